This design comes from an exercise in tuning for a short achievable clock period and few clock cycles on the open sky130 flow, not from production work. Where RTL was checked, it was by simulation tests only, not by an equivalence proof against the original. The runs stand in the order in which they began. Some may have run side by side, so a run need not build on the results above it, and the first need not be the original design. Some runs may be left out. An edit can pass the tests and still lose a function that they never use. Function not checked in runs 3 and 5: the RTL went through the layout flow alone. Power is estimated from default activity; no workload was simulated.

`flow/run.sh`:
```
#!/bin/bash
# synth_recipe.tcl (not shown) runs the flow's synth.tcl, then flattens the netlist and writes it again
# the make line also repeats each setting of config.mk as NAME=value (left out here)
make -C /OpenROAD-flow-scripts/flow DESIGN_CONFIG=/design/flow/config.mk WORK_HOME=/design/flow/orfs CLKGATE_MAP_FILE= SYNTH_SCRIPT=/design/flow/synth_recipe.tcl finish
```
`flow/config.mk`:
```
export PLATFORM = sky130hd
export DESIGN_NAME = m6502_top
export DESIGN_NICKNAME = m6502_top
export VERILOG_FILES = /design/flow/design.v
export SDC_FILE = /design/flow/constraint.sdc
export NUM_CORES = 8
export LEC_CHECK = 0
export CAP_MARGIN = 20
export CORE_MARGIN = 2
export CORE_UTILIZATION = 30
export PLACE_DENSITY = 0.45
export SLEW_MARGIN = 20
export SYNTH_MEMORY_MAX_BITS = 16384
```
`flow/constraint.sdc`:
```
create_clock -name core_clock -period 10.0 [get_ports {raw_clk}]
set_input_delay 2.0000 -clock core_clock [delete_from_list [all_inputs] [get_ports {raw_clk}]]
set_output_delay 2.0000 -clock core_clock [all_outputs]
set_load 0.01 [all_outputs]
```
`flow/design.v`:
```
`timescale 1ns/1ps
`default_nettype none
package cpu_pkg;
  typedef logic [7:0]                byte_t;
  typedef logic [15:0]               addr_t;
  typedef logic [10-1:0] ram_index_t;
  typedef logic [2:0] flags_t;
  localparam int FLAG_N = 2;
  localparam int FLAG_Z = 1;
  localparam int FLAG_C = 0;
  typedef enum logic [1:0] {
    GROUP_CTRL    = 2'b00,
    GROUP_ALU     = 2'b01,
    GROUP_X       = 2'b10,
    GROUP_ILLEGAL = 2'b11
  } op_group_e;
  typedef enum logic [2:0] {
    ALU_ORA, ALU_AND, ALU_EOR, ALU_ADC, ALU_STA, ALU_LDA, ALU_CMP, ALU_SBC
  } alu_op_e;
  typedef enum logic [2:0] {
    MODE_IMPLIED, MODE_IMMEDIATE, MODE_ZERO_PAGE, MODE_ABSOLUTE, MODE_RELATIVE
  } addr_mode_e;
  typedef enum logic [3:0] {
    ST_FETCH_OP_ISSUE, ST_FETCH_OP_CAPTURE, ST_DECODE,
    ST_FETCH_LO_ISSUE, ST_FETCH_LO_CAPTURE,
    ST_FETCH_HI_ISSUE, ST_FETCH_HI_CAPTURE,
    ST_FETCH_ARG_ISSUE, ST_FETCH_ARG_CAPTURE,
    ST_EXECUTE, ST_WRITEBACK, ST_STORE_ISSUE, ST_STORE_FINISH,
    ST_HALTED, ST_ERROR
  } core_state_e;
endpackage
`default_nettype wire
`timescale 1ns/1ps
`default_nettype none
module program_loader (
  input  wire                 raw_clk,
  input  wire                 button_reset,
  input  wire                 load_strobe,
  input  wire cpu_pkg::byte_t load_data,
  input  wire                 load_last,
  input  wire cpu_pkg::addr_t core_address,
  input  wire cpu_pkg::byte_t core_wdata,
  input  wire                 core_write,
  output cpu_pkg::ram_index_t ram_index,
  output cpu_pkg::byte_t      ram_wdata,
  output logic                ram_write,
  output logic                run
);
  cpu_pkg::ram_index_t write_ptr;
  always_ff @(posedge raw_clk)
  begin
    if (!button_reset)
    begin
      write_ptr <= cpu_pkg::ram_index_t'(16'h0200);
      run       <= 1'b0;
    end
    else if (load_strobe && !run)
    begin
      write_ptr <= write_ptr + 1'b1;
      if (load_last)
        run <= 1'b1;
    end
  end
  assign ram_index = run ? core_address[10-1:0] : write_ptr;
  assign ram_wdata = run ? core_wdata : load_data;
  assign ram_write = run ? core_write : load_strobe;
endmodule
`default_nettype wire
`timescale 1ns/1ps
`default_nettype none
module program_ram (
  input  wire                     raw_clk,
  input  wire cpu_pkg::ram_index_t ram_index,
  input  wire cpu_pkg::byte_t     ram_wdata,
  input  wire                     ram_write,
  output cpu_pkg::byte_t          mem_rdata
);
  localparam int DEPTH = 2 ** 10;
  cpu_pkg::byte_t mem [0:DEPTH-1];
  always_ff @(posedge raw_clk)
  begin
    if (ram_write)
      mem[ram_index] <= ram_wdata;
    mem_rdata <= mem[ram_index];
  end
endmodule
`default_nettype wire
`timescale 1ns/1ps
`default_nettype none
module cpu_alu (
  input  wire cpu_pkg::alu_op_e alu_op,
  input  wire cpu_pkg::byte_t   alu_a,
  input  wire cpu_pkg::byte_t   alu_b,
  input  wire                   carry_in,
  output cpu_pkg::byte_t        alu_result,
  output cpu_pkg::flags_t       alu_flags
);
  cpu_pkg::byte_t      addend;
  logic       carry_op;
  logic [8:0] sum;
  logic       carry_out;
  assign addend   = (alu_op == cpu_pkg::ALU_SBC || alu_op == cpu_pkg::ALU_CMP) ? ~alu_b : alu_b;
  assign carry_op = (alu_op == cpu_pkg::ALU_CMP) ? 1'b1 : carry_in;
  assign sum      = {1'b0, alu_a} + {1'b0, addend} + {8'h00, carry_op};
  always_comb
  begin
    alu_result = sum[7:0];
    carry_out  = carry_in;
    case (alu_op)
      cpu_pkg::ALU_ORA: alu_result = alu_a | alu_b;
      cpu_pkg::ALU_AND: alu_result = alu_a & alu_b;
      cpu_pkg::ALU_EOR: alu_result = alu_a ^ alu_b;
      cpu_pkg::ALU_STA: alu_result = alu_a;
      cpu_pkg::ALU_LDA: alu_result = alu_b;
      cpu_pkg::ALU_ADC: carry_out = sum[8];
      cpu_pkg::ALU_CMP: carry_out = sum[8];
      cpu_pkg::ALU_SBC: carry_out = sum[8];
    endcase
  end
  always_comb
  begin
    alu_flags         = '0;
    alu_flags[cpu_pkg::FLAG_N] = alu_result[7];
    alu_flags[cpu_pkg::FLAG_Z] = (alu_result == 8'h00);
    alu_flags[cpu_pkg::FLAG_C] = carry_out;
  end
endmodule
`default_nettype wire
`timescale 1ns/1ps
`default_nettype none
module cpu_core (
  input  wire                   raw_clk,
  input  wire                   button_reset,
  input  wire                   run,
  input  wire cpu_pkg::byte_t   mem_rdata,
  output cpu_pkg::addr_t        mem_address,
  output cpu_pkg::byte_t        mem_wdata,
  output logic                  mem_write,
  output cpu_pkg::alu_op_e      alu_op,
  output cpu_pkg::byte_t        alu_a,
  output cpu_pkg::byte_t        alu_b,
  output logic                  carry_in,
  input  wire cpu_pkg::byte_t   alu_result,
  input  wire cpu_pkg::flags_t  alu_flags,
  output cpu_pkg::byte_t        reg_a,
  output cpu_pkg::byte_t        reg_y,
  output cpu_pkg::addr_t        pc,
  output logic                  halted
);
  cpu_pkg::core_state_e state;
  cpu_pkg::addr_mode_e  addr_mode;
  cpu_pkg::addr_mode_e  dec_mode;
  cpu_pkg::op_group_e   op_group;
  cpu_pkg::byte_t       opcode;
  cpu_pkg::byte_t       operand;
  cpu_pkg::byte_t       result;
  cpu_pkg::byte_t       reg_x;
  cpu_pkg::byte_t       xfer_value;
  cpu_pkg::byte_t       store_value;
  cpu_pkg::addr_t       ea;
  cpu_pkg::flags_t      flags;
  cpu_pkg::flags_t      result_flags;
  logic [2:0]  operation;
  logic [2:0]  mode_field;
  logic        dec_legal;
  logic        is_store;
  logic        is_jmp;
  logic        branch_taken;
  logic        operand_at_pc;
  assign op_group   = cpu_pkg::op_group_e'(opcode[1:0]);
  assign operation  = opcode[7:5];
  assign mode_field = opcode[4:2];
  assign is_store      = (operation == 3'b100) &&
                         (addr_mode == cpu_pkg::MODE_ZERO_PAGE || addr_mode == cpu_pkg::MODE_ABSOLUTE);
  assign is_jmp        = (op_group == cpu_pkg::GROUP_CTRL) && (operation == 3'b010);
  assign operand_at_pc = (addr_mode == cpu_pkg::MODE_IMMEDIATE) || (addr_mode == cpu_pkg::MODE_RELATIVE);
  assign alu_op   = (op_group == cpu_pkg::GROUP_ALU) ? cpu_pkg::alu_op_e'(operation) : cpu_pkg::ALU_LDA;
  assign alu_a    = reg_a;
  assign alu_b    = operand;
  assign carry_in = flags[cpu_pkg::FLAG_C];
  assign mem_address = (state == cpu_pkg::ST_STORE_ISSUE ||
                        (state == cpu_pkg::ST_FETCH_ARG_ISSUE && !operand_at_pc)) ? ea : pc;
  assign mem_wdata   = result;
  assign mem_write   = (state == cpu_pkg::ST_STORE_ISSUE);
  assign halted      = (state == cpu_pkg::ST_HALTED) || (state == cpu_pkg::ST_ERROR);
  always_comb
  begin
    case (mode_field)
      3'b001:  dec_mode = cpu_pkg::MODE_ZERO_PAGE;
      3'b011:  dec_mode = cpu_pkg::MODE_ABSOLUTE;
      3'b100:  dec_mode = cpu_pkg::MODE_RELATIVE;
      3'b000:  dec_mode = (opcode == 8'h00) ? cpu_pkg::MODE_IMPLIED : cpu_pkg::MODE_IMMEDIATE;
      3'b010:  dec_mode = (op_group == cpu_pkg::GROUP_ALU) ? cpu_pkg::MODE_IMMEDIATE : cpu_pkg::MODE_IMPLIED;
      default: dec_mode = cpu_pkg::MODE_IMPLIED;
    endcase
    dec_legal = 1'b0;
    case (op_group)
      cpu_pkg::GROUP_CTRL:
        case (mode_field)
          3'b000:  dec_legal = (operation == 3'b000) || (operation == 3'b101);
          3'b001:  dec_legal = (operation[2:1] == 2'b10);
          3'b011:  dec_legal = (operation[2:1] == 2'b10) || (operation == 3'b010);
          3'b100:  dec_legal = (operation[2:1] != 2'b01);
          3'b010:  dec_legal = operation[2];
          3'b110:  dec_legal = (operation == 3'b100);
          default: dec_legal = 1'b0;
        endcase
      cpu_pkg::GROUP_ALU:
        dec_legal = (mode_field == 3'b001) || (mode_field == 3'b011) ||
                    (mode_field == 3'b010 && operation != 3'b100);
      cpu_pkg::GROUP_X:
        case (mode_field)
          3'b000:         dec_legal = (operation == 3'b101);
          3'b001, 3'b011: dec_legal = (operation[2:1] == 2'b10);
          3'b010:         dec_legal = operation[2] && (operation != 3'b111);
          default:        dec_legal = 1'b0;
        endcase
      cpu_pkg::GROUP_ILLEGAL:
        dec_legal = 1'b0;
    endcase
  end
  always_comb
  begin
    case (opcode)
      8'h88:   xfer_value = reg_y - 8'd1;
      8'hc8:   xfer_value = reg_y + 8'd1;
      8'he8:   xfer_value = reg_x + 8'd1;
      8'hca:   xfer_value = reg_x - 8'd1;
      8'h8a:   xfer_value = reg_x;
      8'h98:   xfer_value = reg_y;
      default: xfer_value = reg_a;
    endcase
    case (op_group)
      cpu_pkg::GROUP_CTRL: store_value = reg_y;
      cpu_pkg::GROUP_X:    store_value = reg_x;
      default:    store_value = reg_a;
    endcase
    case (operation)
      3'b000:  branch_taken = !flags[cpu_pkg::FLAG_N];
      3'b001:  branch_taken = flags[cpu_pkg::FLAG_N];
      3'b100:  branch_taken = !flags[cpu_pkg::FLAG_C];
      3'b101:  branch_taken = flags[cpu_pkg::FLAG_C];
      3'b110:  branch_taken = !flags[cpu_pkg::FLAG_Z];
      default: branch_taken = flags[cpu_pkg::FLAG_Z];
    endcase
  end
  always_ff @(posedge raw_clk)
  begin
    if (!button_reset)
    begin
      state     <= cpu_pkg::ST_FETCH_OP_ISSUE;
      addr_mode <= cpu_pkg::MODE_IMPLIED;
      reg_a     <= '0;
      reg_x     <= '0;
      reg_y     <= '0;
      flags     <= '0;
      pc        <= 16'h0200;
    end
    else
    begin
      case (state)
        cpu_pkg::ST_FETCH_OP_ISSUE:
          if (run)
            state <= cpu_pkg::ST_FETCH_OP_CAPTURE;
        cpu_pkg::ST_FETCH_OP_CAPTURE:
        begin
          opcode <= mem_rdata;
          pc     <= pc + 16'd1;
          state  <= cpu_pkg::ST_DECODE;
        end
        cpu_pkg::ST_DECODE:
        begin
          addr_mode <= dec_mode;
          if (!dec_legal)
            state <= cpu_pkg::ST_ERROR;
          else if (opcode == 8'h00)
            state <= cpu_pkg::ST_HALTED;
          else if (dec_mode == cpu_pkg::MODE_IMPLIED)
            state <= cpu_pkg::ST_EXECUTE;
          else if (dec_mode == cpu_pkg::MODE_IMMEDIATE || dec_mode == cpu_pkg::MODE_RELATIVE)
            state <= cpu_pkg::ST_FETCH_ARG_ISSUE;
          else
            state <= cpu_pkg::ST_FETCH_LO_ISSUE;
        end
        cpu_pkg::ST_FETCH_LO_ISSUE:
          state <= cpu_pkg::ST_FETCH_LO_CAPTURE;
        cpu_pkg::ST_FETCH_LO_CAPTURE:
        begin
          ea <= {8'h00, mem_rdata};
          pc <= pc + 16'd1;
          if (addr_mode == cpu_pkg::MODE_ABSOLUTE)
            state <= cpu_pkg::ST_FETCH_HI_ISSUE;
          else if (is_store)
            state <= cpu_pkg::ST_EXECUTE;
          else
            state <= cpu_pkg::ST_FETCH_ARG_ISSUE;
        end
        cpu_pkg::ST_FETCH_HI_ISSUE:
          state <= cpu_pkg::ST_FETCH_HI_CAPTURE;
        cpu_pkg::ST_FETCH_HI_CAPTURE:
        begin
          ea[15:8] <= mem_rdata;
          pc       <= pc + 16'd1;
          state    <= (is_store || is_jmp) ? cpu_pkg::ST_EXECUTE : cpu_pkg::ST_FETCH_ARG_ISSUE;
        end
        cpu_pkg::ST_FETCH_ARG_ISSUE:
          state <= cpu_pkg::ST_FETCH_ARG_CAPTURE;
        cpu_pkg::ST_FETCH_ARG_CAPTURE:
        begin
          operand <= mem_rdata;
          if (operand_at_pc)
            pc <= pc + 16'd1;
          state <= cpu_pkg::ST_EXECUTE;
        end
        cpu_pkg::ST_EXECUTE:
        begin
          result       <= is_store ? store_value : alu_result;
          result_flags <= alu_flags;
          state        <= cpu_pkg::ST_FETCH_OP_ISSUE;
          if (is_store)
            state <= cpu_pkg::ST_STORE_ISSUE;
          else if (addr_mode == cpu_pkg::MODE_IMPLIED)
          begin
            flags[cpu_pkg::FLAG_N] <= xfer_value[7];
            flags[cpu_pkg::FLAG_Z] <= (xfer_value == 8'h00);
            case (opcode)
              8'h88, 8'ha8, 8'hc8: reg_y <= xfer_value;
              8'haa, 8'hca, 8'he8: reg_x <= xfer_value;
              default:             reg_a <= xfer_value;
            endcase
          end
          else if (addr_mode == cpu_pkg::MODE_RELATIVE)
          begin
            if (branch_taken)
              pc <= pc + {{8{operand[7]}}, operand};
          end
          else if (is_jmp)
            pc <= ea;
          else
            state <= cpu_pkg::ST_WRITEBACK;
        end
        cpu_pkg::ST_WRITEBACK:
        begin
          flags <= result_flags;
          case (op_group)
            cpu_pkg::GROUP_CTRL: reg_y <= result;
            cpu_pkg::GROUP_X:    reg_x <= result;
            default:
              if (alu_op != cpu_pkg::ALU_CMP)
                reg_a <= result;
          endcase
          state <= cpu_pkg::ST_FETCH_OP_ISSUE;
        end
        cpu_pkg::ST_STORE_ISSUE:
          state <= cpu_pkg::ST_STORE_FINISH;
        cpu_pkg::ST_STORE_FINISH:
          state <= cpu_pkg::ST_FETCH_OP_ISSUE;
        cpu_pkg::ST_HALTED:
          state <= cpu_pkg::ST_HALTED;
        default:
          state <= cpu_pkg::ST_ERROR;
      endcase
    end
  end
endmodule
`default_nettype wire
`timescale 1ns/1ps
`default_nettype none
module led_scanner (
  input  wire                 raw_clk,
  input  wire                 button_reset,
  input  wire cpu_pkg::byte_t reg_a,
  input  wire cpu_pkg::byte_t reg_y,
  input  wire cpu_pkg::addr_t pc,
  output cpu_pkg::byte_t      leds,
  output logic [3:0]          column
);
  logic [6-1:0] scan_count;
  logic [2:0]            slot;
  logic [3:0]            column_code;
  cpu_pkg::byte_t                 shown;
  assign slot = scan_count[6-1 -: 3];
  always_comb
  begin
    case (slot[2:1])
      2'b00:   {column_code, shown} = {4'b0111, reg_a};
      2'b01:   {column_code, shown} = {4'b1011, reg_y};
      2'b10:   {column_code, shown} = {4'b1101, pc[7:0]};
      default: {column_code, shown} = {4'b1110, pc[15:8]};
    endcase
  end
  always_ff @(posedge raw_clk)
  begin
    if (!button_reset)
    begin
      scan_count <= '0;
      column     <= 4'b1111;
      leds       <= 8'hff;
    end
    else
    begin
      scan_count <= scan_count + 1'b1;
      column     <= slot[0] ? 4'b1111 : column_code;
      leds       <= slot[0] ? 8'hff : ~shown;
    end
  end
endmodule
`default_nettype wire
`timescale 1ns/1ps
`default_nettype none
module m6502_top (
  input  wire                 raw_clk,
  input  wire                 button_reset,
  input  wire                 load_strobe,
  input  wire cpu_pkg::byte_t load_data,
  input  wire                 load_last,
  output cpu_pkg::byte_t      leds,
  output logic [3:0]          column,
  output logic                halted
);
  cpu_pkg::addr_t      core_address;
  cpu_pkg::byte_t      core_wdata;
  logic       core_write;
  cpu_pkg::byte_t      mem_rdata;
  logic       run;
  cpu_pkg::ram_index_t ram_index;
  cpu_pkg::byte_t      ram_wdata;
  logic       ram_write;
  cpu_pkg::alu_op_e    alu_op;
  cpu_pkg::byte_t      alu_a;
  cpu_pkg::byte_t      alu_b;
  logic       carry_in;
  cpu_pkg::byte_t      alu_result;
  cpu_pkg::flags_t     alu_flags;
  cpu_pkg::byte_t      reg_a;
  cpu_pkg::byte_t      reg_y;
  cpu_pkg::addr_t      pc;
  program_loader u_loader (
    .raw_clk      (raw_clk),
    .button_reset (button_reset),
    .load_strobe  (load_strobe),
    .load_data    (load_data),
    .load_last    (load_last),
    .core_address (core_address),
    .core_wdata   (core_wdata),
    .core_write   (core_write),
    .ram_index    (ram_index),
    .ram_wdata    (ram_wdata),
    .ram_write    (ram_write),
    .run          (run)
  );
  program_ram u_ram (
    .raw_clk   (raw_clk),
    .ram_index (ram_index),
    .ram_wdata (ram_wdata),
    .ram_write (ram_write),
    .mem_rdata (mem_rdata)
  );
  cpu_core u_core (
    .raw_clk      (raw_clk),
    .button_reset (button_reset),
    .run          (run),
    .mem_rdata    (mem_rdata),
    .mem_address  (core_address),
    .mem_wdata    (core_wdata),
    .mem_write    (core_write),
    .alu_op       (alu_op),
    .alu_a        (alu_a),
    .alu_b        (alu_b),
    .carry_in     (carry_in),
    .alu_result   (alu_result),
    .alu_flags    (alu_flags),
    .reg_a        (reg_a),
    .reg_y        (reg_y),
    .pc           (pc),
    .halted       (halted)
  );
  cpu_alu u_alu (
    .alu_op     (alu_op),
    .alu_a      (alu_a),
    .alu_b      (alu_b),
    .carry_in   (carry_in),
    .alu_result (alu_result),
    .alu_flags  (alu_flags)
  );
  led_scanner u_scanner (
    .raw_clk      (raw_clk),
    .button_reset (button_reset),
    .reg_a        (reg_a),
    .reg_y        (reg_y),
    .pc           (pc),
    .leds         (leds),
    .column       (column)
  );
endmodule
`default_nettype wire
```
==> impl_metrics.yaml, run 1 <==
logic_synthesis:
  ys_warn_count: 5
  synth_comb_area_leader: "multiplexers"
  synth_edf_count: 8235
  synth-simple-area-share_pct: 4.20
  syn_nets: 16873
  netlist_area_um2: 324000
  ys_seq_elements: 8322
  muxShareOfSynthArea_pct: 12.7
  synth-compound-area-share_pct: 4.06
  synth_xor_area_share_pct: 0.149
  synthArstFlopShare_pct: 0
  seq_area_frac_synth_pct: 77.0
  synth_ff_type: "edfxtp_1"
  synth.avg_cell_area_um2: 19.3
  synthAdderAreaFrac_pct: 0.240
  synthDistinctLibCells: 82
  synthCells: 16802
worst_hold_path:
  worstHoldPathType: "flip-flop to flip-flop"
  hold_start: "u_scanner.scan_count[0]"
detailed_routing:
  first_iter_violations: 25785
  via_per_inst: 5.44
  postRouteWirelength_um: 1180000
  drc: 0
  first_pass_iters: 6
  postRouteAntennaNets: 0
  vias: 176579
  wl_per_cell_um: 36.2
power_and_ir_drop:
  p_leak_nw: 113
  pwr-share-clk_pct: 41.5
  internal_power_mw: 59.5
  switching_share_pct: 24.2
  power.density_nw_per_um2: 211
  ir_drop_v: 0.000180
  power_mw: 78.5
  p_switching_mw: 19.0
  power.share.combinational_pct: 9.1
  p_seq_share_pct: 49.3
global_route:
  overflow: 0
  grt_pass1_wl_um: 1580000
  grt_usage_pct: 21.0
  antenna_found_initial: 130
  grt_pass1_vias: 171853
  grt_max_degree: 168
clock_network:
  cts_made_buffers: 914
  insertion_delay_ns: 1.17
  ctsRootBufferMaster: "clkbuf_16"
  cts_tree: "built"
  post_cts_buffers: 0
  cts_max_level: 6
  cts_resized: 0
  cts_hold_buf: 0
  cts.sink_count: 8322
  cts_buffer_depth: 5
  path_clk_slew_ns: 0.06
final_layout:
  drive_gt1_share_pct: 20.2
  fillers: 100856
  fin_nets: 17394
  final-seq-area_um2: 249000
  syn_to_final_growth_pct: 15.1
  multi_input_area_um2: 70400
setup_path:
  cp_slowest_stage_delay_ns: 0.98
  timing.rr.start: "u_core.state[1]"
  path_max_fanout: 42
  slowest_stage: "and3_4"
  crit_required_ns: 11.04
  critical_path.endpoint_type: "flip-flop"
  r2r_setup_slack_ns: 1.52
  criticalPathCategory: "flip-flop to flip-flop"
  r2r-end: "u_ram.mem_rdata[5]"
  crit_path_end: "u_ram.mem_rdata[5]"
  critPathLaunchType: "flip-flop"
  cp_num_cells: 16
  critical_path_buf_inv_count: 4
  crit_path_start: "u_core.state[1]"
  crit_family: "simple AND/OR/NAND/NOR gates"
  ff2ff_path_depth: 16
  cp_cell_sequence: "nand4b_1, nand3_1, o41a_2, buf_4, and3_4, buf_12, buf_12, mux4_2, a22oi_1, nand3_1, nor2_1, nor4_1, nor4_1, buf_4, nand4_1, or4_1"
  crit_arrival_ns: 9.52
timing:
  hold_viol_final: 0
  setup_violations: 0
  fin_skew_ns: 0.115
  fmax_mhz: 118
  period_share_pct: 84.8
  min_period_ns: 8.48
  slew_violations: 0
  setup_tns_ns: 0
  relSlewSlack_pct: 14.8
  tightest_slew_ns: 1.27
  fin_hold_ws_ns: 0.477
  rsz0062_at_grt: "false"
floorplan:
  die_h_um: 1040
  boundaryPins: 25
  die_area_um2: 1090000
  rows: 381
  die_w_um: 1040
  initial_core_util_pct: 30.1
  core_um2: 1080000
flow_run:
  max_cap_violations: 0
placed_design:
  portBuffers: 24
  dp_hpwl_um: 728000
  gp_congestion: 0.827
outcome:
  outcome: "complete, no violations"
cell usage after synthesis (all sizes together), types with 35 or more instances:
| library cell | instances | area, um^2 |
|---|---|---|
| mux4 | 1553 | 35000 |
| a31oi | 190 | 1190 |
| and3 | 60 | 375 |
| nor2b | 35 | 219 |
| nand2 | 1165 | 4380 |
| o21ai | 114 | 571 |
| ha | 54 | 676 |
| a22o | 110 | 963 |
| o22ai | 277 | 1730 |
| buf | 549 | 3390 |
| nor3 | 54 | 270 |
| inv | 57 | 214 |
| nor4 | 107 | 676 |
| a221oi | 100 | 888 |
| xnor2 | 42 | 368 |
| mux2i | 586 | 5870 |
| edfxtp | 8235 | 247000 |
| a21oi | 317 | 1590 |
| a211oi | 36 | 270 |
| clkbuf | 536 | 2010 |
| a22oi | 573 | 4300 |
| nor2 | 1130 | 4240 |
| dfxtp | 87 | 1740 |
| nand4 | 99 | 619 |
| nand3 | 425 | 2130 |
cell type report:
cell class | count | area share [%]
flip-flops and latches | 8322 | 66.8
multi-input cells | 7338 | 18.9
clock buffers | 1107 | 6.38
well taps | 14362 | 4.82
repair buffers | 690 | 1.82
clock inverters | 529 | 1.17
inverters | 57 | 0.0574
diodes | 44 | 0.0296
per-stage QoR:
| step | util (%) | std cells | area [um^2] | worst slack, ns |
|---|---|---|---|---|
| after floorplan | - | 16802 | 324000 | 3.13 |
| after global placement | 32.0 | 30746 | 344000 | 1.32 |
| after detailed placement | 32.0 | 30767 | 344000 | 1.59 |
| after CTS | 34.6 | 32403 | 372000 | 1.60 |
| after global routing | 34.6 | 32413 | 373000 | 1.49 |
| final | 34.6 | 32449 | 373000 | 1.52 |
cells by family after synthesis:
kind of cell | Yosys count
multiplexers | 2152
adder cells (fa/ha/maj) | 59
AO/OA/AOI/OAI | 1903
buffers and inverters | 1142
flip-flops | 8322
AND/OR/NAND/NOR | 3169
XOR/XNOR | 55
power by group through the flow:
stage,combinational (mW),sequential (mW),clock (mW)
floorplan,4.11,39.6,0
global placement,7.16,39.4,0
detailed placement,7.21,39.4,0
CTS,7.22,38.7,33.1
global route,7.44,38.7,34.3
finish,7.18,38.7,32.6
registers in the layout, summed over array words and instances, names as in the netlist, 8 cells and up:
signal              cells
u_ram.mem            8192
u_core.ea              16
u_core.pc              16
u_loader.write_ptr     10
u_core.opcode           8
u_core.operand          8
u_core.reg_a            8
u_core.reg_x            8
u_core.reg_y            8
u_core.result           8
u_ram.mem_rdata         8
u_scanner.leds          8
how the worst min path moves through the flow:
| stage | to | cells after the start |
|---|---|---|
| 3_5_place_dp | u_scanner.scan_count[0] | 1 |
| 6_report | u_scanner.scan_count[0] | 1 |
| 3_3_place_gp | u_scanner.scan_count[0] | 1 |
| 4_1_cts | u_scanner.scan_count[0] | 1 |
| 5_1_grt | u_scanner.scan_count[0] | 1 |
| 2_1_floorplan | u_core.ea[0] | 0 |
layout by cell type, fill, tap and decap left out, types with 256 or more instances in the layout:
| cell type | synthesis | layout |
|---|---|---|
| nand3_1 | 425 | 415 |
| o22ai_1 | 277 | 276 |
| mux2i_1 | 586 | 586 |
| buf_4 | 77 | 541 |
| mux4_2 | 1553 | 1553 |
| edfxtp_1 | 8235 | 8235 |
| nor2_1 | 1130 | 1081 |
| a21oi_1 | 317 | 311 |
| clkbuf_16 | 0 | 921 |
| clkinv_1 | 0 | 256 |
| nand2_1 | 1164 | 1111 |
| a22oi_1 | 573 | 573 |
metal layers:
layer	part of all wire, %	track usage [%]
met5	0.013	0
met4	3.3	6.64
met3	8.5	3.98
met2	45	32.2
met1	43	30.3
Testbench counts, summed over its fixed seeds: cycles 237,626.
==> run 2: changes to the inputs <==
==> flow/design.v (replaced) <==
`timescale 1ns/1ps
`default_nettype none
package cpu_pkg;
  typedef logic [7:0]                byte_t;
  typedef logic [15:0]               addr_t;
  typedef logic [10-1:0] ram_index_t;
  typedef logic [2:0] flags_t;
  localparam int FLAG_N = 2;
  localparam int FLAG_Z = 1;
  localparam int FLAG_C = 0;
  typedef enum logic [1:0] {
    GROUP_CTRL    = 2'b00,
    GROUP_ALU     = 2'b01,
    GROUP_X       = 2'b10,
    GROUP_ILLEGAL = 2'b11
  } op_group_e;
  typedef enum logic [2:0] {
    ALU_ORA, ALU_AND, ALU_EOR, ALU_ADC, ALU_STA, ALU_LDA, ALU_CMP, ALU_SBC
  } alu_op_e;
  typedef enum logic [2:0] {
    MODE_IMPLIED, MODE_IMMEDIATE, MODE_ZERO_PAGE, MODE_ABSOLUTE, MODE_RELATIVE
  } addr_mode_e;
  typedef enum logic [3:0] {
    ST_FETCH_OP_ISSUE, ST_FETCH_OP_CAPTURE, ST_DECODE,
    ST_FETCH_LO_ISSUE, ST_FETCH_LO_CAPTURE,
    ST_FETCH_HI_ISSUE, ST_FETCH_HI_CAPTURE,
    ST_FETCH_ARG_ISSUE, ST_FETCH_ARG_CAPTURE,
    ST_EXECUTE, ST_WRITEBACK, ST_STORE_ISSUE, ST_STORE_FINISH,
    ST_HALTED, ST_ERROR
  } core_state_e;
endpackage
`default_nettype wire
`timescale 1ns/1ps
`default_nettype none
module program_loader (
  input  wire                 raw_clk,
  input  wire                 button_reset,
  input  wire                 load_strobe,
  input  wire cpu_pkg::byte_t load_data,
  input  wire                 load_last,
  output logic                pend_write,
  output cpu_pkg::ram_index_t pend_index,
  output cpu_pkg::byte_t      pend_data,
  output logic                start
);
  cpu_pkg::ram_index_t write_ptr;
  logic                loaded;
  logic                take;
  assign take  = button_reset && load_strobe && !loaded;
  assign start = take && load_last;
  always_ff @(posedge raw_clk)
  begin
    pend_write <= take;
    pend_data  <= load_data;
    pend_index <= write_ptr;
  end
  always_ff @(posedge raw_clk)
  begin
    if (!button_reset)
    begin
      write_ptr <= cpu_pkg::ram_index_t'(16'h0200);
      loaded    <= 1'b0;
    end
    else if (take)
    begin
      write_ptr <= write_ptr + 1'b1;
      if (load_last)
        loaded <= 1'b1;
    end
  end
endmodule
`default_nettype wire
`timescale 1ns/1ps
`default_nettype none
module program_ram (
  input  wire                      raw_clk,
  input  wire                      write,
  input  wire cpu_pkg::ram_index_t write_index,
  input  wire cpu_pkg::byte_t      write_data,
  input  wire [1023:0]             fetch_sel,
  output logic [63:0]              fetch_banks,
  input  wire [1023:0]             data_sel,
  output cpu_pkg::byte_t           data_rdata
);
  logic [8191:0] mem;
  for (genvar i = 0; i < 1024; i++)
  begin : g_byte
    always_ff @(posedge raw_clk)
      if (write && write_index == i)
        mem[i*8 +: 8] <= write_data;
  end
  for (genvar b = 0; b < 8; b++)
  begin : g_bit
    logic [1023:0] column;
    for (genvar i = 0; i < 1024; i++)
    begin : g_col
      assign column[i] = mem[i*8 + b];
    end
    assign data_rdata[b] = |(column & data_sel);
    for (genvar j = 0; j < 8; j++)
    begin : g_bank
      logic [127:0] bank_column;
      for (genvar r = 0; r < 128; r++)
      begin : g_row
        assign bank_column[r] = mem[(r*8 + j)*8 + b];
      end
      assign fetch_banks[j*8 + b] = |(bank_column & fetch_sel[j*128 +: 128]);
    end
  end
endmodule
`default_nettype wire
`timescale 1ns/1ps
`default_nettype none
module cpu_alu (
  input  wire cpu_pkg::alu_op_e alu_op,
  input  wire cpu_pkg::byte_t   alu_a,
  input  wire cpu_pkg::byte_t   alu_b,
  input  wire                   carry_in,
  output cpu_pkg::byte_t        alu_result,
  output logic                  carry_out
);
  cpu_pkg::byte_t addend;
  logic           carry_op;
  logic [8:0]     sum;
  assign addend   = (alu_op == cpu_pkg::ALU_SBC || alu_op == cpu_pkg::ALU_CMP) ? ~alu_b : alu_b;
  assign carry_op = (alu_op == cpu_pkg::ALU_CMP) ? 1'b1 : carry_in;
  assign sum      = {1'b0, alu_a} + {1'b0, addend} + {8'h00, carry_op};
  always_comb
  begin
    alu_result = sum[7:0];
    carry_out  = carry_in;
    case (alu_op)
      cpu_pkg::ALU_ORA: alu_result = alu_a | alu_b;
      cpu_pkg::ALU_AND: alu_result = alu_a & alu_b;
      cpu_pkg::ALU_EOR: alu_result = alu_a ^ alu_b;
      cpu_pkg::ALU_STA: alu_result = alu_a;
      cpu_pkg::ALU_LDA: alu_result = alu_b;
      cpu_pkg::ALU_ADC: carry_out = sum[8];
      cpu_pkg::ALU_CMP: carry_out = sum[8];
      cpu_pkg::ALU_SBC: carry_out = sum[8];
    endcase
  end
endmodule
`default_nettype wire
`timescale 1ns/1ps
`default_nettype none
module cpu_core (
  input  wire                      raw_clk,
  input  wire                      button_reset,
  input  wire                      start,
  output logic [1023:0]            fetch_sel,
  input  wire [63:0]               fetch_banks,
  output logic [1023:0]            data_sel,
  input  wire cpu_pkg::byte_t      data_rdata,
  input  wire                      pend_write,
  input  wire cpu_pkg::ram_index_t pend_index,
  output logic                     store_write,
  output cpu_pkg::ram_index_t      store_index,
  output cpu_pkg::byte_t           store_data,
  output cpu_pkg::byte_t           reg_a,
  output cpu_pkg::byte_t           reg_y,
  output cpu_pkg::addr_t           pc,
  output logic                     halted
);
  function automatic logic op_legal(cpu_pkg::byte_t op);
    logic [2:0] o, m;
    o = op[7:5];
    m = op[4:2];
    case (op[1:0])
      2'b00:
        case (m)
          3'b000:  op_legal = (o == 3'b000) || (o == 3'b101);
          3'b001:  op_legal = (o[2:1] == 2'b10);
          3'b011:  op_legal = (o[2:1] == 2'b10) || (o == 3'b010);
          3'b100:  op_legal = (o[2:1] != 2'b01);
          3'b010:  op_legal = o[2];
          3'b110:  op_legal = (o == 3'b100);
          default: op_legal = 1'b0;
        endcase
      2'b01:
        op_legal = (m == 3'b001) || (m == 3'b011) || (m == 3'b010 && o != 3'b100);
      2'b10:
        case (m)
          3'b000:         op_legal = (o == 3'b101);
          3'b001, 3'b011: op_legal = (o[2:1] == 2'b10);
          3'b010:         op_legal = o[2] && (o != 3'b111);
          default:        op_legal = 1'b0;
        endcase
      default: op_legal = 1'b0;
    endcase
  endfunction
  function automatic logic op_implied(cpu_pkg::byte_t op);
    case (op)
      8'haa, 8'ha8, 8'h8a, 8'h98, 8'he8, 8'hca, 8'hc8, 8'h88: op_implied = 1'b1;
      default: op_implied = 1'b0;
    endcase
  endfunction
  function automatic logic op_branch(cpu_pkg::byte_t op);
    op_branch = (op[4:0] == 5'b10000) && (op[7:6] != 2'b01);
  endfunction
  function automatic logic op_memory(cpu_pkg::byte_t op);
    op_memory = (op[4:2] == 3'b001) || (op[4:2] == 3'b011);
  endfunction
  function automatic logic op_store(cpu_pkg::byte_t op);
    op_store = op_memory(op) && (op[7:5] == 3'b100);
  endfunction
  function automatic logic op_sets_nz(cpu_pkg::byte_t op);
    op_sets_nz = !op_store(op) && (op[1:0] == 2'b01 || op[7:5] == 3'b101 || op_implied(op));
  endfunction
  function automatic logic op_sets_c(cpu_pkg::byte_t op);
    op_sets_c = (op[1:0] == 2'b01) && (op[7:5] == 3'b011 || op[7:6] == 2'b11);
  endfunction
  function automatic logic op_writes_a(cpu_pkg::byte_t op);
    op_writes_a = ((op[1:0] == 2'b01) && op[7:5] != 3'b100 && op[7:5] != 3'b110) ||
                  op == 8'h8a || op == 8'h98;
  endfunction
  function automatic logic op_writes_x(cpu_pkg::byte_t op);
    op_writes_x = ((op[1:0] == 2'b10) && op[7:5] == 3'b101) || op == 8'he8 || op == 8'hca;
  endfunction
  function automatic logic op_writes_y(cpu_pkg::byte_t op);
    op_writes_y = ((op[1:0] == 2'b00) && op[7:5] == 3'b101) || op == 8'hc8 || op == 8'h88;
  endfunction
  function automatic logic branch_taken(logic [2:0] o, logic n, logic z, logic c);
    case (o[2:1])
      2'b00:   branch_taken = n == o[0];
      2'b10:   branch_taken = c == o[0];
      default: branch_taken = z == o[0];
    endcase
  endfunction
  function automatic logic [1023:0] bank_rows(cpu_pkg::ram_index_t index);
    logic [15:0]  lo16;
    logic [7:0]   hi8;
    logic [127:0] row;
    for (int k = 0; k < 16; k++)
      lo16[k] = (index[6:3] == k);
    for (int k = 0; k < 8; k++)
      hi8[k] = (index[9:7] == k);
    for (int r = 0; r < 128; r++)
      row[r] = lo16[r % 16] & hi8[r / 16];
    for (int j = 0; j < 8; j++)
      for (int r = 0; r < 128; r++)
        bank_rows[j*128 + r] = (index[2:0] > j) ? row[(r + 127) % 128] : row[r];
  endfunction
  function automatic logic [1023:0] decode_index(cpu_pkg::ram_index_t index);
    logic [15:0] a16, b16;
    logic [3:0]  c4;
    for (int k = 0; k < 16; k++)
    begin
      a16[k] = (index[3:0] == k);
      b16[k] = (index[7:4] == k);
    end
    for (int k = 0; k < 4; k++)
      c4[k] = (index[9:8] == k);
    for (int i = 0; i < 1024; i++)
      decode_index[i] = a16[i % 16] & b16[(i / 16) % 16] & c4[i / 256];
  endfunction
  function automatic logic in_three(cpu_pkg::ram_index_t address, cpu_pkg::ram_index_t first);
    cpu_pkg::ram_index_t d;
    d = address - first;
    in_three = (d < 3);
  endfunction
  logic                f_run;
  logic                ir_valid;
  cpu_pkg::byte_t      ir_op, ir_b1, ir_b2;
  cpu_pkg::addr_t      ir_pc;
  cpu_pkg::ram_index_t wbase;
  logic                m_valid;
  cpu_pkg::byte_t      m_op;
  cpu_pkg::byte_t      m_imm;
  cpu_pkg::ram_index_t m_ea;
  logic                x_valid;
  cpu_pkg::byte_t      x_op;
  cpu_pkg::byte_t      x_operand;
  cpu_pkg::ram_index_t x_ea;
  logic                x_forward;
  cpu_pkg::byte_t      last_store;
  cpu_pkg::byte_t      reg_x;
  cpu_pkg::byte_t      nz_src;
  logic                flag_c;
  logic [1:0]          halt_pipe;
  logic m_store, m_memop, x_store, x_imp, x_ldx, x_ldy;
  logic mx_sets_nz, mx_sets_c, mx_wa, mx_wx, mx_wy;
  logic [2:0] x_o;
  assign m_memop = op_memory(m_op);
  assign m_store = m_valid && op_store(m_op);
  assign x_store = x_valid && op_store(x_op);
  assign x_o     = x_op[7:5];
  assign x_imp   = op_implied(x_op);
  assign x_ldx   = (x_op[1:0] == 2'b10) && (x_o == 3'b101) && !x_imp;
  assign x_ldy   = (x_op[1:0] == 2'b00) && (x_o == 3'b101) && !x_imp;
  assign mx_sets_nz = (m_valid && op_sets_nz(m_op)) || (x_valid && op_sets_nz(x_op));
  assign mx_sets_c  = (m_valid && op_sets_c(m_op)) || (x_valid && op_sets_c(x_op));
  assign mx_wa      = (m_valid && op_writes_a(m_op)) || (x_valid && op_writes_a(x_op));
  assign mx_wx      = (m_valid && op_writes_x(m_op)) || (x_valid && op_writes_x(x_op));
  assign mx_wy      = (m_valid && op_writes_y(m_op)) || (x_valid && op_writes_y(x_op));
  cpu_pkg::byte_t      op, b1, b2;
  cpu_pkg::byte_t      imp_value;
  cpu_pkg::addr_t      target, ir_pc_next;
  cpu_pkg::ram_index_t f_ea, ir_first, wnext;
  logic [1:0]          ir_len_m1, win_off;
  logic                f_imp, f_br, f_jmp, f_stop, f_len3, f_pair, f_store;
  logic                imp_src_busy, br_wait, pair_wait;
  logic                br_go, pair_go, hold, issue, stop, redirect, stale;
  cpu_pkg::byte_t      win [0:7];
  cpu_pkg::byte_t      nb0, nb1, nb2;
  logic [2:0]          s0, s1, s2;
  assign op = ir_op;
  assign b1 = ir_b1;
  assign b2 = ir_b2;
  assign f_imp   = op_implied(op);
  assign f_br    = op_branch(op);
  assign f_jmp   = (op == 8'h4c);
  assign f_stop  = !op_legal(op) || (op == 8'h00);
  assign f_len3  = (op[4:2] == 3'b011);
  assign f_pair  = f_imp && op_branch(b1);
  assign f_store = op_store(op);
  assign f_ea    = f_len3 ? {b2[10-9:0], b1} : cpu_pkg::ram_index_t'(b1);
  assign ir_len_m1 = f_pair ? 2'd2 : f_len3 ? 2'd2 : f_imp ? 2'd0 : 2'd1;
  always_comb
  begin
    case (op)
      8'he8:   imp_value = reg_x + 8'd1;
      8'hca:   imp_value = reg_x - 8'd1;
      8'h8a:   imp_value = reg_x;
      8'hc8:   imp_value = reg_y + 8'd1;
      8'h88:   imp_value = reg_y - 8'd1;
      8'h98:   imp_value = reg_y;
      default: imp_value = reg_a;
    endcase
    case (op)
      8'he8, 8'hca, 8'h8a: imp_src_busy = mx_wx;
      8'hc8, 8'h88, 8'h98: imp_src_busy = mx_wy;
      default:             imp_src_busy = mx_wa;
    endcase
  end
  assign br_go   = branch_taken(op[7:5], nz_src[7], nz_src == 8'h00, flag_c);
  assign pair_go = branch_taken(b1[7:5], imp_value[7], imp_value == 8'h00, flag_c);
  assign br_wait   = f_br && ((op[7:6] == 2'b10) ? mx_sets_c : mx_sets_nz);
  assign pair_wait = f_pair && (imp_src_busy || ((b1[7:6] == 2'b10) && mx_sets_c));
  assign hold     = ir_valid && (br_wait || pair_wait);
  assign issue    = f_run && ir_valid && !hold && !f_stop;
  assign stop     = f_run && ir_valid && f_stop;
  assign redirect = issue && (f_jmp || (f_br && br_go) || (f_pair && pair_go));
  always_comb
  begin
    if (f_jmp)
      target = {b2, b1};
    else if (f_pair)
      target = ir_pc + 16'd3 + {{8{b2[7]}}, b2};
    else
      target = ir_pc + 16'd2 + {{8{b1[7]}}, b1};
  end
  assign win_off    = ir_valid ? ir_len_m1 : 2'd0;
  assign ir_first   = wbase + cpu_pkg::ram_index_t'(win_off);
  assign ir_pc_next = ir_pc + (ir_valid ? 16'(ir_len_m1) + 16'd1 : 16'd0);
  assign stale = (x_store && in_three(x_ea, ir_first)) ||
                 (m_store && in_three(m_ea, ir_first)) ||
                 (issue && f_store && in_three(f_ea, ir_first)) ||
                 (pend_write && in_three(pend_index, ir_first));
  for (genvar j = 0; j < 8; j++)
  begin : g_win
    assign win[j] = fetch_banks[j*8 +: 8];
  end
  assign s0  = wbase[2:0] + 3'(win_off);
  assign s1  = s0 + 3'd1;
  assign s2  = s0 + 3'd2;
  assign nb0 = win[s0];
  assign nb1 = win[s1];
  assign nb2 = win[s2];
  localparam int NBT = 4;
  logic [NBT-1:0]      bt_valid;
  cpu_pkg::addr_t      bt_pc     [NBT];
  logic [23:0]         bt_key    [NBT];
  cpu_pkg::addr_t      bt_target [NBT];
  cpu_pkg::ram_index_t bt_after  [NBT];
  logic [23:0]         bt_bytes  [NBT];
  logic [1:0]          bt_next;
  logic                fill_pending;
  cpu_pkg::addr_t      fill_pc;
  logic [23:0]         fill_key;
  logic [NBT-1:0]      bt_match;
  logic                bt_hit, bt_safe, use_bt;
  cpu_pkg::addr_t      hit_target;
  cpu_pkg::ram_index_t hit_after;
  logic [23:0]         hit_bytes;
  always_comb
  begin
    hit_target = '0;
    hit_after  = '0;
    hit_bytes  = '0;
    for (int i = 0; i < NBT; i++)
    begin
      bt_match[i] = bt_valid[i] && bt_pc[i] == ir_pc && bt_key[i] == {op, b1, b2};
      hit_target  = hit_target | (bt_match[i] ? bt_target[i] : '0);
      hit_after   = hit_after | (bt_match[i] ? bt_after[i] : '0);
      hit_bytes   = hit_bytes | (bt_match[i] ? bt_bytes[i] : '0);
    end
  end
  assign bt_hit  = |bt_match;
  assign bt_safe = !(x_store && in_three(x_ea, hit_target[10-1:0])) &&
                   !(m_store && in_three(m_ea, hit_target[10-1:0]));
  assign use_bt  = redirect && bt_hit && bt_safe;
  always_ff @(posedge raw_clk)
  begin
    if (!button_reset)
    begin
      bt_valid     <= '0;
      bt_next      <= '0;
      fill_pending <= 1'b0;
    end
    else
    begin
      for (int i = 0; i < NBT; i++)
        if (x_store && in_three(x_ea, bt_target[i][10-1:0]))
          bt_valid[i] <= 1'b0;
      if (f_run && !hold && !stop)
      begin
        fill_pending <= redirect && !bt_hit;
        fill_pc      <= ir_pc;
        fill_key     <= {op, b1, b2};
        if (fill_pending && !ir_valid && !stale)
        begin
          bt_valid[bt_next]  <= 1'b1;
          bt_pc[bt_next]     <= fill_pc;
          bt_key[bt_next]    <= fill_key;
          bt_target[bt_next] <= ir_pc;
          bt_after[bt_next]  <= ir_first + 1'b1;
          bt_bytes[bt_next]  <= {nb0, nb1, nb2};
          bt_next            <= bt_next + 1'b1;
        end
      end
    end
  end
  always_comb
  begin
    if (use_bt)
      wnext = hit_after;
    else if (redirect)
      wnext = target[10-1:0];
    else if (stale)
      wnext = ir_first;
    else
      wnext = ir_first + 1'b1;
  end
  always_ff @(posedge raw_clk)
  begin
    if (!button_reset)
    begin
      f_run     <= 1'b0;
      ir_valid  <= 1'b0;
      ir_pc     <= 16'h0200;
      wbase     <= 16'h0200;
      fetch_sel <= bank_rows(16'h0200);
      halt_pipe <= '0;
      halted    <= 1'b0;
      pc        <= 16'h0200;
    end
    else
    begin
      if (start)
        f_run <= 1'b1;
      if (stop)
      begin
        f_run <= 1'b0;
        pc    <= ir_pc + 16'd1;
      end
      halt_pipe <= {halt_pipe[0], stop || halt_pipe[0]};
      halted    <= halt_pipe[1];
      if (f_run && !hold && !stop)
      begin
        ir_pc     <= use_bt ? hit_target : redirect ? target : ir_pc_next;
        ir_valid  <= use_bt || (!redirect && !stale);
        {ir_op, ir_b1, ir_b2} <= use_bt ? hit_bytes : {nb0, nb1, nb2};
        wbase     <= wnext;
        fetch_sel <= bank_rows(wnext);
      end
    end
  end
  always_ff @(posedge raw_clk)
  begin
    if (!button_reset)
    begin
      m_valid <= 1'b0;
      x_valid <= 1'b0;
    end
    else
    begin
      m_valid <= issue && !f_br && !f_jmp;
      x_valid <= m_valid;
    end
  end
  always_ff @(posedge raw_clk)
  begin
    m_op       <= op;
    m_imm      <= b1;
    m_ea       <= f_ea;
    data_sel   <= decode_index(f_ea);
    x_op       <= m_op;
    x_operand  <= m_memop ? data_rdata : m_imm;
    x_ea       <= m_ea;
    x_forward  <= x_store && m_memop && (x_ea == m_ea);
    last_store <= store_data;
  end
  cpu_pkg::byte_t operand;
  cpu_pkg::byte_t addend;
  cpu_pkg::byte_t alu_result;
  cpu_pkg::byte_t xfer_value;
  logic [8:0]     sum;
  assign operand = x_forward ? last_store : x_operand;
  assign addend  = (x_o[2:1] == 2'b11) ? ~operand : operand;
  assign sum     = {1'b0, reg_a} + {1'b0, addend} + {8'h00, (x_o == 3'b110) ? 1'b1 : flag_c};
  always_comb
  begin
    case (x_o)
      3'b000:  alu_result = reg_a | operand;
      3'b001:  alu_result = reg_a & operand;
      3'b010:  alu_result = reg_a ^ operand;
      3'b101:  alu_result = operand;
      default: alu_result = sum[7:0];
    endcase
    case (x_op)
      8'he8:   xfer_value = reg_x + 8'd1;
      8'hca:   xfer_value = reg_x - 8'd1;
      8'h8a:   xfer_value = reg_x;
      8'hc8:   xfer_value = reg_y + 8'd1;
      8'h88:   xfer_value = reg_y - 8'd1;
      8'h98:   xfer_value = reg_y;
      default: xfer_value = reg_a;
    endcase
    case (x_op[1:0])
      2'b00:   store_data = reg_y;
      2'b10:   store_data = reg_x;
      default: store_data = reg_a;
    endcase
  end
  assign store_write = x_store;
  assign store_index = x_ea;
  always_ff @(posedge raw_clk)
  begin
    if (!button_reset)
    begin
      reg_a  <= '0;
      reg_x  <= '0;
      reg_y  <= '0;
      nz_src <= 8'h01;
      flag_c <= 1'b0;
    end
    else if (x_valid && !x_store)
    begin
      if (x_imp)
      begin
        nz_src <= xfer_value;
        case (x_op)
          8'h88, 8'ha8, 8'hc8: reg_y <= xfer_value;
          8'haa, 8'hca, 8'he8: reg_x <= xfer_value;
          default:             reg_a <= xfer_value;
        endcase
      end
      else if (x_ldx)
      begin
        nz_src <= operand;
        reg_x  <= operand;
      end
      else if (x_ldy)
      begin
        nz_src <= operand;
        reg_y  <= operand;
      end
      else
      begin
        nz_src <= alu_result;
        if (x_o == 3'b011 || x_o[2:1] == 2'b11)
          flag_c <= sum[8];
        if (x_o != 3'b110)
          reg_a <= alu_result;
      end
    end
  end
endmodule
`default_nettype wire
`timescale 1ns/1ps
`default_nettype none
module led_scanner (
  input  wire                 raw_clk,
  input  wire                 button_reset,
  input  wire cpu_pkg::byte_t reg_a,
  input  wire cpu_pkg::byte_t reg_y,
  input  wire cpu_pkg::addr_t pc,
  output cpu_pkg::byte_t      leds,
  output logic [3:0]          column
);
  logic [6-1:0] scan_count;
  logic [2:0]            slot;
  logic [3:0]            column_code;
  cpu_pkg::byte_t                 shown;
  assign slot = scan_count[6-1 -: 3];
  always_comb
  begin
    case (slot[2:1])
      2'b00:   {column_code, shown} = {4'b0111, reg_a};
      2'b01:   {column_code, shown} = {4'b1011, reg_y};
      2'b10:   {column_code, shown} = {4'b1101, pc[7:0]};
      default: {column_code, shown} = {4'b1110, pc[15:8]};
    endcase
  end
  always_ff @(posedge raw_clk)
  begin
    if (!button_reset)
    begin
      scan_count <= '0;
      column     <= 4'b1111;
      leds       <= 8'hff;
    end
    else
    begin
      scan_count <= scan_count + 1'b1;
      column     <= slot[0] ? 4'b1111 : column_code;
      leds       <= slot[0] ? 8'hff : ~shown;
    end
  end
endmodule
`default_nettype wire
`timescale 1ns/1ps
`default_nettype none
module m6502_top (
  input  wire                 raw_clk,
  input  wire                 button_reset,
  input  wire                 load_strobe,
  input  wire cpu_pkg::byte_t load_data,
  input  wire                 load_last,
  output cpu_pkg::byte_t      leds,
  output logic [3:0]          column,
  output logic                halted
);
  logic                pend_write;
  cpu_pkg::ram_index_t pend_index;
  cpu_pkg::byte_t      pend_data;
  logic                start;
  logic [1023:0]       fetch_sel;
  logic [63:0]         fetch_banks;
  logic [1023:0]       data_sel;
  cpu_pkg::byte_t      data_rdata;
  logic                store_write;
  cpu_pkg::ram_index_t store_index;
  cpu_pkg::byte_t      store_data;
  cpu_pkg::byte_t      reg_a;
  cpu_pkg::byte_t      reg_y;
  cpu_pkg::addr_t      pc;
  program_loader u_loader (
    .raw_clk      (raw_clk),
    .button_reset (button_reset),
    .load_strobe  (load_strobe),
    .load_data    (load_data),
    .load_last    (load_last),
    .pend_write   (pend_write),
    .pend_index   (pend_index),
    .pend_data    (pend_data),
    .start        (start)
  );
  program_ram u_ram (
    .raw_clk     (raw_clk),
    .write       (pend_write || store_write),
    .write_index (pend_write ? pend_index : store_index),
    .write_data  (pend_write ? pend_data : store_data),
    .fetch_sel   (fetch_sel),
    .fetch_banks (fetch_banks),
    .data_sel    (data_sel),
    .data_rdata  (data_rdata)
  );
  cpu_core u_core (
    .raw_clk      (raw_clk),
    .button_reset (button_reset),
    .start        (start),
    .fetch_sel    (fetch_sel),
    .fetch_banks  (fetch_banks),
    .data_sel     (data_sel),
    .data_rdata   (data_rdata),
    .pend_write   (pend_write),
    .pend_index   (pend_index),
    .store_write  (store_write),
    .store_index  (store_index),
    .store_data   (store_data),
    .reg_a        (reg_a),
    .reg_y        (reg_y),
    .pc           (pc),
    .halted       (halted)
  );
  led_scanner u_scanner (
    .raw_clk      (raw_clk),
    .button_reset (button_reset),
    .reg_a        (reg_a),
    .reg_y        (reg_y),
    .pc           (pc),
    .leds         (leds),
    .column       (column)
  );
endmodule
`default_nettype wire
--- a/flow/config.mk
+++ b/flow/config.mk
@@ -5,9 +5,11 @@
 export SDC_FILE = /design/flow/constraint.sdc
 export NUM_CORES = 8
 export LEC_CHECK = 0
+export ABC_CLOCK_PERIOD_IN_PS = 4000
 export CAP_MARGIN = 20
 export CORE_MARGIN = 2
-export CORE_UTILIZATION = 30
-export PLACE_DENSITY = 0.45
+export CORE_UTILIZATION = 45
+export PLACE_DENSITY = 0.6
+export SETUP_SLACK_MARGIN = 5
 export SLEW_MARGIN = 20
 export SYNTH_MEMORY_MAX_BITS = 16384
==> run 2 against run 1 <==
Against the previous run:
- synthesized cell count is 92% higher
- the flow now stops in global routing
- synthesized area is 36% higher
==> impl_metrics.yaml, run 2 <==
outcome:
  outcome: "aborted with a tool error"
  haltStage: "global routing"
  stop_error: "[ERROR GRT-0116] Global routing finished with congestion. Check the congestion regions in the DRC Viewer."
floorplan:
  boundaryPins: 25
  die_w_um: 995
  die_h_um: 995
  rows: 363
  initial_core_util_pct: 45.2
clock_network:
  cts_max_level: 7
  ctsRootBufferMaster: "clkbuf_16"
  cts_hold_buf: 0
  cts.sink_count: 10854
  cts_made_buffers: 1130
  cts_buffer_depth: 5
global_route:
  overflow: 391308
  grt_usage_pct: 144
  grt_pass1_vias: 511084
  grt_max_degree: 239
  grt_pass1_wl_um: 8680000
logic_synthesis:
  synthTopCellsByArea: "edfxtp_1 (59%), dfxtp_1 (10%), a221oi_1 (6.0%)"
  netlist_area_um2: 442000
  ys_seq_elements: 10854
  synthDistinctLibCells: 127
  synth_top_area_share_pct: 58.6
  synth_ff_type: "edfxtp_1"
  synthCells: 32276
  synth_common_cells: "edfxtp_1 (8616), a221oi_1 (3013), a22o_1 (2839)"
  seq_area_frac_synth_pct: 68.7
  synth.most_common_cell: "edfxtp_1"
  syn_nets: 32493
  synth_top_area_cell: "edfxtp_1"
  ys_warn_count: 5
  synth_edf_count: 8616
  synthArstFlopShare_pct: 0
  synth.avg_cell_area_um2: 13.7
placed_design:
  dp_hpwl_um: 4910000
  post-place-ws_ns: 0.494
  gp_congestion: 3.76
  portBuffers: 24
run 2: power by group through the flow:
stage | Combinational [mW] | Clock, mW | Sequential (mW)
detailed placement | 3.59 | 0 | 49.8
global placement | 3.57 | 0 | 49.8
CTS | 4.39 | 42.8 | 48.8
floorplan | 1.51 | 0 | 49.7
run 2: cells by family after synthesis:
kind of cell / count (synthesis) / share of synthesized area [%]
adder cells (fa/ha/maj): 208 / 0.615
AND/OR/NAND/NOR: 6932 / 7.39
AO/OA/AOI/OAI: 10513 / 19.3
multiplexers: 157 / 0.392
XOR/XNOR: 323 / 0.650
flip-flops: 10854 / 68.7
buffers and inverters: 3289 / 2.87
run 2: repair_timing:
| item | CTS |
|---|---|
| setup buffers | 902 |
| pin swaps | 692 |
| endpoints found under the setup margin | 6406 |
| gates cloned | 223 |
| gates resized for setup | 2459 |
run 2: worst max-delay path by stage:
stage / startpoint / end / slack [ns] / depth (start not counted)
after floorplan: u_core.ir_op[0] / u_core.fetch_sel[886] / 2.83 / 30
after global placement: u_core.ir_b2[7] / u_core.fetch_sel[733] / 0.51 / 22
after detailed placement: u_core.ir_b2[7] / u_core.fetch_sel[723] / 0.49 / 22
after CTS: u_core.ir_op[2] / u_core.fetch_sel[81] / 2.94 / 30
run 2: per-layer routing:
layer / GRT overflow / global-route usage (%)
met4: 23652 / 109
met3: 31630 / 106
met5: 2508 / 92.8
met2: 196014 / 189
met1: 137504 / 150
run 2: through the flow:
| stage | power [mW] | instance area, um^2 | std cells | util, % |
|---|---|---|---|---|
| 2_1_floorplan | 51.2 | 442000 | 32276 | - |
| 3_3_place_gp | 53.3 | 473000 | 45122 | 48.4 |
| 3_5_place_dp | 53.4 | 475000 | 45256 | 48.6 |
| 4_1_cts | 96.0 | 537000 | 48439 | 54.9 |
Testbench counts for the RTL of run 2, summed over its fixed seeds: cycles 39,993.
==> run 3: changes to the inputs <==
--- a/flow/design.v
+++ b/flow/design.v
@@ -75,36 +75,46 @@
 module program_ram (
   input  wire                      raw_clk,
   input  wire                      write,
-  input  wire cpu_pkg::ram_index_t write_index,
+  input  wire [63:0]               write_sel,
   input  wire cpu_pkg::byte_t      write_data,
-  input  wire [1023:0]             fetch_sel,
+  input  wire [191:0]              fetch_sel,
   output logic [63:0]              fetch_banks,
-  input  wire [1023:0]             data_sel,
+  input  wire [63:0]               data_sel,
   output cpu_pkg::byte_t           data_rdata
 );
   logic [8191:0] mem;
   for (genvar i = 0; i < 1024; i++)
   begin : g_byte
     always_ff @(posedge raw_clk)
-      if (write && write_index == i)
+      if (write && write_sel[i % 32] && write_sel[32 + i / 32])
         mem[i*8 +: 8] <= write_data;
   end
   for (genvar b = 0; b < 8; b++)
   begin : g_bit
-    logic [1023:0] column;
-    for (genvar i = 0; i < 1024; i++)
-    begin : g_col
-      assign column[i] = mem[i*8 + b];
+    logic [31:0] group;
+    for (genvar h = 0; h < 32; h++)
+    begin : g_group
+      logic [31:0] column;
+      for (genvar k = 0; k < 32; k++)
+      begin : g_col
+        assign column[k] = mem[(h*32 + k)*8 + b];
+      end
+      assign group[h] = |(column & data_sel[31:0]);
     end
-    assign data_rdata[b] = |(column & data_sel);
+    assign data_rdata[b] = |(group & data_sel[63:32]);
     for (genvar j = 0; j < 8; j++)
     begin : g_bank
-      logic [127:0] bank_column;
-      for (genvar r = 0; r < 128; r++)
-      begin : g_row
-        assign bank_column[r] = mem[(r*8 + j)*8 + b];
+      logic [7:0] bank_group;
+      for (genvar h = 0; h < 8; h++)
+      begin : g_group
+        logic [15:0] column;
+        for (genvar k = 0; k < 16; k++)
+        begin : g_row
+          assign column[k] = mem[((h*16 + k)*8 + j)*8 + b];
+        end
+        assign bank_group[h] = |(column & fetch_sel[j*24 +: 16]);
       end
-      assign fetch_banks[j*8 + b] = |(bank_column & fetch_sel[j*128 +: 128]);
+      assign fetch_banks[j*8 + b] = |(bank_group & fetch_sel[j*24 + 16 +: 8]);
     end
   end
 endmodule
@@ -148,14 +158,14 @@
   input  wire                      raw_clk,
   input  wire                      button_reset,
   input  wire                      start,
-  output logic [1023:0]            fetch_sel,
+  output logic [191:0]             fetch_sel,
   input  wire [63:0]               fetch_banks,
-  output logic [1023:0]            data_sel,
+  output logic [63:0]              data_sel,
   input  wire cpu_pkg::byte_t      data_rdata,
   input  wire                      pend_write,
   input  wire cpu_pkg::ram_index_t pend_index,
   output logic                     store_write,
-  output cpu_pkg::ram_index_t      store_index,
+  output logic [63:0]              store_sel,
   output cpu_pkg::byte_t           store_data,
   output cpu_pkg::byte_t           reg_a,
   output cpu_pkg::byte_t           reg_y,
@@ -227,32 +237,23 @@
       default: branch_taken = z == o[0];
     endcase
   endfunction
-  function automatic logic [1023:0] bank_rows(cpu_pkg::ram_index_t index);
-    logic [15:0]  lo16;
-    logic [7:0]   hi8;
-    logic [127:0] row;
-    for (int k = 0; k < 16; k++)
-      lo16[k] = (index[6:3] == k);
-    for (int k = 0; k < 8; k++)
-      hi8[k] = (index[9:7] == k);
-    for (int r = 0; r < 128; r++)
-      row[r] = lo16[r % 16] & hi8[r / 16];
+  function automatic logic [191:0] bank_rows(cpu_pkg::ram_index_t index);
+    logic [6:0] row;
     for (int j = 0; j < 8; j++)
-      for (int r = 0; r < 128; r++)
-        bank_rows[j*128 + r] = (index[2:0] > j) ? row[(r + 127) % 128] : row[r];
+    begin
+      row = 7'((index + cpu_pkg::ram_index_t'(7 - j)) >> 3);
+      for (int k = 0; k < 16; k++)
+        bank_rows[j*24 + k] = (row[3:0] == k);
+      for (int k = 0; k < 8; k++)
+        bank_rows[j*24 + 16 + k] = (row[6:4] == k);
+    end
   endfunction
-  function automatic logic [1023:0] decode_index(cpu_pkg::ram_index_t index);
-    logic [15:0] a16, b16;
-    logic [3:0]  c4;
-    for (int k = 0; k < 16; k++)
-    begin
-      a16[k] = (index[3:0] == k);
-      b16[k] = (index[7:4] == k);
-    end
-    for (int k = 0; k < 4; k++)
-      c4[k] = (index[9:8] == k);
-    for (int i = 0; i < 1024; i++)
-      decode_index[i] = a16[i % 16] & b16[(i / 16) % 16] & c4[i / 256];
+  function automatic logic [63:0] decode_index(cpu_pkg::ram_index_t index);
+    for (int k = 0; k < 32; k++)
+    begin
+      decode_index[k]      = (index[4:0] == k);
+      decode_index[32 + k] = (index[9:5] == k);
+    end
   endfunction
   function automatic logic in_three(cpu_pkg::ram_index_t address, cpu_pkg::ram_index_t first);
     cpu_pkg::ram_index_t d;
@@ -296,7 +297,7 @@
   cpu_pkg::byte_t      op, b1, b2;
   cpu_pkg::byte_t      imp_value;
   cpu_pkg::addr_t      target, ir_pc_next;
-  cpu_pkg::ram_index_t f_ea, ir_first, wnext;
+  cpu_pkg::ram_index_t f_ea;
   logic [1:0]          ir_len_m1, win_off;
   logic                f_imp, f_br, f_jmp, f_stop, f_len3, f_pair, f_store;
   logic                imp_src_busy, br_wait, pair_wait;
@@ -341,22 +342,25 @@
   assign issue    = f_run && ir_valid && !hold && !f_stop;
   assign stop     = f_run && ir_valid && f_stop;
   assign redirect = issue && (f_jmp || (f_br && br_go) || (f_pair && pair_go));
-  always_comb
-  begin
-    if (f_jmp)
-      target = {b2, b1};
-    else if (f_pair)
-      target = ir_pc + 16'd3 + {{8{b2[7]}}, b2};
-    else
-      target = ir_pc + 16'd2 + {{8{b1[7]}}, b1};
-  end
+  cpu_pkg::addr_t br_target, pair_target;
+  assign br_target   = ir_pc + 16'd2 + {{8{b1[7]}}, b1};
+  assign pair_target = ir_pc + 16'd3 + {{8{b2[7]}}, b2};
+  assign target      = ({16{f_jmp}} & {b2, b1}) |
+                       ({16{!f_jmp && f_pair}} & pair_target) |
+                       ({16{!f_jmp && !f_pair}} & br_target);
   assign win_off    = ir_valid ? ir_len_m1 : 2'd0;
-  assign ir_first   = wbase + cpu_pkg::ram_index_t'(win_off);
   assign ir_pc_next = ir_pc + (ir_valid ? 16'(ir_len_m1) + 16'd1 : 16'd0);
-  assign stale = (x_store && in_three(x_ea, ir_first)) ||
-                 (m_store && in_three(m_ea, ir_first)) ||
-                 (issue && f_store && in_three(f_ea, ir_first)) ||
-                 (pend_write && in_three(pend_index, ir_first));
+  function automatic logic near_window(cpu_pkg::ram_index_t address, cpu_pkg::ram_index_t base,
+                                       logic [1:0] off);
+    cpu_pkg::ram_index_t d;
+    d = address - base;
+    near_window = (d == cpu_pkg::ram_index_t'(off)) || (d == cpu_pkg::ram_index_t'(off) + 1'b1) ||
+                  (d == cpu_pkg::ram_index_t'(off) + 2'd2);
+  endfunction
+  assign stale = (x_store && near_window(x_ea, wbase, win_off)) ||
+                 (m_store && near_window(m_ea, wbase, win_off)) ||
+                 (issue && f_store && near_window(f_ea, wbase, win_off)) ||
+                 (pend_write && near_window(pend_index, wbase, win_off));
   for (genvar j = 0; j < 8; j++)
   begin : g_win
     assign win[j] = fetch_banks[j*8 +: 8];
@@ -370,93 +374,74 @@
   localparam int NBT = 4;
   logic [NBT-1:0]      bt_valid;
   cpu_pkg::addr_t      bt_pc     [NBT];
-  logic [23:0]         bt_key    [NBT];
   cpu_pkg::addr_t      bt_target [NBT];
   cpu_pkg::ram_index_t bt_after  [NBT];
   logic [23:0]         bt_bytes  [NBT];
   logic [1:0]          bt_next;
   logic                fill_pending;
   cpu_pkg::addr_t      fill_pc;
-  logic [23:0]         fill_key;
   logic [NBT-1:0]      bt_match;
   logic                bt_hit, bt_safe, use_bt;
   cpu_pkg::addr_t      hit_target;
   cpu_pkg::ram_index_t hit_after;
   logic [23:0]         hit_bytes;
+  logic [NBT-1:0]      bt_ok;
+  logic                fill_hit;
+  assign fill_hit = x_store && in_three(x_ea, fill_pc[10-1:0]);
+  logic [191:0]        rows_hit;
   always_comb
   begin
     hit_target = '0;
     hit_after  = '0;
     hit_bytes  = '0;
+    rows_hit   = '0;
     for (int i = 0; i < NBT; i++)
     begin
-      bt_match[i] = bt_valid[i] && bt_pc[i] == ir_pc && bt_key[i] == {op, b1, b2};
+      bt_match[i] = bt_valid[i] && bt_pc[i] == ir_pc;
+      bt_ok[i]    = !(x_store && in_three(x_ea, bt_target[i][10-1:0])) &&
+                    !(m_store && in_three(m_ea, bt_target[i][10-1:0]));
       hit_target  = hit_target | (bt_match[i] ? bt_target[i] : '0);
       hit_after   = hit_after | (bt_match[i] ? bt_after[i] : '0);
       hit_bytes   = hit_bytes | (bt_match[i] ? bt_bytes[i] : '0);
+      rows_hit    = rows_hit | (bt_match[i] ? bank_rows(bt_after[i]) : '0);
     end
   end
   assign bt_hit  = |bt_match;
-  assign bt_safe = !(x_store && in_three(x_ea, hit_target[10-1:0])) &&
-                   !(m_store && in_three(m_ea, hit_target[10-1:0]));
+  assign bt_safe = |(bt_match & bt_ok);
   assign use_bt  = redirect && bt_hit && bt_safe;
+  logic           win_valid;
+  logic           f_move, f_load, f_setup;
+  logic [3:0]     step;
+  logic [191:0]   rows_step [4];
+  cpu_pkg::ram_index_t wstep [4];
+  assign f_move  = f_run && !hold && !stop;
+  assign f_load  = f_move && (ir_valid || win_valid);
+  assign f_setup = f_move && !ir_valid && !win_valid;
+  for (genvar k = 0; k < 4; k++)
+  begin : g_step
+    assign wstep[k]     = wbase + cpu_pkg::ram_index_t'(k);
+    assign rows_step[k] = bank_rows(wstep[k]);
+    assign step[k]      = f_load && !use_bt && ((stale ? win_off : win_off + 2'd1) == k);
+  end
   always_ff @(posedge raw_clk)
   begin
     if (!button_reset)
     begin
+      f_run        <= 1'b0;
+      ir_valid     <= 1'b0;
+      win_valid    <= 1'b1;
+      ir_pc        <= 16'h0200;
+      wbase        <= 16'h0200;
+      fetch_sel    <= bank_rows(16'h0200);
+      halt_pipe    <= '0;
+      halted       <= 1'b0;
+      pc           <= 16'h0200;
       bt_valid     <= '0;
       bt_next      <= '0;
       fill_pending <= 1'b0;
     end
     else
     begin
-      for (int i = 0; i < NBT; i++)
-        if (x_store && in_three(x_ea, bt_target[i][10-1:0]))
-          bt_valid[i] <= 1'b0;
-      if (f_run && !hold && !stop)
-      begin
-        fill_pending <= redirect && !bt_hit;
-        fill_pc      <= ir_pc;
-        fill_key     <= {op, b1, b2};
-        if (fill_pending && !ir_valid && !stale)
-        begin
-          bt_valid[bt_next]  <= 1'b1;
-          bt_pc[bt_next]     <= fill_pc;
-          bt_key[bt_next]    <= fill_key;
-          bt_target[bt_next] <= ir_pc;
-          bt_after[bt_next]  <= ir_first + 1'b1;
-          bt_bytes[bt_next]  <= {nb0, nb1, nb2};
-          bt_next            <= bt_next + 1'b1;
-        end
-      end
-    end
-  end
-  always_comb
-  begin
-    if (use_bt)
-      wnext = hit_after;
-    else if (redirect)
-      wnext = target[10-1:0];
-    else if (stale)
-      wnext = ir_first;
-    else
-      wnext = ir_first + 1'b1;
-  end
-  always_ff @(posedge raw_clk)
-  begin
-    if (!button_reset)
-    begin
-      f_run     <= 1'b0;
-      ir_valid  <= 1'b0;
-      ir_pc     <= 16'h0200;
-      wbase     <= 16'h0200;
-      fetch_sel <= bank_rows(16'h0200);
-      halt_pipe <= '0;
-      halted    <= 1'b0;
-      pc        <= 16'h0200;
-    end
-    else
-    begin
       if (start)
         f_run <= 1'b1;
       if (stop)
@@ -466,13 +451,63 @@
       end
       halt_pipe <= {halt_pipe[0], stop || halt_pipe[0]};
       halted    <= halt_pipe[1];
-      if (f_run && !hold && !stop)
+      fetch_sel <= ({192{use_bt}} & rows_hit) |
+                   ({192{step[1]}} & rows_step[1]) |
+                   ({192{step[2]}} & rows_step[2]) |
+                   ({192{step[3]}} & rows_step[3]) |
+                   ({192{!use_bt && !step[1] && !step[2] && !step[3]}} & rows_step[0]);
+      if (f_setup)
+        win_valid <= 1'b1;
+      if (f_load)
       begin
-        ir_pc     <= use_bt ? hit_target : redirect ? target : ir_pc_next;
-        ir_valid  <= use_bt || (!redirect && !stale);
-        {ir_op, ir_b1, ir_b2} <= use_bt ? hit_bytes : {nb0, nb1, nb2};
-        wbase     <= wnext;
-        fetch_sel <= bank_rows(wnext);
+        if (use_bt)
+        begin
+          ir_pc    <= hit_target;
+          ir_valid <= 1'b1;
+          wbase    <= hit_after;
+          {ir_op, ir_b1, ir_b2} <= hit_bytes;
+        end
+        else if (redirect)
+        begin
+          ir_pc     <= target;
+          ir_valid  <= 1'b0;
+          win_valid <= 1'b0;
+          wbase     <= target[10-1:0];
+        end
+        else
+        begin
+          ir_pc    <= ir_pc_next;
+          ir_valid <= !stale;
+          wbase    <= stale ? wstep[win_off] : wstep[win_off + 2'd1];
+          {ir_op, ir_b1, ir_b2} <= {nb0, nb1, nb2};
+        end
+      end
+      for (int i = 0; i < NBT; i++)
+        if (x_store && (in_three(x_ea, bt_target[i][10-1:0]) ||
+                        in_three(x_ea, bt_pc[i][10-1:0])))
+          bt_valid[i] <= 1'b0;
+      if (fill_hit)
+        fill_pending <= 1'b0;
+      if (f_load)
+      begin
+        if (ir_valid)
+        begin
+          fill_pending <= redirect && !bt_hit;
+          fill_pc      <= ir_pc;
+        end
+        else
+        begin
+          fill_pending <= 1'b0;
+          if (fill_pending && !stale && !fill_hit)
+          begin
+            bt_valid[bt_next]  <= 1'b1;
+            bt_pc[bt_next]     <= fill_pc;
+            bt_target[bt_next] <= ir_pc;
+            bt_after[bt_next]  <= wstep[1];
+            bt_bytes[bt_next]  <= {nb0, nb1, nb2};
+            bt_next            <= bt_next + 1'b1;
+          end
+        end
       end
     end
   end
@@ -498,6 +533,7 @@
     x_op       <= m_op;
     x_operand  <= m_memop ? data_rdata : m_imm;
     x_ea       <= m_ea;
+    store_sel  <= data_sel;
     x_forward  <= x_store && m_memop && (x_ea == m_ea);
     last_store <= store_data;
   end
@@ -534,7 +570,6 @@
     endcase
   end
   assign store_write = x_store;
-  assign store_index = x_ea;
   always_ff @(posedge raw_clk)
   begin
     if (!button_reset)
@@ -636,12 +671,13 @@
   cpu_pkg::ram_index_t pend_index;
   cpu_pkg::byte_t      pend_data;
   logic                start;
-  logic [1023:0]       fetch_sel;
+  logic [191:0]        fetch_sel;
   logic [63:0]         fetch_banks;
-  logic [1023:0]       data_sel;
+  logic [63:0]         data_sel;
   cpu_pkg::byte_t      data_rdata;
   logic                store_write;
-  cpu_pkg::ram_index_t store_index;
+  logic [63:0]         store_sel;
+  logic [63:0]         pend_sel;
   cpu_pkg::byte_t      store_data;
   cpu_pkg::byte_t      reg_a;
   cpu_pkg::byte_t      reg_y;
@@ -657,10 +693,15 @@
     .pend_data    (pend_data),
     .start        (start)
   );
+  for (genvar k = 0; k < 32; k++)
+  begin : g_pend_sel
+    assign pend_sel[k]      = (pend_index[4:0] == k);
+    assign pend_sel[32 + k] = (pend_index[9:5] == k);
+  end
   program_ram u_ram (
     .raw_clk     (raw_clk),
     .write       (pend_write || store_write),
-    .write_index (pend_write ? pend_index : store_index),
+    .write_sel   (pend_write ? pend_sel : store_sel),
     .write_data  (pend_write ? pend_data : store_data),
     .fetch_sel   (fetch_sel),
     .fetch_banks (fetch_banks),
@@ -678,7 +719,7 @@
     .pend_write   (pend_write),
     .pend_index   (pend_index),
     .store_write  (store_write),
-    .store_index  (store_index),
+    .store_sel    (store_sel),
     .store_data   (store_data),
     .reg_a        (reg_a),
     .reg_y        (reg_y),
==> flow/flow/run.sh (new file) <==
#!/bin/bash
# The standard layout, with timing repair aimed at a shorter period than the 10 ns target.
set -euo pipefail
bash standard.sh SETUP_SLACK_MARGIN=6.5 finish > flow_standard.log 2>&1
==> flow/standard.sh (new file) <==
#!/bin/bash
# synth_recipe.tcl (not shown) runs the flow's synth.tcl, then flattens the netlist and writes it again
# the make line also repeats each setting of config.mk as NAME=value (left out here)
make -C /OpenROAD-flow-scripts/flow DESIGN_CONFIG=/design/flow/config.mk WORK_HOME=/design/flow/orfs CLKGATE_MAP_FILE= SYNTH_SCRIPT=/design/flow/synth_recipe.tcl "${@:-finish}"
--- a/flow/config.mk
+++ b/flow/config.mk
@@ -10,6 +10,5 @@
 export CORE_MARGIN = 2
 export CORE_UTILIZATION = 45
 export PLACE_DENSITY = 0.6
-export SETUP_SLACK_MARGIN = 5
 export SLEW_MARGIN = 20
 export SYNTH_MEMORY_MAX_BITS = 16384
removed: flow/run.sh
==> run 3 against run 2 <==
Against the previous run:
- the flow again stops in global routing
- synthesized cell count shrank 6.1%
- synthesized area fell by 8.4%
==> impl_metrics.yaml, run 3 <==
floorplan:
  die_h_um: 952
  initial_core_util_pct: 45.1
  boundaryPins: 25
  rows: 348
  die_w_um: 952
placed_design:
  dp_hpwl_um: 2560000
  gp_congestion: 1.31
  dpl-instance-area_um2: 440000
  portBuffers: 24
  post-place-ws_ns: 2.86
logic_synthesis:
  synthArstFlopShare_pct: 0
  synth_common_cells: "edfxtp_1 (8496), a22oi_1 (4612), a221oi_1 (2005)"
  netlist_area_um2: 404000
  synth_top_area_cell: "edfxtp_1"
  synth.most_common_cell: "edfxtp_1"
  ys_warn_count: 7
  synthDistinctLibCells: 119
  synthCells: 30299
  synthTopCellsByArea: "edfxtp_1 (63%), a22oi_1 (8.6%), a221oi_1 (4.3%)"
  seq_area_frac_synth_pct: 65.6
  syn_nets: 30614
  synth_edf_count: 8496
  synth_top_area_share_pct: 63.1
  synth_ff_type: "edfxtp_1"
  synth.avg_cell_area_um2: 13.3
  ys_seq_elements: 9007
outcome:
  outcome: "aborted with a tool error"
  haltStage: "global routing"
  stop_error: "[ERROR GRT-0116] Global routing finished with congestion. Check the congestion regions in the DRC Viewer."
clock_network:
  cts_buffer_depth: 5
  ctsRootBufferMaster: "clkbuf_16"
  cts_made_buffers: 960
  cts_hold_buf: 0
  cts_max_level: 6
  cts.sink_count: 9007
global_route:
  grt_pass1_wl_um: 5490000
  grt_max_degree: 248
  grt_usage_pct: 91.1
  grt_pass1_vias: 459439
  overflow: 6098
[run 3: cell count changes after synthesis, sizes merged, moves of 468 or more]
cell	before	now
clkbuf	2812	1755
dfxtp	2238	511
nand2	1455	818
nor2	2509	1989
a221oi	3025	2005
buf	292	760
a22o	2840	1939
a22oi	2596	4612
[run 3: power groups by stage]
stage	combinational [mW]	sequential, mW	clock, mW
floorplan	1.17	42.0	0
global placement	2.75	42.0	0
detailed placement	2.75	42.0	0
CTS	3.29	41.2	37.7
[run 3: how the worst max path moves through the flow]
stage | end | depth (start not counted)
detailed placement | u_core.fetch_sel[77] | 15
global placement | u_core.fetch_sel[71] | 15
floorplan | u_core.fetch_sel[185] | 24
CTS | u_core.fetch_sel[67] | 20
[run 3: repair_timing]
item | 4_1_cts
setup endpoints to repair | 13141
resized for setup | 3291
pin swaps | 946
setup buffers | 1641
gates cloned | 194
[run 3: cell families after synthesis]
logic type      share of synthesized area (%)
xor+xnor                                 1.43
compound gates                           21.3
simple gates                             7.61
flops                                    65.6
mux                                     0.345
buf+inv                                  2.69
fa+ha+maj                               0.978
[run 3: per-stage QoR]
| stage | utilization [%] | instances |
|---|---|---|
| after floorplan | - | 30299 |
| after global placement | 48.9 | 42320 |
| after detailed placement | 49.1 | 42371 |
| after CTS | 56.9 | 45989 |
[run 3: layer usage]
metal  global-route usage, %  GRT overflow
met3                    87.5           931
met5                    78.6           117
met1                    91.2           835
met2                    96.2          2437
met4                    88.4          1778
==> run 4: changes to the inputs <==
==> flow/design.v (replaced) <==
`timescale 1ns/1ps
`default_nettype none
package cpu_pkg;
  typedef logic [7:0]                byte_t;
  typedef logic [15:0]               addr_t;
  typedef logic [10-1:0] ram_index_t;
  typedef logic [2:0] flags_t;
  localparam int FLAG_N = 2;
  localparam int FLAG_Z = 1;
  localparam int FLAG_C = 0;
  typedef enum logic [1:0] {
    GROUP_CTRL    = 2'b00,
    GROUP_ALU     = 2'b01,
    GROUP_X       = 2'b10,
    GROUP_ILLEGAL = 2'b11
  } op_group_e;
  typedef enum logic [2:0] {
    ALU_ORA, ALU_AND, ALU_EOR, ALU_ADC, ALU_STA, ALU_LDA, ALU_CMP, ALU_SBC
  } alu_op_e;
  typedef enum logic [2:0] {
    MODE_IMPLIED, MODE_IMMEDIATE, MODE_ZERO_PAGE, MODE_ABSOLUTE, MODE_RELATIVE
  } addr_mode_e;
  typedef enum logic [3:0] {
    ST_FETCH_OP_ISSUE, ST_FETCH_OP_CAPTURE, ST_DECODE,
    ST_FETCH_LO_ISSUE, ST_FETCH_LO_CAPTURE,
    ST_FETCH_HI_ISSUE, ST_FETCH_HI_CAPTURE,
    ST_FETCH_ARG_ISSUE, ST_FETCH_ARG_CAPTURE,
    ST_EXECUTE, ST_WRITEBACK, ST_STORE_ISSUE, ST_STORE_FINISH,
    ST_HALTED, ST_ERROR
  } core_state_e;
endpackage
`default_nettype wire
`timescale 1ns/1ps
`default_nettype none
module program_loader (
  input  wire                 raw_clk,
  input  wire                 button_reset,
  input  wire                 load_strobe,
  input  wire cpu_pkg::byte_t load_data,
  input  wire                 load_last,
  output logic                pend_write,
  output cpu_pkg::ram_index_t pend_index,
  output cpu_pkg::byte_t      pend_data,
  output logic                start
);
  cpu_pkg::ram_index_t write_ptr;
  logic                loaded;
  logic                take;
  assign take  = button_reset && load_strobe && !loaded;
  assign start = take && load_last;
  always_ff @(posedge raw_clk)
  begin
    pend_write <= take;
    pend_data  <= load_data;
    pend_index <= write_ptr;
  end
  always_ff @(posedge raw_clk)
  begin
    if (!button_reset)
    begin
      write_ptr <= cpu_pkg::ram_index_t'(16'h0200);
      loaded    <= 1'b0;
    end
    else if (take)
    begin
      write_ptr <= write_ptr + 1'b1;
      if (load_last)
        loaded <= 1'b1;
    end
  end
endmodule
`default_nettype wire
`timescale 1ns/1ps
`default_nettype none
module program_ram (
  input  wire                      raw_clk,
  input  wire                      ram_write,
  input  wire cpu_pkg::ram_index_t ram_windex,
  input  wire cpu_pkg::byte_t      ram_wdata,
  input  wire [1:0]                fetch_lo,
  input  wire [4*(10-2)-1:0] fetch_rows,
  output cpu_pkg::byte_t           fetch_b0,
  output cpu_pkg::byte_t           fetch_b1,
  output cpu_pkg::byte_t           fetch_b2,
  input  wire cpu_pkg::ram_index_t data_index,
  output cpu_pkg::byte_t           data_rdata
);
  localparam int ROWS = 2 ** (10 - 2);
  cpu_pkg::byte_t            bank_f [0:3];
  cpu_pkg::byte_t            bank_d [0:3];
  for (genvar j = 0; j < 4; j++)
  begin : g_bank
    cpu_pkg::byte_t            mem [0:ROWS-1];
    logic [10-3:0] frow;
    assign frow = fetch_rows[j*(10-2) +: 10-2];
    always_ff @(posedge raw_clk)
      if (ram_write && ram_windex[1:0] == j)
        mem[ram_windex[10-1:2]] <= ram_wdata;
    assign bank_f[j] = mem[frow];
    assign bank_d[j] = mem[data_index[10-1:2]];
  end
  assign fetch_b0   = bank_f[fetch_lo];
  assign fetch_b1   = bank_f[fetch_lo + 2'd1];
  assign fetch_b2   = bank_f[fetch_lo + 2'd2];
  assign data_rdata = bank_d[data_index[1:0]];
endmodule
`default_nettype wire
`timescale 1ns/1ps
`default_nettype none
module cpu_alu (
  input  wire cpu_pkg::alu_op_e alu_op,
  input  wire cpu_pkg::byte_t   alu_a,
  input  wire cpu_pkg::byte_t   alu_b,
  input  wire                   carry_in,
  output cpu_pkg::byte_t        alu_result,
  output logic                  carry_out
);
  cpu_pkg::byte_t addend;
  logic           carry_op;
  logic [8:0]     sum;
  assign addend   = (alu_op == cpu_pkg::ALU_SBC || alu_op == cpu_pkg::ALU_CMP) ? ~alu_b : alu_b;
  assign carry_op = (alu_op == cpu_pkg::ALU_CMP) ? 1'b1 : carry_in;
  assign sum      = {1'b0, alu_a} + {1'b0, addend} + {8'h00, carry_op};
  always_comb
  begin
    alu_result = sum[7:0];
    carry_out  = carry_in;
    case (alu_op)
      cpu_pkg::ALU_ORA: alu_result = alu_a | alu_b;
      cpu_pkg::ALU_AND: alu_result = alu_a & alu_b;
      cpu_pkg::ALU_EOR: alu_result = alu_a ^ alu_b;
      cpu_pkg::ALU_STA: alu_result = alu_a;
      cpu_pkg::ALU_LDA: alu_result = alu_b;
      cpu_pkg::ALU_ADC: carry_out = sum[8];
      cpu_pkg::ALU_CMP: carry_out = sum[8];
      cpu_pkg::ALU_SBC: carry_out = sum[8];
    endcase
  end
endmodule
`default_nettype wire
`timescale 1ns/1ps
`default_nettype none
module cpu_core (
  input  wire                      raw_clk,
  input  wire                      button_reset,
  input  wire                      start,
  output logic [1:0]               fetch_lo,
  output logic [4*(10-2)-1:0] fetch_rows,
  input  wire cpu_pkg::byte_t      fetch_b0,
  input  wire cpu_pkg::byte_t      fetch_b1,
  input  wire cpu_pkg::byte_t      fetch_b2,
  output cpu_pkg::ram_index_t      data_index,
  input  wire cpu_pkg::byte_t      data_rdata,
  input  wire                      pend_write,
  input  wire cpu_pkg::ram_index_t pend_index,
  output logic                     store_write,
  output cpu_pkg::byte_t           store_data,
  output cpu_pkg::byte_t           reg_a,
  output cpu_pkg::byte_t           reg_y,
  output cpu_pkg::addr_t           pc,
  output logic                     halted
);
  cpu_pkg::addr_t      fpc;
  logic [4*(10-2)-1:0] frows;
  logic                resync;
  logic                f_run;
  logic                e_valid;
  cpu_pkg::byte_t      e_op;
  cpu_pkg::byte_t      e_imm;
  cpu_pkg::ram_index_t e_ea;
  cpu_pkg::byte_t      reg_x;
  cpu_pkg::byte_t      nz_src;
  logic                flag_c;
  logic                halt_pending;
  function automatic logic op_legal(cpu_pkg::byte_t op);
    logic [2:0] o, m;
    o = op[7:5];
    m = op[4:2];
    case (op[1:0])
      2'b00:
        case (m)
          3'b000:  op_legal = (o == 3'b000) || (o == 3'b101);
          3'b001:  op_legal = (o[2:1] == 2'b10);
          3'b011:  op_legal = (o[2:1] == 2'b10) || (o == 3'b010);
          3'b100:  op_legal = (o[2:1] != 2'b01);
          3'b010:  op_legal = o[2];
          3'b110:  op_legal = (o == 3'b100);
          default: op_legal = 1'b0;
        endcase
      2'b01:
        op_legal = (m == 3'b001) || (m == 3'b011) || (m == 3'b010 && o != 3'b100);
      2'b10:
        case (m)
          3'b000:         op_legal = (o == 3'b101);
          3'b001, 3'b011: op_legal = (o[2:1] == 2'b10);
          3'b010:         op_legal = o[2] && (o != 3'b111);
          default:        op_legal = 1'b0;
        endcase
      default: op_legal = 1'b0;
    endcase
  endfunction
  function automatic logic op_implied(cpu_pkg::byte_t op);
    case (op)
      8'haa, 8'ha8, 8'h8a, 8'h98, 8'he8, 8'hca, 8'hc8, 8'h88: op_implied = 1'b1;
      default: op_implied = 1'b0;
    endcase
  endfunction
  function automatic logic op_branch(cpu_pkg::byte_t op);
    op_branch = (op[4:0] == 5'b10000) && (op[7:6] != 2'b01);
  endfunction
  function automatic logic branch_taken(logic [2:0] o, logic n, logic z, logic c);
    case (o[2:1])
      2'b00:   branch_taken = n == o[0];
      2'b10:   branch_taken = c == o[0];
      default: branch_taken = z == o[0];
    endcase
  endfunction
  logic [2:0] e_o, e_m;
  logic [1:0] e_g;
  logic       e_memop, e_store, e_alu, e_ldx, e_ldy, e_imp;
  logic       e_sets_nz, e_sets_c, e_wa, e_wx, e_wy;
  assign e_o     = e_op[7:5];
  assign e_m     = e_op[4:2];
  assign e_g     = e_op[1:0];
  assign e_memop = (e_m == 3'b001) || (e_m == 3'b011);
  assign e_imp   = op_implied(e_op);
  assign e_store = e_valid && e_memop && (e_o == 3'b100);
  assign e_alu   = (e_g == 2'b01) && (e_o != 3'b100);
  assign e_ldx   = (e_g == 2'b10) && (e_o == 3'b101) && !e_imp;
  assign e_ldy   = (e_g == 2'b00) && (e_o == 3'b101) && !e_imp;
  assign e_sets_nz = e_valid && (e_alu || e_ldx || e_ldy || e_imp);
  assign e_sets_c  = e_valid && e_alu && (e_o == 3'b011 || e_o[2:1] == 2'b11);
  assign e_wa      = e_valid && ((e_alu && e_o != 3'b110) || e_op == 8'h8a || e_op == 8'h98);
  assign e_wx      = e_valid && (e_ldx || e_op == 8'haa || e_op == 8'he8 || e_op == 8'hca);
  assign e_wy      = e_valid && (e_ldy || e_op == 8'ha8 || e_op == 8'hc8 || e_op == 8'h88);
  cpu_pkg::byte_t      op, b1, b2;
  cpu_pkg::ram_index_t fa0, fa1, fa2;
  cpu_pkg::addr_t      seq1, seq2, seq3, br_target, pair_target, npc;
  cpu_pkg::byte_t      imp_value;
  logic                f_imp, f_br, f_jmp, f_stop, f_len3, f_pair, b1_br;
  logic                imp_src_busy, br_wait, pair_wait, f_hold;
  logic                br_go, pair_go, issue, stop;
  assign op = fetch_b0;
  assign b1 = fetch_b1;
  assign b2 = fetch_b2;
  assign fetch_lo   = fpc[1:0];
  assign fetch_rows = frows;
  assign fa0 = fpc[10-1:0];
  assign fa1 = fa0 + 1'b1;
  assign fa2 = fa0 + 2'd2;
  assign f_imp  = op_implied(op);
  assign f_br   = op_branch(op);
  assign b1_br  = op_branch(b1);
  assign f_jmp  = (op == 8'h4c);
  assign f_stop = !op_legal(op) || (op == 8'h00);
  assign f_len3 = (op[4:2] == 3'b011);
  assign f_pair = f_imp && b1_br;
  always_comb
  begin
    case (op)
      8'he8:   imp_value = reg_x + 8'd1;
      8'hca:   imp_value = reg_x - 8'd1;
      8'h8a:   imp_value = reg_x;
      8'hc8:   imp_value = reg_y + 8'd1;
      8'h88:   imp_value = reg_y - 8'd1;
      8'h98:   imp_value = reg_y;
      default: imp_value = reg_a;
    endcase
    case (op)
      8'he8, 8'hca, 8'h8a: imp_src_busy = e_wx;
      8'hc8, 8'h88, 8'h98: imp_src_busy = e_wy;
      default:             imp_src_busy = e_wa;
    endcase
  end
  assign br_go   = branch_taken(op[7:5], nz_src[7], nz_src == 8'h00, flag_c);
  assign pair_go = branch_taken(b1[7:5], imp_value[7], imp_value == 8'h00, flag_c);
  assign br_wait   = f_br && ((op[7:6] == 2'b10) ? e_sets_c : e_sets_nz);
  assign pair_wait = f_pair && (imp_src_busy || ((b1[7:6] == 2'b10) && e_sets_c));
  assign f_hold = (e_store && (e_ea == fa0 || e_ea == fa1 || e_ea == fa2)) ||
                  (pend_write && (pend_index == fa0 || pend_index == fa1 || pend_index == fa2));
  assign issue = f_run && !resync && !f_hold && !f_stop && !br_wait && !pair_wait;
  assign stop  = f_run && !resync && !f_hold && f_stop;
  assign seq1        = fpc + 16'd1;
  assign seq2        = fpc + 16'd2;
  assign seq3        = fpc + 16'd3;
  function automatic cpu_pkg::addr_t add_offset(cpu_pkg::addr_t base, cpu_pkg::byte_t off);
    logic [8:0]     lo;
    cpu_pkg::byte_t hi;
    lo = {1'b0, base[7:0]} + {1'b0, off};
    case ({off[7], lo[8]})
      2'b01:   hi = base[15:8] + 8'd1;
      2'b10:   hi = base[15:8] - 8'd1;
      default: hi = base[15:8];
    endcase
    add_offset = {hi, lo[7:0]};
  endfunction
  assign br_target   = add_offset(seq2, b1);
  assign pair_target = add_offset(seq3, b2);
  localparam int RW = 10 - 2;
  logic [4*RW-1:0] rows_seq1, rows_seq2, rows_seq3, rows_br, rows_pair, rows_sync, nrows;
  cpu_pkg::ram_index_t off1, off2;
  assign off1 = {{(10-8){b1[7]}}, b1};
  assign off2 = {{(10-8){b2[7]}}, b2};
  for (genvar j = 0; j < 4; j++)
  begin : g_rows
    cpu_pkg::ram_index_t s1, s2, s3, t1, t2, sy;
    assign s1 = fa0 + cpu_pkg::ram_index_t'(4 - j);
    assign s2 = fa0 + cpu_pkg::ram_index_t'(5 - j);
    assign s3 = fa0 + cpu_pkg::ram_index_t'(6 - j);
    assign sy = fa0 + cpu_pkg::ram_index_t'(3 - j);
    assign t1 = s2 + off1;
    assign t2 = s3 + off2;
    assign rows_seq1[j*RW +: RW] = s1[10-1:2];
    assign rows_seq2[j*RW +: RW] = s2[10-1:2];
    assign rows_seq3[j*RW +: RW] = s3[10-1:2];
    assign rows_br[j*RW +: RW]   = t1[10-1:2];
    assign rows_pair[j*RW +: RW] = t2[10-1:2];
    assign rows_sync[j*RW +: RW] = sy[10-1:2];
  end
  always_comb
  begin
    if (f_pair)
      nrows = pair_go ? rows_pair : rows_seq3;
    else if (f_br)
      nrows = br_go ? rows_br : rows_seq2;
    else if (f_len3)
      nrows = rows_seq3;
    else if (f_imp)
      nrows = rows_seq1;
    else
      nrows = rows_seq2;
  end
  always_comb
  begin
    if (f_jmp)
      npc = {b2, b1};
    else if (f_pair)
      npc = pair_go ? pair_target : seq3;
    else if (f_br)
      npc = br_go ? br_target : seq2;
    else if (f_len3)
      npc = seq3;
    else if (f_imp)
      npc = seq1;
    else
      npc = seq2;
  end
  always_ff @(posedge raw_clk)
  begin
    if (!button_reset)
    begin
      fpc          <= 16'h0200;
      frows        <= {4{RW'(16'h0200 >> 2)}};
      resync       <= 1'b0;
      f_run        <= 1'b0;
      e_valid      <= 1'b0;
      halt_pending <= 1'b0;
      halted       <= 1'b0;
      pc           <= 16'h0200;
    end
    else
    begin
      if (start)
        f_run <= 1'b1;
      if (issue)
      begin
        fpc    <= npc;
        frows  <= nrows;
        resync <= f_jmp;
      end
      else if (resync)
      begin
        frows  <= rows_sync;
        resync <= 1'b0;
      end
      if (stop)
      begin
        f_run        <= 1'b0;
        halt_pending <= 1'b1;
        pc           <= seq1;
      end
      halted  <= halt_pending;
      e_valid <= issue && !f_br && !f_jmp;
    end
  end
  always_ff @(posedge raw_clk)
  begin
    e_op  <= op;
    e_imm <= b1;
    e_ea  <= f_len3 ? {b2[10-9:0], b1} : cpu_pkg::ram_index_t'(b1);
  end
  cpu_pkg::byte_t operand;
  cpu_pkg::byte_t alu_result;
  cpu_pkg::byte_t xfer_value;
  logic           alu_carry;
  assign data_index = e_ea;
  assign operand    = e_memop ? data_rdata : e_imm;
  cpu_alu u_alu (
    .alu_op     (cpu_pkg::alu_op_e'(e_o)),
    .alu_a      (reg_a),
    .alu_b      (operand),
    .carry_in   (flag_c),
    .alu_result (alu_result),
    .carry_out  (alu_carry)
  );
  always_comb
  begin
    case (e_op)
      8'he8:   xfer_value = reg_x + 8'd1;
      8'hca:   xfer_value = reg_x - 8'd1;
      8'h8a:   xfer_value = reg_x;
      8'hc8:   xfer_value = reg_y + 8'd1;
      8'h88:   xfer_value = reg_y - 8'd1;
      8'h98:   xfer_value = reg_y;
      default: xfer_value = reg_a;
    endcase
    case (e_g)
      2'b00:   store_data = reg_y;
      2'b10:   store_data = reg_x;
      default: store_data = reg_a;
    endcase
  end
  assign store_write = e_store;
  always_ff @(posedge raw_clk)
  begin
    if (!button_reset)
    begin
      reg_a  <= '0;
      reg_x  <= '0;
      reg_y  <= '0;
      nz_src <= 8'h01;
      flag_c <= 1'b0;
    end
    else if (e_valid && !e_store)
    begin
      if (e_imp)
      begin
        nz_src <= xfer_value;
        case (e_op)
          8'h88, 8'ha8, 8'hc8: reg_y <= xfer_value;
          8'haa, 8'hca, 8'he8: reg_x <= xfer_value;
          default:             reg_a <= xfer_value;
        endcase
      end
      else if (e_ldx)
      begin
        nz_src <= operand;
        reg_x  <= operand;
      end
      else if (e_ldy)
      begin
        nz_src <= operand;
        reg_y  <= operand;
      end
      else
      begin
        nz_src <= alu_result;
        flag_c <= alu_carry;
        if (e_o != 3'b110)
          reg_a <= alu_result;
      end
    end
  end
endmodule
`default_nettype wire
`timescale 1ns/1ps
`default_nettype none
module led_scanner (
  input  wire                 raw_clk,
  input  wire                 button_reset,
  input  wire cpu_pkg::byte_t reg_a,
  input  wire cpu_pkg::byte_t reg_y,
  input  wire cpu_pkg::addr_t pc,
  output cpu_pkg::byte_t      leds,
  output logic [3:0]          column
);
  logic [6-1:0] scan_count;
  logic [2:0]            slot;
  logic [3:0]            column_code;
  cpu_pkg::byte_t                 shown;
  assign slot = scan_count[6-1 -: 3];
  always_comb
  begin
    case (slot[2:1])
      2'b00:   {column_code, shown} = {4'b0111, reg_a};
      2'b01:   {column_code, shown} = {4'b1011, reg_y};
      2'b10:   {column_code, shown} = {4'b1101, pc[7:0]};
      default: {column_code, shown} = {4'b1110, pc[15:8]};
    endcase
  end
  always_ff @(posedge raw_clk)
  begin
    if (!button_reset)
    begin
      scan_count <= '0;
      column     <= 4'b1111;
      leds       <= 8'hff;
    end
    else
    begin
      scan_count <= scan_count + 1'b1;
      column     <= slot[0] ? 4'b1111 : column_code;
      leds       <= slot[0] ? 8'hff : ~shown;
    end
  end
endmodule
`default_nettype wire
`timescale 1ns/1ps
`default_nettype none
module m6502_top (
  input  wire                 raw_clk,
  input  wire                 button_reset,
  input  wire                 load_strobe,
  input  wire cpu_pkg::byte_t load_data,
  input  wire                 load_last,
  output cpu_pkg::byte_t      leds,
  output logic [3:0]          column,
  output logic                halted
);
  logic                pend_write;
  cpu_pkg::ram_index_t pend_index;
  cpu_pkg::byte_t      pend_data;
  logic                start;
  logic [1:0]          fetch_lo;
  logic [4*(10-2)-1:0] fetch_rows;
  cpu_pkg::byte_t      fetch_b0;
  cpu_pkg::byte_t      fetch_b1;
  cpu_pkg::byte_t      fetch_b2;
  cpu_pkg::ram_index_t data_index;
  cpu_pkg::byte_t      data_rdata;
  logic                store_write;
  cpu_pkg::byte_t      store_data;
  cpu_pkg::byte_t      reg_a;
  cpu_pkg::byte_t      reg_y;
  cpu_pkg::addr_t      pc;
  program_loader u_loader (
    .raw_clk      (raw_clk),
    .button_reset (button_reset),
    .load_strobe  (load_strobe),
    .load_data    (load_data),
    .load_last    (load_last),
    .pend_write   (pend_write),
    .pend_index   (pend_index),
    .pend_data    (pend_data),
    .start        (start)
  );
  program_ram u_ram (
    .raw_clk     (raw_clk),
    .ram_write   (pend_write || store_write),
    .ram_windex  (pend_write ? pend_index : data_index),
    .ram_wdata   (pend_write ? pend_data : store_data),
    .fetch_lo    (fetch_lo),
    .fetch_rows  (fetch_rows),
    .fetch_b0    (fetch_b0),
    .fetch_b1    (fetch_b1),
    .fetch_b2    (fetch_b2),
    .data_index  (data_index),
    .data_rdata  (data_rdata)
  );
  cpu_core u_core (
    .raw_clk      (raw_clk),
    .button_reset (button_reset),
    .start        (start),
    .fetch_lo     (fetch_lo),
    .fetch_rows   (fetch_rows),
    .fetch_b0     (fetch_b0),
    .fetch_b1     (fetch_b1),
    .fetch_b2     (fetch_b2),
    .data_index   (data_index),
    .data_rdata   (data_rdata),
    .pend_write   (pend_write),
    .pend_index   (pend_index),
    .store_write  (store_write),
    .store_data   (store_data),
    .reg_a        (reg_a),
    .reg_y        (reg_y),
    .pc           (pc),
    .halted       (halted)
  );
  led_scanner u_scanner (
    .raw_clk      (raw_clk),
    .button_reset (button_reset),
    .reg_a        (reg_a),
    .reg_y        (reg_y),
    .pc           (pc),
    .leds         (leds),
    .column       (column)
  );
endmodule
`default_nettype wire
==> flow/run.sh (new file) <==
#!/bin/bash
# synth_recipe.tcl (not shown) runs the flow's synth.tcl, then flattens the netlist and writes it again
# the make line also repeats each setting of config.mk as NAME=value (left out here)
make -C /OpenROAD-flow-scripts/flow DESIGN_CONFIG=/design/flow/config.mk WORK_HOME=/design/flow/orfs CLKGATE_MAP_FILE= SYNTH_SCRIPT=/design/flow/synth_recipe.tcl finish
--- a/flow/config.mk
+++ b/flow/config.mk
@@ -8,7 +8,8 @@
 export ABC_CLOCK_PERIOD_IN_PS = 4000
 export CAP_MARGIN = 20
 export CORE_MARGIN = 2
-export CORE_UTILIZATION = 45
-export PLACE_DENSITY = 0.6
+export CORE_UTILIZATION = 30
+export PLACE_DENSITY = 0.45
+export SETUP_SLACK_MARGIN = 5
 export SLEW_MARGIN = 20
 export SYNTH_MEMORY_MAX_BITS = 16384
removed: flow/flow/run.sh
removed: flow/standard.sh
==> run 4 against run 3 <==
Against the previous run:
- synthesized cell count decreased by 31%
- synthesized area decreased by 1.1%
- now clean on timing, DRC and antenna
==> impl_metrics.yaml, run 4 <==
setup_path:
  path_max_fanout: 7
  critical_path.endpoint_type: "flip-flop"
  cp_slowest_stage_delay_ns: 0.52
  slowest_stage: "mux4_2"
  critical_path_buf_inv_count: 7
  crit_family: "compound AO/OA/AOI/OAI gates"
  criticalPathCategory: "flip-flop to flip-flop"
  crit_required_ns: 11.25
  critPathLaunchType: "flip-flop"
  crit_arrival_ns: 8.65
final_layout:
  layout_common_cells: "edfxtp_1 (8192), mux4_2 (4590), buf_4 (1591)"
  largest_reg_flops: 8192
  instances_no_fill: 40985
  final_common_cell: "edfxtp_1"
  fillers: 123122
  drive_gt1_share_pct: 41.1
  fin_nets: 22449
  final-seq-area_um2: 250000
  multi_input_area_um2: 148000
  syn_to_final_growth_pct: 19.2
floorplan:
  die_h_um: 1160
  boundaryPins: 25
  initial_core_util_pct: 30.0
  die_area_um2: 1340000
  rows: 424
  core_um2: 1330000
  die_w_um: 1160
logic_synthesis:
  synth_comb_area_leader: "multiplexers"
  ys_warn_count: 7
  synthTopCellsByArea: "edfxtp_1 (62%), mux4_2 (26%), mux2i_1 (2.1%)"
  synth.most_common_cell: "edfxtp_1"
  synth_xor_area_share_pct: 0.498
  synth-simple-area-share_pct: 3.22
  synthAdderAreaFrac_pct: 0.388
  synth_top_area_cell: "edfxtp_1"
  synth_ff_type: "edfxtp_1"
  synthCells: 20758
  synth_common_cells: "edfxtp_1 (8192), mux4_2 (4590), nor2_1 (1421)"
  muxShareOfSynthArea_pct: 28.1
  syn_nets: 20891
  synth-compound-area-share_pct: 3.16
  synth.avg_cell_area_um2: 19.3
  seq_area_frac_synth_pct: 62.5
  netlist_area_um2: 400000
  synthDistinctLibCells: 106
  synthArstFlopShare_pct: 0
  synth_top_area_share_pct: 61.5
  ys_seq_elements: 8392
  synth_edf_count: 8192
outcome:
  outcome: "complete, no violations"
global_route:
  antenna_found_initial: 216
  overflow: 0
  grt_max_degree: 217
  grt_usage_pct: 25.6
  grt_pass1_vias: 236752
  grt_pass1_wl_um: 2320000
clock_network:
  insertion_delay_ns: 1.38
  cts_max_level: 6
  cts_made_buffers: 922
  cts_buffer_depth: 5
  ctsRootBufferMaster: "clkbuf_16"
  cts.sink_count: 8392
  cts_tree: "built"
  path_clk_slew_ns: 0.06
timing:
  tightest_slew_ns: 1.36
  hold_viol_final: 0
  setup_violations: 0
  rsz0062_at_grt: "true"
  slew_violations: 0
  relSlewSlack_pct: 9.43
  min_period_ns: 7.40
  period_share_pct: 74.0
  fin_skew_ns: 0.0735
  fmax_mhz: 135
detailed_routing:
  wl_per_cell_um: 43.2
  via_per_inst: 6.05
  postRouteAntennaNets: 0
  vias: 247779
  drc: 0
  first_pass_iters: 12
  postRouteWirelength_um: 1770000
  first_iter_violations: 38503
flow_run:
  max_cap_violations: 0
worst_hold_path:
  worstHoldPathType: "flip-flop to flip-flop"
placed_design:
  portBuffers: 24
  place_inst: 38351
  gp_congestion: 0.941
  dp_hpwl_um: 1210000
power_and_ir_drop:
  power_mw: 82.4
  p_leak_nw: 145
  power.density_nw_per_um2: 173
  ir_drop_v: 0.000174
[run 4: cell count changes after synthesis, sizes merged, moves of 266 or more]
| cell | change |
|---|---|
| mux4 | +4569 |
| a22oi | -4055 |
| a221oi | -1969 |
| a22o | -1875 |
| nand4 | -1201 |
| clkbuf | -946 |
| nand3 | -938 |
| mux2i | +782 |
| nor2 | -565 |
| o21ai | -533 |
| xnor2 | -313 |
| dfxtp | -311 |
| edfxtp | -304 |
| o22ai | -266 |
[run 4: logic make-up (layout without fill, tap and decap cells)]
| family | Yosys count | in the layout |
|---|---|---|
| AND/OR/NAND/NOR | 2909 | 2911 |
| AO/OA/AOI/OAI | 1833 | 1833 |
| other | 0 | 206 |
| adder cells (fa/ha/maj) | 121 | 121 |
| multiplexers | 5496 | 5496 |
| buffers and inverters | 1782 | 4122 |
| XOR/XNOR | 225 | 225 |
| flip-flops | 8392 | 8392 |
[run 4: path summary, 6_finish.rpt]
kind,startpoint,to,slack [ns],cells past startpoint
setup / recovery,flip-flop,u_core.fpc[14],2.60,36
hold / removal,u_loader.write_ptr[9],u_loader.pend_index[9],0.38,0
setup reg to reg,flip-flop,u_core.fpc[14],2.60,36
hold reg to reg,u_loader.write_ptr[9],u_loader.pend_index[9],0.38,0
[run 4: final cells by class]
cell class	count	share of cell area, %
diodes	206	0.108
clock buffers	1107	5.04
clock inverters	601	1.18
inverters	118	0.104
multi-input cells	10586	31.0
flip-flops and latches	8392	52.5
well taps	17679	4.64
repair buffers	2295	5.45
repair inverters	1	0.00341
[run 4: repair_timing]
action,CTS,global route
cloned,92,8
resized for setup,1213,351
pin swaps,259,165
endpoints found under the hold margin,0,0
endpoints found under the setup margin,3224,2482
setup buffers,470,137
hold buffers,0,0
[run 4: where the power goes]
| part | switching [mW] | leakage, nW | internal (mW) |
|---|---|---|---|
| clock network | 15.1 | 14.5 | 19.4 |
| registers | 0.0833 | 77.0 | 38.5 |
| logic | 5.50 | 53.6 | 3.78 |
[run 4: per-stage QoR]
stage               area [um^2]  setup slack [ns]  hold slack (ns)  utilization [%]  TNS, ns
floorplan                400000             -1.59            0.349                -        -
global placement         429000            -0.174            0.360             32.3   -0.327
detailed placement       430000             0.602            0.362             32.3        0
CTS                      473000              2.81            0.365             35.5        0
global route             476000              2.53            0.374             35.8        0
finish                   477000              2.60            0.384             35.8        0
[run 4: routing by layer]
layer	part of all wire (%)	global-route usage, %	vias to the layer above
met5	0.078	0.206	-
met4	5.6	12.4	146
met3	11	7.96	2968
met2	44	37.5	15848
met1	40	34.7	136371
li1	-	-	92446
Testbench counts for the RTL of run 4, summed over its fixed seeds: cycles 38,285.
==> run 5: changes to the inputs <==
==> flow/design.v (replaced) <==
`timescale 1ns/1ps
`default_nettype none
package cpu_pkg;
  typedef logic [7:0]                byte_t;
  typedef logic [15:0]               addr_t;
  typedef logic [10-1:0] ram_index_t;
  typedef logic [2:0] flags_t;
  localparam int FLAG_N = 2;
  localparam int FLAG_Z = 1;
  localparam int FLAG_C = 0;
  typedef enum logic [1:0] {
    GROUP_CTRL    = 2'b00,
    GROUP_ALU     = 2'b01,
    GROUP_X       = 2'b10,
    GROUP_ILLEGAL = 2'b11
  } op_group_e;
  typedef enum logic [2:0] {
    ALU_ORA, ALU_AND, ALU_EOR, ALU_ADC, ALU_STA, ALU_LDA, ALU_CMP, ALU_SBC
  } alu_op_e;
  typedef enum logic [2:0] {
    MODE_IMPLIED, MODE_IMMEDIATE, MODE_ZERO_PAGE, MODE_ABSOLUTE, MODE_RELATIVE
  } addr_mode_e;
  typedef enum logic [3:0] {
    ST_FETCH_OP_ISSUE, ST_FETCH_OP_CAPTURE, ST_DECODE,
    ST_FETCH_LO_ISSUE, ST_FETCH_LO_CAPTURE,
    ST_FETCH_HI_ISSUE, ST_FETCH_HI_CAPTURE,
    ST_FETCH_ARG_ISSUE, ST_FETCH_ARG_CAPTURE,
    ST_EXECUTE, ST_WRITEBACK, ST_STORE_ISSUE, ST_STORE_FINISH,
    ST_HALTED, ST_ERROR
  } core_state_e;
endpackage
`default_nettype wire
`timescale 1ns/1ps
`default_nettype none
module program_loader (
  input  wire                 raw_clk,
  input  wire                 button_reset,
  input  wire                 load_strobe,
  input  wire cpu_pkg::byte_t load_data,
  input  wire                 load_last,
  output logic                pend_write,
  output cpu_pkg::ram_index_t pend_index,
  output cpu_pkg::byte_t      pend_data,
  output logic                start
);
  cpu_pkg::ram_index_t write_ptr;
  logic                loaded;
  logic                take;
  assign take  = button_reset && load_strobe && !loaded;
  assign start = take && load_last;
  always_ff @(posedge raw_clk)
  begin
    pend_write <= take;
    pend_data  <= load_data;
    pend_index <= write_ptr;
  end
  always_ff @(posedge raw_clk)
  begin
    if (!button_reset)
    begin
      write_ptr <= cpu_pkg::ram_index_t'(16'h0200);
      loaded    <= 1'b0;
    end
    else if (take)
    begin
      write_ptr <= write_ptr + 1'b1;
      if (load_last)
        loaded <= 1'b1;
    end
  end
endmodule
`default_nettype wire
`timescale 1ns/1ps
`default_nettype none
module program_ram (
  input  wire                      raw_clk,
  input  wire                      write,
  input  wire [63:0]               write_sel,
  input  wire cpu_pkg::byte_t      write_data,
  input  wire [191:0]              fetch_sel,
  output logic [63:0]              fetch_banks,
  input  wire [63:0]               data_sel,
  output cpu_pkg::byte_t           data_rdata
);
  logic [8191:0] mem;
  for (genvar i = 0; i < 1024; i++)
  begin : g_byte
    always_ff @(posedge raw_clk)
      if (write && write_sel[i % 32] && write_sel[32 + i / 32])
        mem[i*8 +: 8] <= write_data;
  end
  for (genvar b = 0; b < 8; b++)
  begin : g_bit
    logic [31:0] group;
    for (genvar h = 0; h < 32; h++)
    begin : g_group
      logic [31:0] column;
      for (genvar k = 0; k < 32; k++)
      begin : g_col
        assign column[k] = mem[(h*32 + k)*8 + b];
      end
      assign group[h] = |(column & data_sel[31:0]);
    end
    assign data_rdata[b] = |(group & data_sel[63:32]);
    for (genvar j = 0; j < 8; j++)
    begin : g_bank
      logic [7:0] bank_group;
      for (genvar h = 0; h < 8; h++)
      begin : g_group
        logic [15:0] column;
        for (genvar k = 0; k < 16; k++)
        begin : g_row
          assign column[k] = mem[((h*16 + k)*8 + j)*8 + b];
        end
        assign bank_group[h] = |(column & fetch_sel[j*24 +: 16]);
      end
      assign fetch_banks[j*8 + b] = |(bank_group & fetch_sel[j*24 + 16 +: 8]);
    end
  end
endmodule
`default_nettype wire
`timescale 1ns/1ps
`default_nettype none
module cpu_alu (
  input  wire cpu_pkg::alu_op_e alu_op,
  input  wire cpu_pkg::byte_t   alu_a,
  input  wire cpu_pkg::byte_t   alu_b,
  input  wire                   carry_in,
  output cpu_pkg::byte_t        alu_result,
  output logic                  carry_out
);
  cpu_pkg::byte_t addend;
  logic           carry_op;
  logic [8:0]     sum;
  assign addend   = (alu_op == cpu_pkg::ALU_SBC || alu_op == cpu_pkg::ALU_CMP) ? ~alu_b : alu_b;
  assign carry_op = (alu_op == cpu_pkg::ALU_CMP) ? 1'b1 : carry_in;
  assign sum      = {1'b0, alu_a} + {1'b0, addend} + {8'h00, carry_op};
  always_comb
  begin
    alu_result = sum[7:0];
    carry_out  = carry_in;
    case (alu_op)
      cpu_pkg::ALU_ORA: alu_result = alu_a | alu_b;
      cpu_pkg::ALU_AND: alu_result = alu_a & alu_b;
      cpu_pkg::ALU_EOR: alu_result = alu_a ^ alu_b;
      cpu_pkg::ALU_STA: alu_result = alu_a;
      cpu_pkg::ALU_LDA: alu_result = alu_b;
      cpu_pkg::ALU_ADC: carry_out = sum[8];
      cpu_pkg::ALU_CMP: carry_out = sum[8];
      cpu_pkg::ALU_SBC: carry_out = sum[8];
    endcase
  end
endmodule
`default_nettype wire
`timescale 1ns/1ps
`default_nettype none
module cpu_core (
  input  wire                      raw_clk,
  input  wire                      button_reset,
  input  wire                      start,
  output logic [191:0]             fetch_sel,
  input  wire [63:0]               fetch_banks,
  output logic [63:0]              data_sel,
  input  wire cpu_pkg::byte_t      data_rdata,
  input  wire                      pend_write,
  input  wire cpu_pkg::ram_index_t pend_index,
  output logic                     store_write,
  output logic [63:0]              store_sel,
  output cpu_pkg::byte_t           store_data,
  output cpu_pkg::byte_t           reg_a,
  output cpu_pkg::byte_t           reg_y,
  output cpu_pkg::addr_t           pc,
  output logic                     halted
);
  function automatic logic op_legal(cpu_pkg::byte_t op);
    logic [2:0] o, m;
    o = op[7:5];
    m = op[4:2];
    case (op[1:0])
      2'b00:
        case (m)
          3'b000:  op_legal = (o == 3'b000) || (o == 3'b101);
          3'b001:  op_legal = (o[2:1] == 2'b10);
          3'b011:  op_legal = (o[2:1] == 2'b10) || (o == 3'b010);
          3'b100:  op_legal = (o[2:1] != 2'b01);
          3'b010:  op_legal = o[2];
          3'b110:  op_legal = (o == 3'b100);
          default: op_legal = 1'b0;
        endcase
      2'b01:
        op_legal = (m == 3'b001) || (m == 3'b011) || (m == 3'b010 && o != 3'b100);
      2'b10:
        case (m)
          3'b000:         op_legal = (o == 3'b101);
          3'b001, 3'b011: op_legal = (o[2:1] == 2'b10);
          3'b010:         op_legal = o[2] && (o != 3'b111);
          default:        op_legal = 1'b0;
        endcase
      default: op_legal = 1'b0;
    endcase
  endfunction
  function automatic logic op_implied(cpu_pkg::byte_t op);
    case (op)
      8'haa, 8'ha8, 8'h8a, 8'h98, 8'he8, 8'hca, 8'hc8, 8'h88: op_implied = 1'b1;
      default: op_implied = 1'b0;
    endcase
  endfunction
  function automatic logic op_branch(cpu_pkg::byte_t op);
    op_branch = (op[4:0] == 5'b10000) && (op[7:6] != 2'b01);
  endfunction
  function automatic logic op_memory(cpu_pkg::byte_t op);
    op_memory = (op[4:2] == 3'b001) || (op[4:2] == 3'b011);
  endfunction
  function automatic logic op_store(cpu_pkg::byte_t op);
    op_store = op_memory(op) && (op[7:5] == 3'b100);
  endfunction
  function automatic logic op_sets_nz(cpu_pkg::byte_t op);
    op_sets_nz = !op_store(op) && (op[1:0] == 2'b01 || op[7:5] == 3'b101 || op_implied(op));
  endfunction
  function automatic logic op_sets_c(cpu_pkg::byte_t op);
    op_sets_c = (op[1:0] == 2'b01) && (op[7:5] == 3'b011 || op[7:6] == 2'b11);
  endfunction
  function automatic logic op_writes_a(cpu_pkg::byte_t op);
    op_writes_a = ((op[1:0] == 2'b01) && op[7:5] != 3'b100 && op[7:5] != 3'b110) ||
                  op == 8'h8a || op == 8'h98;
  endfunction
  function automatic logic op_writes_x(cpu_pkg::byte_t op);
    op_writes_x = ((op[1:0] == 2'b10) && op[7:5] == 3'b101) || op == 8'he8 || op == 8'hca;
  endfunction
  function automatic logic op_writes_y(cpu_pkg::byte_t op);
    op_writes_y = ((op[1:0] == 2'b00) && op[7:5] == 3'b101) || op == 8'hc8 || op == 8'h88;
  endfunction
  function automatic logic branch_taken(logic [2:0] o, logic n, logic z, logic c);
    case (o[2:1])
      2'b00:   branch_taken = n == o[0];
      2'b10:   branch_taken = c == o[0];
      default: branch_taken = z == o[0];
    endcase
  endfunction
  function automatic logic [191:0] bank_rows(cpu_pkg::ram_index_t index);
    logic [6:0] row;
    for (int j = 0; j < 8; j++)
    begin
      row = 7'((index + cpu_pkg::ram_index_t'(7 - j)) >> 3);
      for (int k = 0; k < 16; k++)
        bank_rows[j*24 + k] = (row[3:0] == k);
      for (int k = 0; k < 8; k++)
        bank_rows[j*24 + 16 + k] = (row[6:4] == k);
    end
  endfunction
  function automatic logic [63:0] decode_index(cpu_pkg::ram_index_t index);
    for (int k = 0; k < 32; k++)
    begin
      decode_index[k]      = (index[4:0] == k);
      decode_index[32 + k] = (index[9:5] == k);
    end
  endfunction
  function automatic logic in_three(cpu_pkg::ram_index_t address, cpu_pkg::ram_index_t first);
    cpu_pkg::ram_index_t d;
    d = address - first;
    in_three = (d < 3);
  endfunction
  logic                f_run;
  logic                ir_valid;
  cpu_pkg::byte_t      ir_op, ir_b1, ir_b2;
  cpu_pkg::addr_t      ir_pc;
  cpu_pkg::ram_index_t wbase;
  logic                m_valid;
  cpu_pkg::byte_t      m_op;
  cpu_pkg::byte_t      m_imm;
  cpu_pkg::ram_index_t m_ea;
  logic                x_valid;
  cpu_pkg::byte_t      x_op;
  cpu_pkg::byte_t      x_operand;
  cpu_pkg::ram_index_t x_ea;
  logic                x_forward;
  cpu_pkg::byte_t      last_store;
  cpu_pkg::byte_t      reg_x;
  cpu_pkg::byte_t      nz_src;
  logic                flag_c;
  logic [1:0]          halt_pipe;
  logic m_store, m_memop, x_store, x_imp, x_ldx, x_ldy;
  logic mx_sets_nz, mx_sets_c, mx_wa, mx_wx, mx_wy;
  logic [2:0] x_o;
  assign m_memop = op_memory(m_op);
  assign m_store = m_valid && op_store(m_op);
  assign x_store = x_valid && op_store(x_op);
  assign x_o     = x_op[7:5];
  assign x_imp   = op_implied(x_op);
  assign x_ldx   = (x_op[1:0] == 2'b10) && (x_o == 3'b101) && !x_imp;
  assign x_ldy   = (x_op[1:0] == 2'b00) && (x_o == 3'b101) && !x_imp;
  logic [4:0] m_writes, x_writes, mx_writes;
  assign mx_writes  = m_writes | x_writes;
  assign mx_sets_nz = mx_writes[4];
  assign mx_sets_c  = mx_writes[3];
  assign mx_wa      = mx_writes[2];
  assign mx_wx      = mx_writes[1];
  assign mx_wy      = mx_writes[0];
  cpu_pkg::byte_t      op, b1, b2;
  cpu_pkg::byte_t      imp_value;
  cpu_pkg::addr_t      target, ir_pc_next;
  cpu_pkg::ram_index_t f_ea;
  logic [1:0]          ir_len_m1, win_off;
  logic                f_imp, f_br, f_jmp, f_stop, f_len3, f_pair, f_store;
  logic                imp_src_busy, br_wait, pair_wait;
  logic                br_go, pair_go, hold, issue, stop, redirect, stale;
  cpu_pkg::byte_t      win [0:7];
  cpu_pkg::byte_t      nb0, nb1, nb2;
  logic [2:0]          s0, s1, s2;
  assign op = ir_op;
  assign b1 = ir_b1;
  assign b2 = ir_b2;
  assign f_imp   = op_implied(op);
  assign f_br    = op_branch(op);
  assign f_jmp   = (op == 8'h4c);
  assign f_stop  = !op_legal(op) || (op == 8'h00);
  assign f_len3  = (op[4:2] == 3'b011);
  assign f_pair  = f_imp && op_branch(b1);
  assign f_store = op_store(op);
  assign f_ea    = f_len3 ? {b2[10-9:0], b1} : cpu_pkg::ram_index_t'(b1);
  assign ir_len_m1 = f_pair ? 2'd2 : f_len3 ? 2'd2 : f_imp ? 2'd0 : 2'd1;
  always_comb
  begin
    case (op)
      8'he8:   imp_value = reg_x + 8'd1;
      8'hca:   imp_value = reg_x - 8'd1;
      8'h8a:   imp_value = reg_x;
      8'hc8:   imp_value = reg_y + 8'd1;
      8'h88:   imp_value = reg_y - 8'd1;
      8'h98:   imp_value = reg_y;
      default: imp_value = reg_a;
    endcase
    case (op)
      8'he8, 8'hca, 8'h8a: imp_src_busy = mx_wx;
      8'hc8, 8'h88, 8'h98: imp_src_busy = mx_wy;
      default:             imp_src_busy = mx_wa;
    endcase
  end
  assign br_go   = branch_taken(op[7:5], nz_src[7], nz_src == 8'h00, flag_c);
  assign pair_go = branch_taken(b1[7:5], imp_value[7], imp_value == 8'h00, flag_c);
  assign br_wait   = f_br && ((op[7:6] == 2'b10) ? mx_sets_c : mx_sets_nz);
  assign pair_wait = f_pair && (imp_src_busy || ((b1[7:6] == 2'b10) && mx_sets_c));
  assign hold     = ir_valid && (br_wait || pair_wait);
  assign issue    = f_run && ir_valid && !hold && !f_stop;
  assign stop     = f_run && ir_valid && f_stop;
  assign redirect = issue && (f_jmp || (f_br && br_go) || (f_pair && pair_go));
  cpu_pkg::addr_t br_target, pair_target;
  assign br_target   = ir_pc + 16'd2 + {{8{b1[7]}}, b1};
  assign pair_target = ir_pc + 16'd3 + {{8{b2[7]}}, b2};
  assign target      = ({16{f_jmp}} & {b2, b1}) |
                       ({16{!f_jmp && f_pair}} & pair_target) |
                       ({16{!f_jmp && !f_pair}} & br_target);
  assign win_off    = ir_valid ? ir_len_m1 : 2'd0;
  assign ir_pc_next = ir_pc + (ir_valid ? 16'(ir_len_m1) + 16'd1 : 16'd0);
  function automatic logic near_rows(cpu_pkg::ram_index_t address, cpu_pkg::ram_index_t base);
    logic [10-4:0] row;
    row = base[10-1:3];
    near_rows = (address[10-1:3] == row) ||
                (address[10-1:3] == row + 1'b1);
  endfunction
  assign stale = (x_store && near_rows(x_ea, wbase)) ||
                 (m_store && near_rows(m_ea, wbase)) ||
                 (issue && f_store && near_rows(f_ea, wbase)) ||
                 (pend_write && near_rows(pend_index, wbase));
  for (genvar j = 0; j < 8; j++)
  begin : g_win
    assign win[j] = fetch_banks[j*8 +: 8];
  end
  assign s0  = wbase[2:0] + 3'(win_off);
  assign s1  = s0 + 3'd1;
  assign s2  = s0 + 3'd2;
  assign nb0 = win[s0];
  assign nb1 = win[s1];
  assign nb2 = win[s2];
  localparam int NBT = 4;
  logic [NBT-1:0]      bt_valid;
  cpu_pkg::addr_t      bt_pc     [NBT];
  cpu_pkg::addr_t      bt_target [NBT];
  cpu_pkg::ram_index_t bt_after  [NBT];
  logic [23:0]         bt_bytes  [NBT];
  logic [1:0]          bt_next;
  logic                fill_pending;
  cpu_pkg::addr_t      fill_pc;
  logic [NBT-1:0]      bt_match;
  logic                bt_hit, bt_safe, use_bt;
  cpu_pkg::addr_t      hit_target;
  cpu_pkg::ram_index_t hit_after;
  logic [23:0]         hit_bytes;
  logic [NBT-1:0]      bt_ok;
  logic                fill_hit;
  assign fill_hit = x_store && in_three(x_ea, fill_pc[10-1:0]);
  logic [191:0]        rows_hit;
  always_comb
  begin
    hit_target = '0;
    hit_after  = '0;
    hit_bytes  = '0;
    rows_hit   = '0;
    for (int i = 0; i < NBT; i++)
    begin
      bt_match[i] = bt_valid[i] && bt_pc[i] == ir_pc;
      bt_ok[i]    = !(x_store && near_rows(x_ea, bt_target[i][10-1:0])) &&
                    !(m_store && near_rows(m_ea, bt_target[i][10-1:0]));
      hit_target  = hit_target | (bt_match[i] ? bt_target[i] : '0);
      hit_after   = hit_after | (bt_match[i] ? bt_after[i] : '0);
      hit_bytes   = hit_bytes | (bt_match[i] ? bt_bytes[i] : '0);
      rows_hit    = rows_hit | (bt_match[i] ? bank_rows(bt_after[i]) : '0);
    end
  end
  assign bt_hit  = |bt_match;
  assign bt_safe = |(bt_match & bt_ok);
  assign use_bt  = redirect && bt_hit && bt_safe;
  logic           f_load, miss;
  logic [3:0]     step;
  logic [191:0]   rows_step [4];
  logic [191:0]   rows_br, rows_pair, rows_jmp, rows_target;
  cpu_pkg::ram_index_t wstep [4];
  assign f_load = f_run && !hold && !stop;
  assign miss   = f_load && redirect && !use_bt;
  assign rows_br     = bank_rows(br_target[10-1:0]);
  assign rows_pair   = bank_rows(pair_target[10-1:0]);
  assign rows_jmp    = bank_rows({b2[10-9:0], b1});
  assign rows_target = ({192{f_jmp}} & rows_jmp) |
                       ({192{!f_jmp && f_pair}} & rows_pair) |
                       ({192{!f_jmp && !f_pair}} & rows_br);
  for (genvar k = 0; k < 4; k++)
  begin : g_step
    assign wstep[k]     = wbase + cpu_pkg::ram_index_t'(k);
    assign rows_step[k] = bank_rows(wstep[k]);
    assign step[k]      = f_load && !redirect && ((stale ? win_off : win_off + 2'd1) == k);
  end
  always_ff @(posedge raw_clk)
  begin
    if (!button_reset)
    begin
      f_run        <= 1'b0;
      ir_valid     <= 1'b0;
      ir_pc        <= 16'h0200;
      wbase        <= 16'h0200;
      fetch_sel    <= bank_rows(16'h0200);
      halt_pipe    <= '0;
      halted       <= 1'b0;
      pc           <= 16'h0200;
      bt_valid     <= '0;
      bt_next      <= '0;
      fill_pending <= 1'b0;
    end
    else
    begin
      if (start)
        f_run <= 1'b1;
      if (stop)
      begin
        f_run <= 1'b0;
        pc    <= ir_pc + 16'd1;
      end
      halt_pipe <= {halt_pipe[0], stop || halt_pipe[0]};
      halted    <= halt_pipe[1];
      fetch_sel <= ({192{use_bt}} & rows_hit) |
                   ({192{miss}} & rows_target) |
                   ({192{step[1]}} & rows_step[1]) |
                   ({192{step[2]}} & rows_step[2]) |
                   ({192{step[3]}} & rows_step[3]) |
                   ({192{!use_bt && !miss && !step[1] && !step[2] && !step[3]}} & rows_step[0]);
      if (f_load)
      begin
        if (use_bt)
        begin
          ir_pc    <= hit_target;
          ir_valid <= 1'b1;
          wbase    <= hit_after;
          {ir_op, ir_b1, ir_b2} <= hit_bytes;
        end
        else if (redirect)
        begin
          ir_pc     <= target;
          ir_valid  <= 1'b0;
          wbase     <= target[10-1:0];
        end
        else
        begin
          ir_pc    <= ir_pc_next;
          ir_valid <= !stale;
          wbase    <= stale ? wstep[win_off] : wstep[win_off + 2'd1];
          {ir_op, ir_b1, ir_b2} <= {nb0, nb1, nb2};
        end
      end
      for (int i = 0; i < NBT; i++)
        if (x_store && (in_three(x_ea, bt_target[i][10-1:0]) ||
                        in_three(x_ea, bt_pc[i][10-1:0])))
          bt_valid[i] <= 1'b0;
      if (fill_hit)
        fill_pending <= 1'b0;
      if (f_load)
      begin
        if (ir_valid)
        begin
          fill_pending <= redirect && !bt_hit;
          fill_pc      <= ir_pc;
        end
        else
        begin
          fill_pending <= 1'b0;
          if (fill_pending && !stale && !fill_hit)
          begin
            bt_valid[bt_next]  <= 1'b1;
            bt_pc[bt_next]     <= fill_pc;
            bt_target[bt_next] <= ir_pc;
            bt_after[bt_next]  <= wstep[1];
            bt_bytes[bt_next]  <= {nb0, nb1, nb2};
            bt_next            <= bt_next + 1'b1;
          end
        end
      end
    end
  end
  logic           m_early;
  logic           m_src_busy;
  cpu_pkg::byte_t m_xfer;
  always_comb
  begin
    case (m_op)
      8'he8:   m_xfer = reg_x + 8'd1;
      8'hca:   m_xfer = reg_x - 8'd1;
      8'h8a:   m_xfer = reg_x;
      8'hc8:   m_xfer = reg_y + 8'd1;
      8'h88:   m_xfer = reg_y - 8'd1;
      8'h98:   m_xfer = reg_y;
      default: m_xfer = reg_a;
    endcase
    case (m_op)
      8'he8, 8'hca, 8'h8a: m_src_busy = x_writes[1];
      8'hc8, 8'h88, 8'h98: m_src_busy = x_writes[0];
      default:             m_src_busy = x_writes[2];
    endcase
  end
  assign m_early = m_valid && op_implied(m_op) && !m_src_busy;
  always_ff @(posedge raw_clk)
  begin
    if (!button_reset)
    begin
      m_valid  <= 1'b0;
      x_valid  <= 1'b0;
      m_writes <= '0;
      x_writes <= '0;
    end
    else
    begin
      m_valid <= issue && !f_br && !f_jmp;
      if (issue && !f_br && !f_jmp)
        m_writes <= {op_sets_nz(op), op_sets_c(op), op_writes_a(op), op_writes_x(op),
                     op_writes_y(op)};
      else
        m_writes <= '0;
      x_writes <= m_early ? 5'b0 : m_writes;
      x_valid  <= m_valid && !m_early;
    end
  end
  always_ff @(posedge raw_clk)
  begin
    m_op       <= op;
    m_imm      <= b1;
    m_ea       <= f_ea;
    data_sel   <= decode_index(f_ea);
    x_op       <= m_op;
    x_operand  <= m_memop ? data_rdata : m_imm;
    x_ea       <= m_ea;
    store_sel  <= data_sel;
    x_forward  <= x_store && m_memop && (x_ea == m_ea);
    last_store <= store_data;
  end
  cpu_pkg::byte_t operand;
  cpu_pkg::byte_t addend;
  cpu_pkg::byte_t alu_result;
  cpu_pkg::byte_t xfer_value;
  logic [8:0]     sum;
  assign operand = x_forward ? last_store : x_operand;
  assign addend  = (x_o[2:1] == 2'b11) ? ~operand : operand;
  assign sum     = {1'b0, reg_a} + {1'b0, addend} + {8'h00, (x_o == 3'b110) ? 1'b1 : flag_c};
  always_comb
  begin
    case (x_o)
      3'b000:  alu_result = reg_a | operand;
      3'b001:  alu_result = reg_a & operand;
      3'b010:  alu_result = reg_a ^ operand;
      3'b101:  alu_result = operand;
      default: alu_result = sum[7:0];
    endcase
    case (x_op)
      8'he8:   xfer_value = reg_x + 8'd1;
      8'hca:   xfer_value = reg_x - 8'd1;
      8'h8a:   xfer_value = reg_x;
      8'hc8:   xfer_value = reg_y + 8'd1;
      8'h88:   xfer_value = reg_y - 8'd1;
      8'h98:   xfer_value = reg_y;
      default: xfer_value = reg_a;
    endcase
    case (x_op[1:0])
      2'b00:   store_data = reg_y;
      2'b10:   store_data = reg_x;
      default: store_data = reg_a;
    endcase
  end
  assign store_write = x_store;
  always_ff @(posedge raw_clk)
  begin
    if (!button_reset)
    begin
      reg_a  <= '0;
      reg_x  <= '0;
      reg_y  <= '0;
      nz_src <= 8'h01;
      flag_c <= 1'b0;
    end
    else
    begin
    if (x_valid && !x_store)
    begin
      if (x_imp)
      begin
        nz_src <= xfer_value;
        case (x_op)
          8'h88, 8'ha8, 8'hc8: reg_y <= xfer_value;
          8'haa, 8'hca, 8'he8: reg_x <= xfer_value;
          default:             reg_a <= xfer_value;
        endcase
      end
      else if (x_ldx)
      begin
        nz_src <= operand;
        reg_x  <= operand;
      end
      else if (x_ldy)
      begin
        nz_src <= operand;
        reg_y  <= operand;
      end
      else
      begin
        nz_src <= alu_result;
        if (x_o == 3'b011 || x_o[2:1] == 2'b11)
          flag_c <= sum[8];
        if (x_o != 3'b110)
          reg_a <= alu_result;
      end
    end
    if (m_early)
    begin
      nz_src <= m_xfer;
      case (m_op)
        8'h88, 8'ha8, 8'hc8: reg_y <= m_xfer;
        8'haa, 8'hca, 8'he8: reg_x <= m_xfer;
        default:             reg_a <= m_xfer;
      endcase
    end
    end
  end
endmodule
`default_nettype wire
`timescale 1ns/1ps
`default_nettype none
module led_scanner (
  input  wire                 raw_clk,
  input  wire                 button_reset,
  input  wire cpu_pkg::byte_t reg_a,
  input  wire cpu_pkg::byte_t reg_y,
  input  wire cpu_pkg::addr_t pc,
  output cpu_pkg::byte_t      leds,
  output logic [3:0]          column
);
  logic [6-1:0] scan_count;
  logic [2:0]            slot;
  logic [3:0]            column_code;
  cpu_pkg::byte_t                 shown;
  assign slot = scan_count[6-1 -: 3];
  always_comb
  begin
    case (slot[2:1])
      2'b00:   {column_code, shown} = {4'b0111, reg_a};
      2'b01:   {column_code, shown} = {4'b1011, reg_y};
      2'b10:   {column_code, shown} = {4'b1101, pc[7:0]};
      default: {column_code, shown} = {4'b1110, pc[15:8]};
    endcase
  end
  always_ff @(posedge raw_clk)
  begin
    if (!button_reset)
    begin
      scan_count <= '0;
      column     <= 4'b1111;
      leds       <= 8'hff;
    end
    else
    begin
      scan_count <= scan_count + 1'b1;
      column     <= slot[0] ? 4'b1111 : column_code;
      leds       <= slot[0] ? 8'hff : ~shown;
    end
  end
endmodule
`default_nettype wire
`timescale 1ns/1ps
`default_nettype none
module m6502_top (
  input  wire                 raw_clk,
  input  wire                 button_reset,
  input  wire                 load_strobe,
  input  wire cpu_pkg::byte_t load_data,
  input  wire                 load_last,
  output cpu_pkg::byte_t      leds,
  output logic [3:0]          column,
  output logic                halted
);
  logic                pend_write;
  cpu_pkg::ram_index_t pend_index;
  cpu_pkg::byte_t      pend_data;
  logic                start;
  logic [191:0]        fetch_sel;
  logic [63:0]         fetch_banks;
  logic [63:0]         data_sel;
  cpu_pkg::byte_t      data_rdata;
  logic                store_write;
  logic [63:0]         store_sel;
  logic [63:0]         pend_sel;
  cpu_pkg::byte_t      store_data;
  cpu_pkg::byte_t      reg_a;
  cpu_pkg::byte_t      reg_y;
  cpu_pkg::addr_t      pc;
  program_loader u_loader (
    .raw_clk      (raw_clk),
    .button_reset (button_reset),
    .load_strobe  (load_strobe),
    .load_data    (load_data),
    .load_last    (load_last),
    .pend_write   (pend_write),
    .pend_index   (pend_index),
    .pend_data    (pend_data),
    .start        (start)
  );
  for (genvar k = 0; k < 32; k++)
  begin : g_pend_sel
    assign pend_sel[k]      = (pend_index[4:0] == k);
    assign pend_sel[32 + k] = (pend_index[9:5] == k);
  end
  program_ram u_ram (
    .raw_clk     (raw_clk),
    .write       (pend_write || store_write),
    .write_sel   (pend_write ? pend_sel : store_sel),
    .write_data  (pend_write ? pend_data : store_data),
    .fetch_sel   (fetch_sel),
    .fetch_banks (fetch_banks),
    .data_sel    (data_sel),
    .data_rdata  (data_rdata)
  );
  cpu_core u_core (
    .raw_clk      (raw_clk),
    .button_reset (button_reset),
    .start        (start),
    .fetch_sel    (fetch_sel),
    .fetch_banks  (fetch_banks),
    .data_sel     (data_sel),
    .data_rdata   (data_rdata),
    .pend_write   (pend_write),
    .pend_index   (pend_index),
    .store_write  (store_write),
    .store_sel    (store_sel),
    .store_data   (store_data),
    .reg_a        (reg_a),
    .reg_y        (reg_y),
    .pc           (pc),
    .halted       (halted)
  );
  led_scanner u_scanner (
    .raw_clk      (raw_clk),
    .button_reset (button_reset),
    .reg_a        (reg_a),
    .reg_y        (reg_y),
    .pc           (pc),
    .leds         (leds),
    .column       (column)
  );
endmodule
`default_nettype wire
==> flow/flow/run.sh (new file) <==
#!/bin/bash
# The standard layout, with timing repair aimed at a shorter period than the 10 ns target.
set -euo pipefail
bash standard.sh SETUP_SLACK_MARGIN=6.5 finish > flow_standard.log 2>&1
==> flow/standard.sh (new file) <==
#!/bin/bash
# synth_recipe.tcl (not shown) runs the flow's synth.tcl, then flattens the netlist and writes it again
# the make line also repeats each setting of config.mk as NAME=value (left out here)
make -C /OpenROAD-flow-scripts/flow DESIGN_CONFIG=/design/flow/config.mk WORK_HOME=/design/flow/orfs CLKGATE_MAP_FILE= SYNTH_SCRIPT=/design/flow/synth_recipe.tcl "${@:-finish}"
--- a/flow/config.mk
+++ b/flow/config.mk
@@ -8,8 +8,7 @@
 export ABC_CLOCK_PERIOD_IN_PS = 4000
 export CAP_MARGIN = 20
 export CORE_MARGIN = 2
-export CORE_UTILIZATION = 30
-export PLACE_DENSITY = 0.45
-export SETUP_SLACK_MARGIN = 5
+export CORE_UTILIZATION = 39
+export PLACE_DENSITY = 0.55
 export SLEW_MARGIN = 20
 export SYNTH_MEMORY_MAX_BITS = 16384
removed: flow/run.sh
==> run 5 against run 4 <==
Against the previous run:
- the run now fails in global routing
- synthesized cell count rose by 53%
- synthesized area rose by 4.1%
==> impl_metrics.yaml, run 5 <==
global_route:
  grt_pass1_wl_um: 5450000
  grt_usage_pct: 78.9
  grt_max_degree: 256
  overflow: 86
  grt_pass1_vias: 436293
logic_synthesis:
  synthTopCellsByArea: "edfxtp_1 (61%), a22oi_1 (6.6%), a221oi_1 (5.4%)"
  seq_area_frac_synth_pct: 63.8
  synthArstFlopShare_pct: 0
  synth_top_area_share_pct: 61.3
  synth.avg_cell_area_um2: 13.1
  netlist_area_um2: 416000
  ys_warn_count: 7
  synthCells: 31691
  ys_seq_elements: 9016
  synth_ff_type: "edfxtp_1"
  synth.most_common_cell: "edfxtp_1"
  synth_top_area_cell: "edfxtp_1"
  synth_edf_count: 8496
  synthDistinctLibCells: 97
  syn_nets: 31950
  synth_common_cells: "edfxtp_1 (8496), a22oi_1 (3669), a221oi_1 (2574)"
floorplan:
  die_w_um: 1040
  rows: 379
  boundaryPins: 25
  die_h_um: 1040
  initial_core_util_pct: 39.1
clock_network:
  cts_max_level: 7
  cts_made_buffers: 1107
  cts.sink_count: 9016
  ctsRootBufferMaster: "clkbuf_16"
  cts_buffer_depth: 6
  cts_hold_buf: 0
placed_design:
  dpl-instance-area_um2: 455000
  portBuffers: 24
  gp_congestion: 1.25
  dp_hpwl_um: 2790000
outcome:
  outcome: "aborted with a tool error"
  haltStage: "global routing"
  stop_error: "[ERROR GRT-0116] Global routing finished with congestion. Check the congestion regions in the DRC Viewer."
## run 5: worst max-delay path by stage
stage                    startpoint                   end  slack (ns)
floorplan           u_core.ir_b1[2]       u_core.ir_b1[6]        5.80
global placement    u_core.wbase[3]  u_core.fetch_sel[30]        2.36
detailed placement  u_core.wbase[3]  u_core.fetch_sel[30]        2.70
CTS                 u_core.ir_b2[1]  u_core.fetch_sel[84]        5.04
## run 5: power by group through the flow
stage	clock, mW	combinational (mW)	sequential, mW
2_1_floorplan	0	1.66	42.0
3_3_place_gp	0	3.92	42.1
3_5_place_dp	0	3.90	42.1
4_1_cts	39.6	4.80	41.2
## run 5: kinds of logic after synthesis
group / count (synthesis) / share of synthesized area, %
compound gates: 11541 / 22.3
xor+xnor: 906 / 1.92
fa+ha+maj: 247 / 0.770
buf+inv: 3122 / 2.83
flops: 9016 / 63.8
mux: 119 / 0.355
simple gates: 6740 / 8.03
## run 5: what timing repair did
item                         CTS
setup buffers               2156
gates cloned                 219
pin swaps                   1274
resized for setup           4198
setup endpoints to repair  14062
## run 5: per-layer routing
metal / GRT overflow / GRT usage [%]
met3: 4 / 68.9
met1: 3 / 78.3
met4: 39 / 78.3
met5: 0 / 50.4
met2: 40 / 90.3
## run 5: per-stage QoR
stage | utilization [%] | hold slack (ns) | instances | power, mW | worst slack, ns
floorplan | - | 0.323 | 31691 | 43.7 | 5.80
global placement | 42.7 | 0.345 | 45658 | 46.0 | 2.36
detailed placement | 42.8 | 0.351 | 45693 | 46.0 | 2.70
CTS | 50.6 | 0.358 | 49939 | 85.6 | 5.04

## what the ideal ports hide
In the flow no input, the clock included, has a driving cell. The finished layouts below were timed again as built, in two steps.
Step 1 sets driving cells, clkbuf_16 on the clock port and buf_2 on the other inputs (assumed; they add their load-dependent delay and slew).
Step 2, shift: input delay + t, output delay - t, t = (earliest + latest rising clock arrival at the registers) / 2. This alone moves slack from input paths to output paths.
Three values: ideal ports, drivers, drivers and shift; two values: the first two.
| run | t, ns | slack for setup (ns) | worst setup path at the end | clock arrival spread, ns | worst register clock-pin slew, ns |
|---|---|---|---|---|---|
| run 1 | 1.274 | 1.521 / 1.521 / 1.521 | register to register | 0.127 / 0.128 | 0.07 / 0.07 |
| run 4 | 1.464 | 2.603 / 2.603 / 2.603 | register to register | 0.073 / 0.073 | 0.07 / 0.07 |
After both steps setup and hold are still met in every run listed.
